Source: an optimization exercise on an open RTL-to-GDS flow (aim: small area). Production flows keep margins and buffers that such runs may drop. RTL that was checked went through simulation tests only; none was proved equivalent to the original. The runs stand in the order in which they began. Some may have run side by side, so a run need not build on the results above it, and the first need not be the original design. The series may have gaps, and a smaller design here may also do less where the tests do not look. Function not checked in run 4: the RTL went through the layout flow alone.

==> design.v <==
package line_window_pkg;
    parameter int PIX_W = 8;
    parameter int DEF_ROW_W = 256;
    parameter int DEF_COL_H = 256;
    parameter int DEF_ROWS  = 3;
    typedef logic [PIX_W-1:0] pix_t;
    typedef struct packed {
        logic line;
        logic frame;
        pix_t pix;
    } pix_in_t;
endpackage
`timescale 1ns/1ps
module sync_tracker (
    input  logic                    i_clk,
    input  logic                    i_rst_n,
    input  line_window_pkg::pix_in_t i_stream,
    output line_window_pkg::pix_t   o_pix,         
    output logic                    o_act,         
    output logic                    o_frame,       
    output logic                    o_start,       
    output logic                    o_end,         
    output logic [1:0]              o_slot,        
    output logic                    o_close,       
    output logic                    o_part         
);
    logic       in_act;
    logic [6:0] r_grp;
    assign in_act = i_stream.line & i_stream.frame;
    always_ff @(posedge i_clk or negedge i_rst_n) begin
        if (!i_rst_n) begin
            o_act   <= 1'b0;
            o_frame <= 1'b0;
        end else begin
            o_act   <= in_act;
            o_frame <= i_stream.frame;
        end
    end
    always_ff @(posedge i_clk) begin
        o_pix <= i_stream.pix;
    end
    assign o_start = in_act & ~o_act;
    assign o_end   = ~in_act & o_act;
    always_ff @(posedge i_clk or negedge i_rst_n) begin
        if (!i_rst_n) begin
            o_slot <= 2'd0;
            r_grp  <= 7'd0;
        end else if (!i_stream.frame) begin
            o_slot <= 2'd0;
            r_grp  <= 7'd0;
        end else if (o_end) begin
            o_slot <= o_slot[1] ? 2'd0 : o_slot + 2'd1;
            if (o_slot[1]) r_grp <= r_grp + 7'd1;
        end
    end
    assign o_part  = r_grp[6] & r_grp[4] & r_grp[2] & r_grp[0];
    assign o_close = o_slot[1] | o_part;
endmodule
`timescale 1ns/1ps
module line_write_ctrl #(
    parameter int ROW_W = line_window_pkg::DEF_ROW_W
) (
    input  logic                     i_clk,
    input  logic                     i_act,
    input  logic                     i_start,
    input  logic [1:0]               i_slot,
    output logic [1:0]               o_we,
    output logic [1:0]               o_mark,
    input  logic [$clog2(ROW_W)-1:0] i_pos0,
    input  logic [$clog2(ROW_W)-1:0] i_pos1,
    output logic [$clog2(ROW_W)-3:0] o_tsel0,
    output logic [$clog2(ROW_W)-3:0] o_tsel1,
    output logic [1:0]               o_dsel0,
    output logic [1:0]               o_dsel1
);
    logic [$clog2(ROW_W)-1:0] r_rpos0, r_rpos1;
    logic                     load;
    localparam int ADDR_W = $clog2(ROW_W);
    assign o_we[0]   = i_act & (i_slot == 2'd0);
    assign o_we[1]   = i_act & (i_slot == 2'd1);
    assign o_mark[0] = i_start & (i_slot == 2'd0);
    assign o_mark[1] = i_start & (i_slot == 2'd1);
    assign load = i_start && i_slot == 2'd2;
    always_ff @(posedge i_clk) begin
        if (load) begin
            r_rpos0 <= i_pos0;
            r_rpos1 <= i_pos1;
        end
    end
    assign o_tsel0 = load ? i_pos0[ADDR_W-1:2] : r_rpos0[ADDR_W-1:2];
    assign o_tsel1 = load ? i_pos1[ADDR_W-1:2] : r_rpos1[ADDR_W-1:2];
    assign o_dsel0 = r_rpos0[1:0];
    assign o_dsel1 = r_rpos1[1:0];
endmodule
`timescale 1ns/1ps
module line_ram #(
    parameter int ROW_W = line_window_pkg::DEF_ROW_W
) (
    input  logic                     i_clk,
    input  logic                     i_we,       
    input  line_window_pkg::pix_t    i_wdata,
    input  logic                     i_mark,     
    output logic [$clog2(ROW_W)-1:0] o_pos,
    input  logic [$clog2(ROW_W)-3:0] i_tsel,     
    input  logic [1:0]               i_dsel,     
    output line_window_pkg::pix_t    o_rdata
);
    localparam int ADDR_W = $clog2(ROW_W);
    localparam int TAPS   = ROW_W / 4;
    line_window_pkg::pix_t ring [ROW_W];
    line_window_pkg::pix_t tap;
    line_window_pkg::pix_t dly [1:3];
    always_ff @(posedge i_clk) begin
        ring[0] <= i_we ? i_wdata : ring[ROW_W-1];
        for (int i = 1; i < ROW_W; i++) begin
            ring[i] <= ring[i-1];
        end
    end
    always_ff @(posedge i_clk) begin
        o_pos <= i_mark ? ADDR_W'(2) : o_pos + 1'b1;
    end
    always_comb begin
        tap = '0;
        for (int c = 0; c < TAPS; c++) begin
            tap = tap | (ring[4*c] & {line_window_pkg::PIX_W{i_tsel == (ADDR_W-2)'(c)}});
        end
    end
    always_ff @(posedge i_clk) begin
        dly[1] <= tap;
        dly[2] <= dly[1];
        dly[3] <= dly[2];
    end
    always_comb begin
        case (i_dsel)
            2'd0:    o_rdata = tap;
            2'd1:    o_rdata = dly[1];
            2'd2:    o_rdata = dly[2];
            default: o_rdata = dly[3];
        endcase
    end
endmodule
`timescale 1ns/1ps
module row_assembler (
    input  logic                    i_clk,
    input  logic                    i_rst_n,
    input  line_window_pkg::pix_t   i_pix,
    input  logic                    i_frame,
    input  logic                    i_start,
    input  logic                    i_end,
    input  logic                    i_close,
    input  logic                    i_part,
    input  line_window_pkg::pix_t   i_row0,
    input  line_window_pkg::pix_t   i_row1,
    output logic [23:0]             o_win,
    output logic                    o_win_valid,
    output logic                    o_partial,
    output logic                    o_frame
);
    localparam line_window_pkg::pix_t PAD = 8'h01;    
    logic                  r_rd, r_v1, r_v2, r_rp, r_p1, r_p2, r_frame_d1;
    line_window_pkg::pix_t r_pix_d1, r_pix_d2, r_a, r_b, r_c;
    always_ff @(posedge i_clk or negedge i_rst_n) begin
        if (!i_rst_n) begin
            r_rd        <= 1'b0;
            r_rp        <= 1'b0;
            r_v1        <= 1'b0;
            r_v2        <= 1'b0;
            r_p1        <= 1'b0;
            r_p2        <= 1'b0;
            o_win_valid <= 1'b0;
            o_partial   <= 1'b0;
            r_frame_d1  <= 1'b0;
            o_frame     <= 1'b0;
        end else begin
            if (i_end) begin
                r_rd <= 1'b0;
                r_rp <= 1'b0;
            end else if (i_start && i_close) begin
                r_rd <= 1'b1;
                r_rp <= i_part;
            end
            r_v1        <= r_rd;
            r_v2        <= r_v1;
            o_win_valid <= r_v2;
            r_p1        <= r_rp;
            r_p2        <= r_p1;
            o_partial   <= r_p2;
            r_frame_d1  <= i_frame;
            o_frame     <= r_frame_d1;
        end
    end
    always_ff @(posedge i_clk) begin
        r_pix_d1 <= i_pix;
        r_pix_d2 <= r_pix_d1;
        r_a      <= i_row0;
        r_b      <= i_row1;
        r_c      <= r_pix_d2;
    end
    assign o_win = !o_win_valid ? '0 :
                   o_partial    ? {r_c, PAD, PAD} : {r_a, r_b, r_c};
endmodule
`timescale 1ns/1ps
module line_window_top #(
    parameter int ROW_W = line_window_pkg::DEF_ROW_W,
    parameter int COL_H = line_window_pkg::DEF_COL_H,
    parameter int ROWS  = line_window_pkg::DEF_ROWS
) (
    input  logic                  i_clk,
    input  logic                  i_rst_n,
    input  line_window_pkg::pix_in_t               i_stream,
    output logic [line_window_pkg::PIX_W*ROWS-1:0] o_win,
    output logic                  o_win_valid,
    output logic                  o_partial,
    output logic                  o_frame
);
    localparam int ADDR_W = $clog2(ROW_W);
    line_window_pkg::pix_t pix;
    logic                  act, frame, start, row_end, close, part;
    logic [1:0]            slot, we, mark;
    logic [ADDR_W-1:0]     pos [2];
    logic [ADDR_W-3:0]     tsel [2];
    logic [1:0]            dsel [2];
    line_window_pkg::pix_t rdata [2];
    sync_tracker u_sync_tracker (
        .i_clk    (i_clk),
        .i_rst_n  (i_rst_n),
        .i_stream (i_stream),
        .o_pix    (pix),
        .o_act    (act),
        .o_frame  (frame),
        .o_start  (start),
        .o_end    (row_end),
        .o_slot   (slot),
        .o_close  (close),
        .o_part   (part)
    );
    line_write_ctrl #(
        .ROW_W (ROW_W)
    ) u_line_write_ctrl (
        .i_clk   (i_clk),
        .i_act   (act),
        .i_start (start),
        .i_slot  (slot),
        .o_we    (we),
        .o_mark  (mark),
        .i_pos0  (pos[0]),
        .i_pos1  (pos[1]),
        .o_tsel0 (tsel[0]),
        .o_tsel1 (tsel[1]),
        .o_dsel0 (dsel[0]),
        .o_dsel1 (dsel[1])
    );
    for (genvar k = 0; k < ROWS - 1; k++) begin : g_line_ram
        line_ram #(
            .ROW_W (ROW_W)
        ) u_line_ram (
            .i_clk   (i_clk),
            .i_we    (we[k]),
            .i_wdata (pix),
            .i_mark  (mark[k]),
            .o_pos   (pos[k]),
            .i_tsel  (tsel[k]),
            .i_dsel  (dsel[k]),
            .o_rdata (rdata[k])
        );
    end
    row_assembler u_row_assembler (
        .i_clk       (i_clk),
        .i_rst_n     (i_rst_n),
        .i_pix       (pix),
        .i_frame     (frame),
        .i_start     (start),
        .i_end       (row_end),
        .i_close     (close),
        .i_part      (part),
        .i_row0      (rdata[0]),
        .i_row1      (rdata[1]),
        .o_win       (o_win),
        .o_win_valid (o_win_valid),
        .o_partial   (o_partial),
        .o_frame     (o_frame)
    );
endmodule
==> run.sh <==
#!/bin/bash
# synth_recipe.tcl (not shown) runs the flow's synth.tcl, then flattens the netlist and writes it again
# the make line also repeats each setting of config.mk as NAME=value (left out here)
make -C /OpenROAD-flow-scripts/flow DESIGN_CONFIG=/design/flow/config.mk WORK_HOME=/design/flow/orfs CLKGATE_MAP_FILE= SYNTH_SCRIPT=/design/flow/synth_recipe.tcl finish
==> config.mk <==
export PLATFORM = sky130hd
export DESIGN_NAME = line_window_top
export DESIGN_NICKNAME = line_window_top
export VERILOG_FILES = /design/flow/design.v
export SDC_FILE = /design/flow/constraint.sdc
export NUM_CORES = 4
export LEC_CHECK = 0
export CAP_MARGIN = 20
export CORE_MARGIN = 2
export CORE_UTILIZATION = 70
export CTS_BUF_LIST = sky130_fd_sc_hd__clkbuf_4 sky130_fd_sc_hd__clkbuf_8
export SLEW_MARGIN = 20
==> constraint.sdc <==
create_clock -name core_clock -period 5.0 [get_ports {i_clk}]
set_input_delay 1.0000 -clock core_clock [delete_from_list [all_inputs] [get_ports {i_clk}]]
set_output_delay 1.0000 -clock core_clock [all_outputs]
set_load 0.01 [all_outputs]
==> summary.txt, run 1 <==
Clocking
  – Buffers from clock root to sink, at most: 4
  – Setup fix buffers added after clock tree synthesis: 0
  – H-tree depth reported by CTS: 6
  – Clock tree sinks: 4245
  – Clock latency of the later-clocked register in the worst-skew pair: 1070 ps
  – Number of buffers created by CTS: 589
  – Root buffer cell: sky130_fd_sc_hd__clkbuf_8
  – Number of hold buffers added after CTS: 0
  – Count of cells resized by post-cts repair: 0
  – CTS tree: built
  – Clock slew at reported path FFs: 70 ps

Setup path
  – Worst flop-to-flop path startpoint: u_sync_tracker.o_act
  – Crit path cell chain: clkinv_1 -> nand2_4 -> clkinv_1 -> mux2i_1 -> buf_4 -> a22o_1 -> a2111oi_0 -> buf_4 -> nand4_1 -> or4_1 -> o31a_1
  – Worst r2r dst: u_row_assembler.r_a[5]
  – Kind of capture point of the worst setup path: flip-flop
  – Buffer and inverter count on the worst path: 4
  – Top cell family by delay on the critical path: buffers and inverters
  – Type of the worst setup path: flip-flop to flip-flop
  – Crit-path max FO: 32
  – Maximum single-stage delay on the critical path: 720 ps
  – Cells on worst reg2reg path: 11
  – Setup slack of the most critical reg-to-reg path: 330 ps
  – Required @ worst endpoint: 5920 ps
  – Startpoint class of the critical path: flip-flop
  – Worst endpoint data arrival time: 5590 ps
  – Critical Path Slowest Stage Cell: sky130_fd_sc_hd__dfrtp_4

Detailed routing
  – Number of iterations in the first detailed-routing pass: 7
  – Post-Route WL: 262000 microns
  – Average wire per standard cell: 29.9 microns
  – Via count normalized by instance count: 5.75
  – Starting DRC count in detailed routing: 5901
  – DRC violation count after routing: 0
  – Via count of the routed design: 50300
  – Number of nets with antenna violations after routing: 0

Yosys
  – Most used flip-flop cell after synthesis: sky130_fd_sc_hd__dfxtp_1
  – Post-synth cell types: 72
  – Portion of synthesized cell area occupied by the leading cell type: 87.5%
  – Number of warnings reported in the yosys synthesis log: 11
  – Async set-or-reset flop fraction in the synthesized netlist: 0.495%
  – Main area contributors after synthesis: sky130_fd_sc_hd__dfxtp_1 (88%), sky130_fd_sc_hd__a22oi_1 (2.7%), sky130_fd_sc_hd__nor4_1 (0.68%), sky130_fd_sc_hd__dfrtp_1 (0.55%), sky130_fd_sc_hd__edfxtp_1 (0.50%)
  – Portion of the post-synthesis area used by sequential elements: 88.6%
  – Post-synth EDFFs: 16
  – Total of flip-flops plus latches after synthesis: 4245
  – Mapped cell area: 0.0962 sq mm
  – Synthesized instance count: 5877
  – Mean Syn Cell Area: 16.4 sq um
  – Cell type contributing the most total cell area after synthesis: sky130_fd_sc_hd__dfxtp_1
  – Nets in the synthesized netlist: 5892

Status
  – Run status: no timing/DRC/antenna violations

Layout
  – Area growth syn-to-layout: 16.2%
  – Fraction of layout instances using a drive strength above 1: 18.5%
  – Largest registers in the final layout: g_line_ram.u_line_ram.ring: 4096 flops, g_line_ram.u_line_ram.dly: 48 flops, g_line_ram.u_line_ram.o_pos: 16 flops
  – Largest register by flop count: g_line_ram.u_line_ram.ring
  – Count of nets after finishing: 6537
  – Highest-count cells in the layout ignoring fill and taps: sky130_fd_sc_hd__dfxtp_1 (4208), sky130_fd_sc_hd__clkbuf_8 (714), sky130_fd_sc_hd__a22oi_1 (349), sky130_fd_sc_hd__clkbuf_4 (203), sky130_fd_sc_hd__buf_4 (153)
  – Most frequent standard cell in the layout excluding fill and tap cells: sky130_fd_sc_hd__dfxtp_1
  – Flip-flop count of the largest register, all copies and words added: 4096

Timing
  – Final TNS setup: 0 ps
  – Post-layout minimum cycle time: 4670 ps
  – Max-Slew Margin vs Limit: 15.7%
  – Slew at the pin closest to its max-slew limit: 1250 ps
  – Worst clock skew: 77.5 ps
  – Crit share post-route: 93.4%
  – RSZ-0062 raised after global routing: no
  – Final max-slew violation count: 0
  – Setup Viol. Count Final: 0
  – Hold violation total from the final report: 0
  – Maximum clock frequency: 0.214 GHz

Placement
  – Total half-perimeter wirelength after legalization and detailed placement: 167000 microns
  – Final RePlAce weighted congestion: 1.04
  – Number of I/O port buffers: 38

Min path
  – Startpoint of the worst hold path: g_line_ram[0].u_line_ram.ring[158][1]
  – Number of cells on the worst hold path: 0
  – End point of the worst hold path: g_line_ram[0].u_line_ram.ring[159][1]
  – Class of the tightest hold or removal check: flip-flop to flip-flop

Floorplan
  – Ports placed on the boundary: 39
  – Initial core utilization: 70.2%
  – Core box area: 0.137 sq mm
  – Die height: 375 microns
  – Die area: 0.140 sq mm
  – Placement Rows: 136
  – Width of the die: 375 microns

Global route
  – Total global-route track usage: 37.1%
  – First-pass GRT wire length: 367000 microns
  – Largest net degree at the start of global routing: 62
  – Number of antenna violations at the first check in global routing: 34
  – Via count of the first global-routing pass: 51900
  – Global route total overflow: 0

Job
  – Number of maximum-capacitance violations: 0
-- how the worst max path moves through the flow --
stage / start / end / cells after the start
2_1_floorplan: i_stream[9] / u_row_assembler.r_a[0] / 8
3_3_place_gp: i_stream[9] / u_row_assembler.r_b[5] / 14
3_5_place_dp: i_stream[9] / u_row_assembler.r_b[5] / 14
4_1_cts: u_sync_tracker.o_act / u_row_assembler.r_a[5] / 11
5_1_grt: u_sync_tracker.o_act / u_row_assembler.r_a[5] / 11
6_report: u_sync_tracker.o_act / u_row_assembler.r_a[5] / 11
-- cell type report --
cell class	count	area (sq um)
sequential	4245	85300
fill	6094	25200
clock buffer	917	11400
multi-input combinational	1446	10300
tap	1794	2240
timing repair buffer	207	1850
clock inverter	75	627
inverter	33	124
antenna	28	70.1
-- logic make-up (layout without fill, tap and decap cells) --
kind of cell             Yosys count  in the layout  share of synthesized area [%]
buffers and inverters            186           1232                          0.823
multiplexers                      36             36                          0.451
AND/OR/NAND/NOR                  557            557                           3.47
flip-flops                      4245           4245                           88.6
adder cells (fa/ha/maj)            3              3                         0.0390
AO/OA/AOI/OAI                    834            834                           6.48
other                              0             28                              0
XOR/XNOR                          16             16                          0.146
-- stage by stage --
stage                     area [sq um]  hold slack, ps  instances  util [%]  setup WS [ps]
after global routing            112000             283       8722      81.6            194
after detailed placement         99800             312       7725      72.8           77.7
final                           112000             279       8745      81.6            328
after CTS                       112000             277       8717      81.6            428
after global placement           99800             309       7725      72.8           71.5
after floorplan                  96200             310       5877         -           1200
-- layer usage --
metal / GRT usage (%) / vias to the layer above / part of all wire [%] / routed length [microns]
met5: 0.515 / - / 0.076 / 200
met4: 16.9 / 12 / 4.6 / 12000
met3: 11.6 / 806 / 11 / 29200
met2: 52.1 / 3073 / 42 / 109000
met1: 53.0 / 24800 / 42 / 111000
li1: - / 21600 / - / -
-- Yosys cell counts (12+ instances only) --
cell                           n
sky130_fd_sc_hd__o21ai_0      63
sky130_fd_sc_hd__mux2_2       19
sky130_fd_sc_hd__nor3_1       26
sky130_fd_sc_hd__a22oi_1     349
sky130_fd_sc_hd__nand4_1      50
sky130_fd_sc_hd__nand2_1      67
sky130_fd_sc_hd__and2_1       24
sky130_fd_sc_hd__a221oi_1     34
sky130_fd_sc_hd__o211ai_1     17
sky130_fd_sc_hd__or4_1        25
sky130_fd_sc_hd__nand2b_1     29
sky130_fd_sc_hd__buf_2        33
sky130_fd_sc_hd__a22o_1       45
sky130_fd_sc_hd__inv_1        31
sky130_fd_sc_hd__buf_1        13
sky130_fd_sc_hd__nor4_1      105
sky130_fd_sc_hd__o21a_1       28
sky130_fd_sc_hd__o22ai_1      61
sky130_fd_sc_hd__clkbuf_1     97
sky130_fd_sc_hd__o2111ai_1    21
sky130_fd_sc_hd__a31o_2       45
sky130_fd_sc_hd__a2111oi_0    13
sky130_fd_sc_hd__edfxtp_1     16
sky130_fd_sc_hd__a211oi_1     24
sky130_fd_sc_hd__or2_2        25
sky130_fd_sc_hd__nand4b_1     12
sky130_fd_sc_hd__a21oi_1      37
sky130_fd_sc_hd__nor2_1       73
sky130_fd_sc_hd__dfxtp_1    4208
sky130_fd_sc_hd__dfrtp_1      21
sky130_fd_sc_hd__mux2i_1      13
sky130_fd_sc_hd__nor2b_1      26
sky130_fd_sc_hd__nand3_1      23
Power of run 1 is not shown: the default activity estimate is doubtful for this run.
==> run 2, diff against run 1 <==
--- a/config.mk
+++ b/config.mk
@@ -9,4 +9,4 @@
 export CORE_MARGIN = 2
-export CORE_UTILIZATION = 70
-export CTS_BUF_LIST = sky130_fd_sc_hd__clkbuf_4 sky130_fd_sc_hd__clkbuf_8
+export CORE_UTILIZATION = 60
+export CTS_BUF_LIST = sky130_fd_sc_hd__clkbuf_8
 export SLEW_MARGIN = 20
==> run 2 against run 1 <==
- design area is 0.25% higher
- synthesized cell count stayed put
- die area is 16% higher
==> summary.txt, run 2 <==
Status
  – Run status: no timing/DRC/antenna violations

Clocking
  – Number of buffers created by CTS: 600
  – Clock latency of the later-clocked register in the worst-skew pair: 1090 ps
  – Clock slew at reported path FFs: 70 ps
  – Setup fix buffers added after clock tree synthesis: 0
  – Clock tree sinks: 4245
  – Number of hold buffers added after CTS: 0
  – H-tree depth reported by CTS: 6
  – CTS tree: built
  – Buffers from clock root to sink, at most: 4
  – Count of cells resized by post-cts repair: 0
  – Root buffer cell: sky130_fd_sc_hd__clkbuf_8

Floorplan
  – Die area: 0.164 sq mm
  – Initial core utilization: 60.6%
  – Ports placed on the boundary: 39
  – Placement Rows: 146
  – Die height: 404 microns
  – Core box area: 0.159 sq mm
  – Width of the die: 404 microns

Detailed routing
  – Met1 Wirelength: 116000 microns
  – Number of iterations in the first detailed-routing pass: 11
  – DRC violation count after routing: 0
  – Via count normalized by instance count: 5.34
  – Number of nets with antenna violations after routing: 0
  – Total length of routed met3 wires: 24400 microns
  – Post-Route WL: 246000 microns
  – Average wire per standard cell: 27.1 microns
  – Starting DRC count in detailed routing: 5321
  – Top layer in use: met5
  – Metal2 WL: 96800 microns
  – Via count of the routed design: 48400

Setup path
  – Critical Path Slowest Stage Cell: sky130_fd_sc_hd__a2111oi_0
  – Type of the worst setup path: flip-flop to flip-flop
  – Startpoint class of the critical path: flip-flop
  – Kind of capture point of the worst setup path: flip-flop
  – Buffer and inverter count on the worst path: 4
  – Worst endpoint data arrival time: 5540 ps
  – Crit-path max FO: 33
  – Most frequent CP cell: sky130_fd_sc_hd__buf_4
  – Setup slack of the most critical reg-to-reg path: 350 ps
  – Top cell family by delay on the critical path: compound AO/OA/AOI/OAI gates
  – Maximum single-stage delay on the critical path: 990 ps
  – Required @ worst endpoint: 5890 ps
  – Crit path cell chain: clkinv_1 -> nand2_4 -> buf_12 -> o31ai_1 -> a2111oi_0 -> buf_4 -> o2111ai_1 -> nor4_1 -> buf_4 -> nand3_1 -> mux4_2

Yosys
  – Synthesized instance count: 5877
  – Nets in the synthesized netlist: 5892
  – Total of flip-flops plus latches after synthesis: 4245
  – Async set-or-reset flop fraction in the synthesized netlist: 0.495%
  – Mapped cell area: 0.0962 sq mm
  – Mean Syn Cell Area: 16.4 sq um
  – Main area contributors after synthesis: sky130_fd_sc_hd__dfxtp_1 (88%), sky130_fd_sc_hd__a22oi_1 (2.7%), sky130_fd_sc_hd__nor4_1 (0.68%), sky130_fd_sc_hd__dfrtp_1 (0.55%), sky130_fd_sc_hd__edfxtp_1 (0.50%)
  – Portion of the post-synthesis area used by sequential elements: 88.6%
  – Post-synth cell types: 72
  – Most used flip-flop cell after synthesis: sky130_fd_sc_hd__dfxtp_1
  – Count leader, synth: sky130_fd_sc_hd__dfxtp_1
  – Commonest cells in the synthesized netlist: sky130_fd_sc_hd__dfxtp_1 (4208), sky130_fd_sc_hd__a22oi_1 (349), sky130_fd_sc_hd__nor4_1 (105), sky130_fd_sc_hd__clkbuf_1 (97), sky130_fd_sc_hd__nor2_1 (73)
  – Cell type contributing the most total cell area after synthesis: sky130_fd_sc_hd__dfxtp_1
  – Number of warnings reported in the yosys synthesis log: 11
  – Portion of synthesized cell area occupied by the leading cell type: 87.5%
  – Post-synth EDFFs: 16

Global route
  – Total global-route track usage: 30.0%
  – Via count of the first global-routing pass: 47600
  – Number of antenna violations at the first check in global routing: 51
  – First-pass GRT wire length: 341000 microns
  – Global route total overflow: 0
  – Largest net degree at the start of global routing: 77

Layout
  – Largest registers in the final layout: g_line_ram.u_line_ram.ring: 4096 flops, g_line_ram.u_line_ram.dly: 48 flops, g_line_ram.u_line_ram.o_pos: 16 flops
  – Most frequent standard cell in the layout excluding fill and tap cells: sky130_fd_sc_hd__dfxtp_1
  – Share of the core filled with cells: 70.6%
  – Fin cells: 9074
  – Highest-count cells in the layout ignoring fill and taps: sky130_fd_sc_hd__dfxtp_1 (4208), sky130_fd_sc_hd__clkbuf_8 (737), sky130_fd_sc_hd__a22oi_1 (349), sky130_fd_sc_hd__inv_1 (215), sky130_fd_sc_hd__buf_4 (184)
  – Largest register by flop count: g_line_ram.u_line_ram.ring
  – Fraction of layout instances using a drive strength above 1: 16.5%
  – Flip-flop count of the largest register, all copies and words added: 4096
  – Area growth syn-to-layout: 16.5%
  – Count of nets after finishing: 6584

Timing
  – Worst clock skew: 99.2 ps
  – Final max-slew violation count: 0
  – RSZ-0062 raised after global routing: no
  – Post-layout minimum cycle time: 4650 ps
  – Maximum clock frequency: 0.215 GHz
  – Crit share post-route: 93.0%
  – Setup Viol. Count Final: 0
  – Slew at the pin closest to its max-slew limit: 1110 ps
  – Max-Slew Margin vs Limit: 24.1%
  – Hold violation total from the final report: 0

Placement
  – Final RePlAce weighted congestion: 0.984
  – Total half-perimeter wirelength after legalization and detailed placement: 171000 microns
  – Number of I/O port buffers: 38
  – Count of placed standard cells including taps: 8039

Job
  – Number of maximum-capacitance violations: 0

Min path
  – Class of the tightest hold or removal check: flip-flop to flip-flop
==> run 2: cell counts after synthesis <==
Identical to the previous run, type by type.
==> run 2: cell type report <==
cell class	count	area [sq um]
timing repair buffer	243	2180
multi-input combinational	1446	10300
sequential	4245	85300
antenna	23	57.6
clock inverter	275	1440
clock buffer	737	10100
inverter	33	124
tap	2072	2590
fill	10200	46600
==> run 2: metrics by stage <==
step,setup TNS (ps),setup slack (ps),cell area [sq um],hold WS [ps]
2_1_floorplan,0,1200,96200,310
4_1_cts,0,562,112000,250
3_3_place_gp,-48.7,-48.2,100000,309
6_report,0,350,112000,240
3_5_place_dp,-4.30,-4.30,100000,312
5_1_grt,0,340,112000,263
==> run 2: cells by family (layout without fill, tap and decap cells) <==
| logic type | Yosys count | in the layout | synth area share, % |
|---|---|---|---|
| flip-flops | 4245 | 4245 | 88.6 |
| AO/OA/AOI/OAI | 834 | 834 | 6.48 |
| AND/OR/NAND/NOR | 557 | 557 | 3.47 |
| buffers and inverters | 186 | 1288 | 0.823 |
| multiplexers | 36 | 36 | 0.451 |
| XOR/XNOR | 16 | 16 | 0.146 |
| adder cells (fa/ha/maj) | 3 | 3 | 0.0390 |
| other | 0 | 23 | 0 |
==> run 2: worst paths after layout <==
| check | from | endpoint | cells past startpoint |
|---|---|---|---|
| setup / recovery | u_sync_tracker.o_act | u_row_assembler.r_a[6] | 11 |
| hold / removal | g_line_ram[1].u_line_ram.ring[134][5] | g_line_ram[1].u_line_ram.ring[135][5] | 0 |
| setup reg to reg | u_sync_tracker.o_act | u_row_assembler.r_a[6] | 11 |
| hold reg to reg | g_line_ram[1].u_line_ram.ring[134][5] | g_line_ram[1].u_line_ram.ring[135][5] | 0 |
| max in group asynchronous | i_rst_n | u_sync_tracker.o_act | 1 |
| min in group asynchronous | i_rst_n | u_row_assembler.o_partial | 1 |
==> run 2: layer usage <==
layer / vias to the layer above / GRT usage [%]
li1: 21700 / -
met2: 2349 / 40.0
met3: 636 / 9.52
met1: 23800 / 45.4
met4: 10 / 11.3
met5: - / 0
Power of run 2 is not shown: the default activity estimate is doubtful for this run.
==> run 3, diff against run 2 <==
--- a/config.mk
+++ b/config.mk
@@ -9,4 +9,6 @@
 export CORE_MARGIN = 2
-export CORE_UTILIZATION = 60
+export CORE_UTILIZATION = 55
 export CTS_BUF_LIST = sky130_fd_sc_hd__clkbuf_8
+export CTS_CLUSTER_DIAMETER = 50
+export CTS_CLUSTER_SIZE = 20
 export SLEW_MARGIN = 20
==> run 3 against run 2 <==
- still clean on timing, DRC and antenna
- sequential share of layout area increased by 4.7 points
- die area grew 9.0%
- clock-buffer cell count decreased by 444
- global-route usage down 1.8 points
- first-iteration DRC count down 19%
==> summary.txt, run 3 <==
Status
  – Run status: no timing/DRC/antenna violations

Floorplan
  – Width of the die: 422 microns
  – Initial core utilization: 55.4%
  – Ports placed on the boundary: 39
  – Die area: 0.178 sq mm
  – Core box area: 0.174 sq mm
  – Die height: 422 microns
  – Placement Rows: 153

Setup path
  – Startpoint class of the critical path: input port
  – Type of the worst setup path: input port to flip-flop
  – Cells on worst reg2reg path: 11
  – Worst flop-to-flop path startpoint: u_sync_tracker.o_act
  – Worst r2r dst: u_row_assembler.r_a[7]
  – Crit-path max FO: 19
  – Kind of capture point of the worst setup path: flip-flop
  – Setup slack of the most critical reg-to-reg path: 500 ps
  – Worst endpoint data arrival time: 5460 ps
  – Required @ worst endpoint: 5930 ps

Yosys
  – Most used flip-flop cell after synthesis: sky130_fd_sc_hd__dfxtp_1
  – Commonest cells in the synthesized netlist: sky130_fd_sc_hd__dfxtp_1 (4208), sky130_fd_sc_hd__a22oi_1 (349), sky130_fd_sc_hd__nor4_1 (105), sky130_fd_sc_hd__clkbuf_1 (97), sky130_fd_sc_hd__nor2_1 (73)
  – Cell type contributing the most total cell area after synthesis: sky130_fd_sc_hd__dfxtp_1
  – Portion of synthesized cell area occupied by the leading cell type: 87.5%
  – Combinational family with the most area after synthesis: compound AO/OA/AOI/OAI gates
  – Portion of netlist area occupied by mux cells: 0.451%
  – Number of warnings reported in the yosys synthesis log: 11
  – Share of synthesized cell area in and, or, nand and nor gates: 3.47%
  – Portion of the post-synthesis area used by sequential elements: 88.6%
  – Post-synth EDFFs: 16
  – Synthesized instance count: 5877
  – Async set-or-reset flop fraction in the synthesized netlist: 0.495%
  – Main area contributors after synthesis: sky130_fd_sc_hd__dfxtp_1 (88%), sky130_fd_sc_hd__a22oi_1 (2.7%), sky130_fd_sc_hd__nor4_1 (0.68%), sky130_fd_sc_hd__dfrtp_1 (0.55%), sky130_fd_sc_hd__edfxtp_1 (0.50%)
  – Parity-gate share of the synthesized area counting xor and xnor cells: 0.146%
  – Mapped cell area: 0.0962 sq mm
  – Count leader, synth: sky130_fd_sc_hd__dfxtp_1
  – Adder-Cell Fraction of Synth Area: 0.0390%
  – Total of flip-flops plus latches after synthesis: 4245
  – Post-synth cell types: 72
  – Mean Syn Cell Area: 16.4 sq um
  – Nets in the synthesized netlist: 5892
  – Synthesized-area fraction occupied by ao, oa, aoi and oai cells: 6.48%

Global route
  – Global route total overflow: 0
  – Number of antenna violations at the first check in global routing: 16
  – First-pass GRT wire length: 346000 microns
  – Largest net degree at the start of global routing: 128
  – Via count of the first global-routing pass: 43700
  – Met3 layer usage reported by global route: 4.49%
  – Routing usage on met2: 47.8%
  – Total global-route track usage: 28.2%
  – Busiest grt layer: met2
  – Met1 Resource Use GR: 33.9%

Timing
  – Setup Viol. Count Final: 0
  – Slew at the pin closest to its max-slew limit: 1190 ps
  – Final TNS setup: 0 ps
  – RSZ-0062 raised after global routing: no
  – Maximum clock frequency: 0.221 GHz
  – Max-Slew Margin vs Limit: 20.4%
  – Final max-slew violation count: 0
  – Worst clock skew: 40.7 ps
  – Crit share post-route: 90.7%
  – Post-layout minimum cycle time: 4530 ps
  – Hold violation total from the final report: 0

Layout
  – Flip-flop count of the largest register, all copies and words added: 4096
  – Count of nets after finishing: 6285
  – Fin cells: 8678
  – Largest registers in the final layout: g_line_ram.u_line_ram.ring: 4096 flops, g_line_ram.u_line_ram.dly: 48 flops, g_line_ram.u_line_ram.o_pos: 16 flops
  – Highest-count cells in the layout ignoring fill and taps: sky130_fd_sc_hd__dfxtp_1 (4208), sky130_fd_sc_hd__a22oi_1 (349), sky130_fd_sc_hd__clkbuf_8 (293), sky130_fd_sc_hd__buf_4 (208), sky130_fd_sc_hd__nor4_1 (101)
  – Area growth syn-to-layout: 9.75%
  – Flip-flop and latch area: 0.0853 sq mm
  – Fraction of layout instances using a drive strength above 1: 10.9%
  – Number of inserted filler cells in the final layout: 13200
  – Largest register by flop count: g_line_ram.u_line_ram.ring
  – Share of the core filled with cells: 60.8%
  – Area used by multi-input combinational logic: 0.0103 sq mm
  – Most frequent standard cell in the layout excluding fill and tap cells: sky130_fd_sc_hd__dfxtp_1

Clocking
  – CTS tree: built
  – Number of buffers created by CTS: 277
  – Setup fix buffers added after clock tree synthesis: 0
  – Clock latency of the later-clocked register in the worst-skew pair: 1050 ps
  – Number of hold buffers added after CTS: 0
  – Root buffer cell: sky130_fd_sc_hd__clkbuf_8
  – Clock tree sinks: 4245
  – H-tree depth reported by CTS: 5
  – Clock slew at reported path FFs: 110 ps
  – Count of cells resized by post-cts repair: 0
  – Buffers from clock root to sink, at most: 4

Min path
  – End point of the worst hold path: g_line_ram[0].u_line_ram.ring[2][6]
  – Startpoint of the worst hold path: g_line_ram[0].u_line_ram.ring[1][6]
  – Number of cells on the worst hold path: 0
  – Class of the tightest hold or removal check: flip-flop to flip-flop

Detailed routing
  – Via count normalized by instance count: 5.18
  – Via count of the routed design: 44900
  – DRC violation count after routing: 0
  – Number of iterations in the first detailed-routing pass: 5
  – Post-Route WL: 253000 microns
  – Number of nets with antenna violations after routing: 0
  – Starting DRC count in detailed routing: 4308
  – Average wire per standard cell: 29.2 microns

Placement
  – Final RePlAce weighted congestion: 0.951
  – Number of I/O port buffers: 38
  – Total half-perimeter wirelength after legalization and detailed placement: 185000 microns
  – Count of placed standard cells including taps: 8316

Job
  – Number of maximum-capacitance violations: 0
## run 3: cell type report
class                      instances  area share [%]
antenna                           12          0.0284
clock buffer                     293            3.82
clock inverter                    57           0.536
inverter                          33           0.117
multi-input combinational       1446            9.79
sequential                      4245            80.7
tap                             2325            2.75
timing repair buffer             267            2.24
## run 3: cell families after synthesis
family          Yosys count
compound gates          834
xor+xnor                 16
fa+ha+maj                 3
buf+inv                 186
flops                  4245
mux                      36
simple gates            557
## run 3: worst max-delay path, cell delays in order
cell	delay, ps
sky130_fd_sc_hd__clkdlybuf4s50_1	620
sky130_fd_sc_hd__and4b_1	340
sky130_fd_sc_hd__buf_12	200
sky130_fd_sc_hd__buf_4	230
sky130_fd_sc_hd__a211oi_1	140
sky130_fd_sc_hd__or2_0	410
sky130_fd_sc_hd__a2111o_1	490
sky130_fd_sc_hd__nor4_1	850
sky130_fd_sc_hd__buf_4	230
sky130_fd_sc_hd__nand4_1	90
sky130_fd_sc_hd__or4_1	570
sky130_fd_sc_hd__o31a_1	260
## run 3: through the flow
| stage | instance area, sq um | setup slack, ps | hold slack, ps |
|---|---|---|---|
| floorplan | 96200 | 1200 | 310 |
| global placement | 101000 | -498 | 309 |
| detailed placement | 101000 | -533 | 312 |
| CTS | 106000 | 535 | 281 |
| global route | 106000 | 421 | 302 |
| finish | 106000 | 466 | 309 |
## run 3: worst max path at each step
stage | slack (ps) | to | from | cells past startpoint
5_1_grt | 420 | u_row_assembler.r_a[7] | u_sync_tracker.o_act | 11
6_report | 470 | u_row_assembler.r_a[7] | i_stream[9] | 12
3_3_place_gp | -500 | u_row_assembler.r_a[7] | i_stream[9] | 12
2_1_floorplan | 1200 | u_row_assembler.r_a[0] | i_stream[9] | 8
4_1_cts | 540 | u_row_assembler.r_a[7] | u_sync_tracker.o_act | 11
3_5_place_dp | -530 | u_row_assembler.r_a[7] | i_stream[9] | 12
## run 3: routing by layer
metal	share of wire, %	up-vias
met2	49	1488
li1	-	20700
met3	4.9	581
met5	0.027	-
met1	40	22100
met4	6.6	10
Power of run 3 is not shown: the default activity estimate is doubtful for this run.
==> run 4, diff against run 3 <==
--- a/design.v
+++ b/design.v
@@ -66,2 +66,4 @@
     input  logic [1:0]               i_slot,
+    input  logic                     i_close,
+    input  logic                     i_busy,     
     output logic [1:0]               o_we,
@@ -75,5 +77,4 @@
 );
-    logic [$clog2(ROW_W)-1:0] r_rpos0, r_rpos1;
-    logic                     load;
     localparam int ADDR_W = $clog2(ROW_W);
+    logic [ADDR_W-1:0] r_rpos0, r_rpos1;
     assign o_we[0]   = i_act & (i_slot == 2'd0);
@@ -82,5 +83,4 @@
     assign o_mark[1] = i_start & (i_slot == 2'd1);
-    assign load = i_start && i_slot == 2'd2;
-    always_ff @(posedge i_clk) begin
-        if (load) begin
+    always_ff @(posedge i_clk) begin
+        if (!(i_busy || (i_start && i_close))) begin
             r_rpos0 <= i_pos0;
@@ -89,4 +89,4 @@
     end
-    assign o_tsel0 = load ? i_pos0[ADDR_W-1:2] : r_rpos0[ADDR_W-1:2];
-    assign o_tsel1 = load ? i_pos1[ADDR_W-1:2] : r_rpos1[ADDR_W-1:2];
+    assign o_tsel0 = r_rpos0[ADDR_W-1:2];
+    assign o_tsel1 = r_rpos1[ADDR_W-1:2];
     assign o_dsel0 = r_rpos0[1:0];
@@ -119,3 +119,3 @@
     always_ff @(posedge i_clk) begin
-        o_pos <= i_mark ? ADDR_W'(2) : o_pos + 1'b1;
+        o_pos <= i_mark ? ADDR_W'(3) : o_pos + 1'b1;
     end
@@ -156,3 +156,4 @@
     output logic                    o_partial,
-    output logic                    o_frame
+    output logic                    o_frame,
+    output logic                    o_busy
 );
@@ -198,2 +199,3 @@
     end
+    assign o_busy = r_rd | r_v1 | r_v2;
     assign o_win = !o_win_valid ? '0 :
@@ -217,3 +219,3 @@
     line_window_pkg::pix_t pix;
-    logic                  act, frame, start, row_end, close, part;
+    logic                  act, frame, start, row_end, close, part, busy;
     logic [1:0]            slot, we, mark;
@@ -243,2 +245,4 @@
         .i_slot  (slot),
+        .i_close (close),
+        .i_busy  (busy),
         .o_we    (we),
@@ -280,3 +284,4 @@
         .o_partial   (o_partial),
-        .o_frame     (o_frame)
+        .o_frame     (o_frame),
+        .o_busy      (busy)
     );
--- a/config.mk
+++ b/config.mk
@@ -7,2 +7,3 @@
 export LEC_CHECK = 0
+export ABC_AREA = 1
 export CAP_MARGIN = 20
@@ -11,4 +12,4 @@
 export CTS_BUF_LIST = sky130_fd_sc_hd__clkbuf_8
-export CTS_CLUSTER_DIAMETER = 50
-export CTS_CLUSTER_SIZE = 20
+export CTS_CLUSTER_DIAMETER = 45
+export CTS_CLUSTER_SIZE = 18
 export SLEW_MARGIN = 20
==> run 4 against run 3 <==
- worst setup slack improved by 260 ps
- clock-buffer cell count grew 61
- via count is 1.5% higher
- clock skew grew 40 ps
- register-to-register slack gained 900 ps
- die area rose by 0.42%
- core utilization grew 0.35 points
- flip-flop and latch count did not move
- critical path depth decreased by 8
- first-iteration DRC count fell by 24%
- critical endpoint is now o_win[1]
==> summary.txt, run 4 <==
Status
  – Run status: no timing/DRC/antenna violations

Clocking
  – CTS tree: built
  – Setup fix buffers added after clock tree synthesis: 0
  – Clock tree sinks: 4245
  – Clock slew at reported path FFs: 100 ps
  – Number of hold buffers added after CTS: 0
  – Clock latency of the later-clocked register in the worst-skew pair: 1080 ps
  – Root buffer cell: sky130_fd_sc_hd__clkbuf_8
  – Count of cells resized by post-cts repair: 0
  – Number of buffers created by CTS: 331
  – H-tree depth reported by CTS: 5
  – Buffers from clock root to sink, at most: 4

Yosys
  – Most used flip-flop cell after synthesis: sky130_fd_sc_hd__dfxtp_1
  – Portion of synthesized cell area occupied by the leading cell type: 87.2%
  – Cell type contributing the most total cell area after synthesis: sky130_fd_sc_hd__dfxtp_1
  – Total of flip-flops plus latches after synthesis: 4245
  – Mapped cell area: 0.0966 sq mm
  – Commonest cells in the synthesized netlist: sky130_fd_sc_hd__dfxtp_1 (4208), sky130_fd_sc_hd__nand2_1 (1017), sky130_fd_sc_hd__nand3_1 (715), sky130_fd_sc_hd__nor2_1 (416), sky130_fd_sc_hd__clkbuf_1 (114)
  – Main area contributors after synthesis: sky130_fd_sc_hd__dfxtp_1 (87%), sky130_fd_sc_hd__nand2_1 (4.0%), sky130_fd_sc_hd__nand3_1 (3.7%), sky130_fd_sc_hd__nor2_1 (1.6%), sky130_fd_sc_hd__nand4_1 (0.73%)
  – Post-synth cell types: 26
  – Mean Syn Cell Area: 14.0 sq um
  – Nets in the synthesized netlist: 6913
  – Synthesized instance count: 6898
  – Post-synth EDFFs: 16
  – Number of warnings reported in the yosys synthesis log: 11
  – Count leader, synth: sky130_fd_sc_hd__dfxtp_1
  – Async set-or-reset flop fraction in the synthesized netlist: 0.495%
  – Portion of the post-synthesis area used by sequential elements: 88.2%

Setup path
  – Critical path launch point: u_row_assembler.o_partial
  – Crit-path max FO: 19
  – Startpoint class of the critical path: flip-flop
  – Required @ worst endpoint: 4000 ps
  – Worst endpoint data arrival time: 3270 ps
  – Kind of capture point of the worst setup path: output port
  – Type of the worst setup path: flip-flop to output port
  – Worst flop-to-flop path startpoint: u_line_write_ctrl.r_rpos1[2]

Global route
  – Global route total overflow: 0
  – Largest net degree at the start of global routing: 121
  – First-pass GRT wire length: 283000 microns
  – Total global-route track usage: 21.6%
  – Via count of the first global-routing pass: 43800
  – Number of antenna violations at the first check in global routing: 19

Timing
  – Hold violation total from the final report: 0
  – RSZ-0062 raised after global routing: no
  – Final max-slew violation count: 0
  – Final TNS setup: 0 ps
  – Crit share post-route: 85.5%
  – Max-Slew Margin vs Limit: 24.4%
  – Post-layout minimum cycle time: 4270 ps
  – Setup Viol. Count Final: 0
  – Maximum clock frequency: 0.234 GHz
  – Worst clock skew: 80.8 ps
  – Slew at the pin closest to its max-slew limit: 1130 ps

Placement
  – Final RePlAce weighted congestion: 0.844
  – Total half-perimeter wirelength after legalization and detailed placement: 127000 microns
  – Number of I/O port buffers: 38

Layout
  – Largest register by flop count: g_line_ram.u_line_ram.ring
  – Flip-flop count of the largest register, all copies and words added: 4096
  – Largest registers in the final layout: g_line_ram.u_line_ram.ring: 4096 flops, g_line_ram.u_line_ram.dly: 48 flops, g_line_ram.u_line_ram.o_pos: 16 flops
  – Fraction of layout instances using a drive strength above 1: 8.10%
  – Area growth syn-to-layout: 10.2%
  – Highest-count cells in the layout ignoring fill and taps: sky130_fd_sc_hd__dfxtp_1 (4208), sky130_fd_sc_hd__nand2_1 (1017), sky130_fd_sc_hd__nand3_1 (715), sky130_fd_sc_hd__nor2_1 (385), sky130_fd_sc_hd__clkbuf_8 (354)
  – Most frequent standard cell in the layout excluding fill and tap cells: sky130_fd_sc_hd__dfxtp_1
  – Count of nets after finishing: 7180
  – Number of inserted filler cells in the final layout: 13500

Floorplan
  – Placement Rows: 153
  – Core box area: 0.174 sq mm
  – Initial core utilization: 55.5%
  – Die area: 0.179 sq mm
  – Die height: 423 microns
  – Width of the die: 423 microns
  – Ports placed on the boundary: 39

Detailed routing
  – Via count of the routed design: 45600
  – Starting DRC count in detailed routing: 3290
  – DRC violation count after routing: 0
  – Average wire per standard cell: 20.1 microns
  – Post-Route WL: 194000 microns
  – Via count normalized by instance count: 4.72
  – Number of iterations in the first detailed-routing pass: 6
  – Number of nets with antenna violations after routing: 0

Job
  – Number of maximum-capacitance violations: 0

Min path
  – Startpoint of the worst hold path: g_line_ram[1].u_line_ram.ring[77][1]
  – Class of the tightest hold or removal check: flip-flop to flip-flop
## run 4: changes by cell type after synthesis, sizes merged, moves of 61 or more
cell | previous run | this run
a22oi | 349 | 0
inv | 31 | 99
nand2 | 68 | 1017
nand3 | 23 | 715
nand4 | 50 | 113
nor2 | 73 | 426
nor4 | 105 | 1
o22ai | 61 | 0
## run 4: path summary, 6_finish.rpt
| check | endpoint | slack, ps | cells after the start |
|---|---|---|---|
| max | o_win[1] | 730 | 4 |
| min | g_line_ram[1].u_line_ram.ring[78][1] | 260 | 0 |
| max reg2reg | u_row_assembler.r_b[4] | 1400 | 12 |
| min reg2reg | g_line_ram[1].u_line_ram.ring[78][1] | 260 | 0 |
| max in group asynchronous | u_row_assembler.o_win_valid | 4370 | 2 |
| min in group asynchronous | u_row_assembler.o_frame | 320 | 2 |
## run 4: cell type report
| class | count | area [sq um] | share of cell area (%) |
|---|---|---|---|
| inverters | 104 | 393 | 0.369 |
| clock inverters | 147 | 1550 | 1.46 |
| clock buffers | 354 | 4870 | 4.58 |
| multi-input cells | 2383 | 10500 | 9.89 |
| repair buffers | 100 | 921 | 0.865 |
| diodes | 9 | 22.5 | 0.0212 |
| well taps | 2325 | 2910 | 2.73 |
| flip-flops and latches | 4245 | 85200 | 80.1 |
## run 4: metal layers
layer	vias to the layer above	GRT usage, %	share of wire (%)
met1	21900	34.2	52
met4	2	6.77	2.6
met3	316	3.70	5.2
met5	-	0	0.0072
met2	1042	29.9	40
li1	22400	-	-
## run 4: metrics by stage
step	setup WS (ps)	instance area [sq um]	hold WS, ps	cells	utilization, %
CTS	601	106000	227	9658	61.1
floorplan	1650	96600	310	6898	-
detailed placement	1510	100000	312	9157	57.4
finish	726	106000	258	9667	61.1
global placement	1520	100000	310	9157	57.4
global route	558	106000	254	9661	61.1
## run 4: kinds of logic after synthesis
kind of cell    count (synthesis)  share of synthesized area (%)
fa+ha+maj                       3                         0.0388
simple gates                 2287                           10.2
compound gates                 90                          0.467
flops                        4245                           88.2
xor+xnor                        3                         0.0272
buf+inv                       270                           1.08
## run 4: worst max-delay path: stages (launching register included)
cell,delay [ps]
sky130_fd_sc_hd__dfrtp_1,560
sky130_fd_sc_hd__inv_1,140
sky130_fd_sc_hd__nand2_1,600
sky130_fd_sc_hd__nor2_1,330
sky130_fd_sc_hd__clkdlybuf4s50_1,590
Power of run 4 is not shown: the default activity estimate is doubtful for this run.
==> run 5, diff against run 4 <==
--- a/design.v
+++ b/design.v
@@ -21,2 +21,3 @@
     output logic                    o_start,       
+    output logic                    o_start_d,     
     output logic                    o_end,         
@@ -31,5 +32,7 @@
         if (!i_rst_n) begin
-            o_act   <= 1'b0;
-            o_frame <= 1'b0;
+            o_act     <= 1'b0;
+            o_frame   <= 1'b0;
+            o_start_d <= 1'b0;
         end else begin
+            o_start_d <= o_start;
             o_act   <= in_act;
@@ -65,2 +68,3 @@
     input  logic                     i_start,
+    input  logic                     i_start_d,
     input  logic [1:0]               i_slot,
@@ -70,25 +74,9 @@
     output logic [1:0]               o_mark,
-    input  logic [$clog2(ROW_W)-1:0] i_pos0,
-    input  logic [$clog2(ROW_W)-1:0] i_pos1,
-    output logic [$clog2(ROW_W)-3:0] o_tsel0,
-    output logic [$clog2(ROW_W)-3:0] o_tsel1,
-    output logic [1:0]               o_dsel0,
-    output logic [1:0]               o_dsel1
-);
-    localparam int ADDR_W = $clog2(ROW_W);
-    logic [ADDR_W-1:0] r_rpos0, r_rpos1;
+    output logic                     o_hold
+);
     assign o_we[0]   = i_act & (i_slot == 2'd0);
     assign o_we[1]   = i_act & (i_slot == 2'd1);
-    assign o_mark[0] = i_start & (i_slot == 2'd0);
-    assign o_mark[1] = i_start & (i_slot == 2'd1);
-    always_ff @(posedge i_clk) begin
-        if (!(i_busy || (i_start && i_close))) begin
-            r_rpos0 <= i_pos0;
-            r_rpos1 <= i_pos1;
-        end
-    end
-    assign o_tsel0 = r_rpos0[ADDR_W-1:2];
-    assign o_tsel1 = r_rpos1[ADDR_W-1:2];
-    assign o_dsel0 = r_rpos0[1:0];
-    assign o_dsel1 = r_rpos1[1:0];
+    assign o_mark[0] = i_start_d & (i_slot == 2'd0);
+    assign o_mark[1] = i_start_d & (i_slot == 2'd1);
+    assign o_hold    = i_busy | (i_start & i_close);
 endmodule
@@ -96,3 +84,4 @@
 module line_ram #(
-    parameter int ROW_W = line_window_pkg::DEF_ROW_W
+    parameter int ROW_W = line_window_pkg::DEF_ROW_W,
+    parameter int STEP  = 8
 ) (
@@ -102,5 +91,3 @@
     input  logic                     i_mark,     
-    output logic [$clog2(ROW_W)-1:0] o_pos,
-    input  logic [$clog2(ROW_W)-3:0] i_tsel,     
-    input  logic [1:0]               i_dsel,     
+    input  logic                     i_hold,     
     output line_window_pkg::pix_t    o_rdata
@@ -108,6 +95,11 @@
     localparam int ADDR_W = $clog2(ROW_W);
-    localparam int TAPS   = ROW_W / 4;
+    localparam int STEP_W = $clog2(STEP);
+    localparam int TAPS   = ROW_W / STEP;
     line_window_pkg::pix_t ring [ROW_W];
-    line_window_pkg::pix_t tap;
-    line_window_pkg::pix_t dly [1:3];
+    line_window_pkg::pix_t dly [STEP];
+    logic [ADDR_W-1:0]        pos;
+    logic [ADDR_W-STEP_W-1:0] tsel;
+    logic [STEP_W-1:0]        dsel;
+    assign tsel = pos[ADDR_W-1:STEP_W];
+    assign dsel = pos[STEP_W-1:0];
     always_ff @(posedge i_clk) begin
@@ -119,23 +111,17 @@
     always_ff @(posedge i_clk) begin
-        o_pos <= i_mark ? ADDR_W'(3) : o_pos + 1'b1;
+        if (i_mark) pos <= ADDR_W'(3);
+        else if (!i_hold) pos <= pos + 1'b1;
     end
     always_comb begin
-        tap = '0;
+        dly[0] = '0;
         for (int c = 0; c < TAPS; c++) begin
-            tap = tap | (ring[4*c] & {line_window_pkg::PIX_W{i_tsel == (ADDR_W-2)'(c)}});
-        end
-    end
-    always_ff @(posedge i_clk) begin
-        dly[1] <= tap;
-        dly[2] <= dly[1];
-        dly[3] <= dly[2];
-    end
-    always_comb begin
-        case (i_dsel)
-            2'd0:    o_rdata = tap;
-            2'd1:    o_rdata = dly[1];
-            2'd2:    o_rdata = dly[2];
-            default: o_rdata = dly[3];
-        endcase
-    end
+            dly[0] = dly[0] | (ring[STEP*c] & {line_window_pkg::PIX_W{tsel == (ADDR_W-STEP_W)'(c)}});
+        end
+    end
+    always_ff @(posedge i_clk) begin
+        for (int j = 1; j < STEP; j++) begin
+            dly[j] <= dly[j-1];
+        end
+    end
+    assign o_rdata = dly[dsel];
 endmodule
@@ -219,7 +205,4 @@
     line_window_pkg::pix_t pix;
-    logic                  act, frame, start, row_end, close, part, busy;
+    logic                  act, frame, start, start_d, row_end, close, part, busy, hold;
     logic [1:0]            slot, we, mark;
-    logic [ADDR_W-1:0]     pos [2];
-    logic [ADDR_W-3:0]     tsel [2];
-    logic [1:0]            dsel [2];
     line_window_pkg::pix_t rdata [2];
@@ -233,2 +216,3 @@
         .o_start  (start),
+        .o_start_d(start_d),
         .o_end    (row_end),
@@ -244,2 +228,3 @@
         .i_start (start),
+        .i_start_d(start_d),
         .i_slot  (slot),
@@ -249,8 +234,3 @@
         .o_mark  (mark),
-        .i_pos0  (pos[0]),
-        .i_pos1  (pos[1]),
-        .o_tsel0 (tsel[0]),
-        .o_tsel1 (tsel[1]),
-        .o_dsel0 (dsel[0]),
-        .o_dsel1 (dsel[1])
+        .o_hold  (hold)
     );
@@ -264,5 +244,3 @@
             .i_mark  (mark[k]),
-            .o_pos   (pos[k]),
-            .i_tsel  (tsel[k]),
-            .i_dsel  (dsel[k]),
+            .i_hold  (hold),
             .o_rdata (rdata[k])
--- a/config.mk
+++ b/config.mk
@@ -7,3 +7,2 @@
 export LEC_CHECK = 0
-export ABC_AREA = 1
 export CAP_MARGIN = 20
@@ -12,4 +11,4 @@
 export CTS_BUF_LIST = sky130_fd_sc_hd__clkbuf_8
-export CTS_CLUSTER_DIAMETER = 45
-export CTS_CLUSTER_SIZE = 18
+export CTS_CLUSTER_DIAMETER = 50
+export CTS_CLUSTER_SIZE = 20
 export SLEW_MARGIN = 20
==> run 5 against run 4 <==
- hold slack better by 36 ps
- still clean on timing, DRC and antenna
- critical endpoint is now o_win[11]
- flip-flop and latch count is 49 higher
- register-to-register slack better by 290 ps
- non-clock buffer count is 39 lower
- global-route usage is 3.9 points lower
- highest routed layer is now met4
- core utilization is 1.2 points lower
- largest cell class unchanged
- design area is 5.7% lower
- wire length is 21% lower
- fmax is 0.33% higher
- critical path depth is 1 lower
- first-iteration DRC count is 31% lower
- area after synthesis is 3.8% lower
==> summary.txt, run 5 <==
Status
  – Run status: no timing/DRC/antenna violations

Setup path
  – Crit path cell chain: nor2b_2 -> and2_1 -> clkdlybuf4s50_1
  – Buffer and inverter count on the worst path: 1
  – Worst flop-to-flop path startpoint: g_line_ram[1].u_line_ram.pos[3]
  – Worst endpoint data arrival time: 3260 ps
  – Critical Path Slowest Stage Cell: sky130_fd_sc_hd__nor2b_2
  – Crit-path max FO: 14
  – Critical path launch point: u_row_assembler.o_partial
  – Required @ worst endpoint: 4000 ps
  – Startpoint class of the critical path: flip-flop
  – Maximum single-stage delay on the critical path: 860 ps
  – Type of the worst setup path: flip-flop to output port
  – Top cell family by delay on the critical path: simple AND/OR/NAND/NOR gates
  – Kind of capture point of the worst setup path: output port

Floorplan
  – Placement Rows: 150
  – Die area: 0.172 sq mm
  – Width of the die: 415 microns
  – Core box area: 0.168 sq mm
  – Initial core utilization: 55.5%
  – Die height: 415 microns
  – Ports placed on the boundary: 39

Clocking
  – Number of hold buffers added after CTS: 0
  – Setup fix buffers added after clock tree synthesis: 0
  – Number of buffers created by CTS: 277
  – CTS tree: built
  – Clock tree sinks: 4294
  – Buffers from clock root to sink, at most: 4
  – Count of cells resized by post-cts repair: 0
  – Clock latency of the later-clocked register in the worst-skew pair: 1010 ps
  – Clock slew at reported path FFs: 110 ps
  – Root buffer cell: sky130_fd_sc_hd__clkbuf_8
  – H-tree depth reported by CTS: 5

Yosys
  – Portion of the post-synthesis area used by sequential elements: 92.6%
  – Count leader, synth: sky130_fd_sc_hd__dfxtp_1
  – Total of flip-flops plus latches after synthesis: 4294
  – Share of synthesized cell area in and, or, nand and nor gates: 2.61%
  – Portion of synthesized cell area occupied by the leading cell type: 92.0%
  – Adder-Cell Fraction of Synth Area: 0.175%
  – Post-synth EDFFs: 0
  – Most used flip-flop cell after synthesis: sky130_fd_sc_hd__dfxtp_1
  – Async set-or-reset flop fraction in the synthesized netlist: 0.512%
  – Main area contributors after synthesis: sky130_fd_sc_hd__dfxtp_1 (92%), sky130_fd_sc_hd__mux2i_1 (0.91%), sky130_fd_sc_hd__dfrtp_1 (0.59%), sky130_fd_sc_hd__mux2_2 (0.56%), sky130_fd_sc_hd__nand3_1 (0.41%)
  – Post-synth cell types: 77
  – Synthesized instance count: 5286
  – Cell type contributing the most total cell area after synthesis: sky130_fd_sc_hd__dfxtp_1
  – Mean Syn Cell Area: 17.6 sq um
  – Nets in the synthesized netlist: 5311
  – Combinational family with the most area after synthesis: simple AND/OR/NAND/NOR gates
  – Commonest cells in the synthesized netlist: sky130_fd_sc_hd__dfxtp_1 (4272), sky130_fd_sc_hd__mux2i_1 (85), sky130_fd_sc_hd__nand3_1 (77), sky130_fd_sc_hd__clkbuf_1 (60), sky130_fd_sc_hd__nor2_1 (52)
  – Portion of netlist area occupied by mux cells: 1.57%
  – Number of warnings reported in the yosys synthesis log: 7
  – Parity-gate share of the synthesized area counting xor and xnor cells: 0.160%
  – Synthesized-area fraction occupied by ao, oa, aoi and oai cells: 2.34%
  – Mapped cell area: 0.0930 sq mm

Global route
  – Busiest grt layer: met2
  – Routing usage on met2: 27.4%
  – Via count of the first global-routing pass: 34400
  – Global route total overflow: 0
  – Met1 Resource Use GR: 24.6%
  – Met3 layer usage reported by global route: 3.35%
  – Total global-route track usage: 17.7%
  – First-pass GRT wire length: 223000 microns
  – Largest net degree at the start of global routing: 45
  – Number of antenna violations at the first check in global routing: 21

Detailed routing
  – DRC violation count after routing: 0
  – Number of iterations in the first detailed-routing pass: 7
  – Post-Route WL: 154000 microns
  – Via count normalized by instance count: 4.61
  – Average wire per standard cell: 19.7 microns
  – Starting DRC count in detailed routing: 2286
  – Via count of the routed design: 35900
  – Number of nets with antenna violations after routing: 0

Timing
  – Final TNS setup: 0 ps
  – Maximum clock frequency: 0.235 GHz
  – Hold slack final: 294 ps
  – Post-layout minimum cycle time: 4260 ps
  – Hold violation total from the final report: 0
  – Final max-slew violation count: 0
  – Worst clock skew: 48.1 ps
  – Max-Slew Margin vs Limit: 26.5%
  – RSZ-0062 raised after global routing: no
  – Crit share post-route: 85.2%
  – Slew at the pin closest to its max-slew limit: 1100 ps
  – Setup Viol. Count Final: 0

Layout
  – Largest register by flop count: g_line_ram.u_line_ram.ring
  – Most frequent standard cell in the layout excluding fill and tap cells: sky130_fd_sc_hd__dfxtp_1
  – Fraction of layout instances using a drive strength above 1: 7.69%
  – Fin cells: 7788
  – Highest-count cells in the layout ignoring fill and taps: sky130_fd_sc_hd__dfxtp_1 (4262), sky130_fd_sc_hd__clkbuf_8 (291), sky130_fd_sc_hd__mux2i_1 (85), sky130_fd_sc_hd__nand3_1 (77), sky130_fd_sc_hd__nor2_1 (51)
  – Number of inserted filler cells in the final layout: 12500
  – Count of nets after finishing: 5544
  – Flip-flop count of the largest register, all copies and words added: 4096
  – Area growth syn-to-layout: 7.97%
  – Largest registers in the final layout: g_line_ram.u_line_ram.ring: 4096 flops, g_line_ram.u_line_ram.dly: 112 flops, g_line_ram.u_line_ram.pos: 16 flops

Min path
  – Startpoint of the worst hold path: g_line_ram[1].u_line_ram.ring[135][6]
  – Class of the tightest hold or removal check: flip-flop to flip-flop

Placement
  – Number of I/O port buffers: 38
  – Total half-perimeter wirelength after legalization and detailed placement: 104000 microns
  – Final RePlAce weighted congestion: 0.885
  – Count of placed standard cells including taps: 7443

Job
  – Number of maximum-capacitance violations: 0
==> run 5: changes by cell type after synthesis, sizes merged, moves of 73 or more <==
cell,change
inv,-87
mux2i,+85
nand2,-975
nand3,-638
nand4,-73
nor2,-374
==> run 5: routing by layer <==
| metal | routed length [microns] | up-vias |
|---|---|---|
| met1 | 72900 | 17200 |
| met3 | 6540 | 395 |
| met5 | 0 | - |
| li1 | - | 17500 |
| met4 | 6160 | 0 |
| met2 | 67900 | 823 |
==> run 5: path summary, 6_finish.rpt <==
kind / end / slack (ps) / depth (start not counted)
worst max-delay path: o_win[11] / 740 / 3
worst min-delay path: g_line_ram[1].u_line_ram.ring[136][6] / 290 / 0
worst max register to register: u_row_assembler.r_b[3] / 1690 / 7
worst min register to register: g_line_ram[1].u_line_ram.ring[136][6] / 290 / 0
max in group asynchronous: u_sync_tracker.o_frame / 4160 / 2
min in group asynchronous: u_sync_tracker.r_grp[1] / 500 / 2
==> run 5: cell families (layout without fill, tap and decap cells) <==
| group | count (synthesis) | after routing |
|---|---|---|
| simple gates | 429 | 429 |
| flops | 4294 | 4294 |
| compound gates | 278 | 278 |
| other cells | 0 | 5 |
| buf+inv | 119 | 412 |
| fa+ha+maj | 13 | 13 |
| xor+xnor | 17 | 17 |
| mux | 136 | 136 |
==> run 5: layout make-up <==
cell class / count / area, sq um / share of cell area [%]
sequential: 4294 / 86100 / 85.7
inverter: 12 / 45.0 / 0.0449
tap: 2204 / 2760 / 2.75
antenna: 5 / 12.5 / 0.0125
multi-input combinational: 873 / 6420 / 6.39
clock inverter: 48 / 519 / 0.517
timing repair buffer: 61 / 551 / 0.548
clock buffer: 291 / 4010 / 3.99
==> run 5: metrics by stage <==
stage / setup slack, ps / instance area [sq um] / utilization, %
finish: 740 / 100000 / 59.9
global route: 466 / 100000 / 59.9
CTS: 501 / 100000 / 59.9
detailed placement: 1670 / 95800 / 57.2
global placement: 1670 / 95800 / 57.2
floorplan: 2430 / 93000 / -
Power of run 5 is not shown: the default activity estimate is doubtful for this run.
==> run 6, diff against run 5 <==
==> flow/run.sh (new file) <==
#!/bin/bash
# The standard layout (standard.sh, unchanged synthesis and steps), with the
# clock tree built without dummy balancing loads. Each make step keeps its own logs under
# orfs/logs/; the whole make output goes to standard.log here.
set -euo pipefail
CTS="-sink_clustering_enable -repair_clock_nets -buf_list sky130_fd_sc_hd__clkbuf_8"
CTS="$CTS -sink_clustering_size 20 -sink_clustering_max_diameter 50 -dont_use_dummy_load"
bash standard.sh "CTS_ARGS=$CTS" finish > standard.log 2>&1
==> standard.sh (new file) <==
#!/bin/bash
# synth_recipe.tcl (not shown) runs the flow's synth.tcl, then flattens the netlist and writes it again
# the make line also repeats each setting of config.mk as NAME=value (left out here)
make -C /OpenROAD-flow-scripts/flow DESIGN_CONFIG=/design/flow/config.mk WORK_HOME=/design/flow/orfs CLKGATE_MAP_FILE= SYNTH_SCRIPT=/design/flow/synth_recipe.tcl "${@:-finish}"
removed: run.sh
==> run 6 against run 5 <==
- cell count shrank 0.74%
- hold slack worse by 54 ps
- clock-buffer cell count fell by 14
- worst setup slack improved by 25 ps
- core utilization decreased by 0.42 points
==> summary.txt, run 6 <==
Yosys
  – Total of flip-flops plus latches after synthesis: 4294
  – Synthesized instance count: 5286
  – Portion of the post-synthesis area used by sequential elements: 92.6%
  – Commonest cells in the synthesized netlist: sky130_fd_sc_hd__dfxtp_1 (4272), sky130_fd_sc_hd__mux2i_1 (85), sky130_fd_sc_hd__nand3_1 (77), sky130_fd_sc_hd__clkbuf_1 (60), sky130_fd_sc_hd__nor2_1 (52)
  – Number of warnings reported in the yosys synthesis log: 7
  – Async set-or-reset flop fraction in the synthesized netlist: 0.512%
  – Mean Syn Cell Area: 17.6 sq um
  – Mapped cell area: 0.0930 sq mm
  – Main area contributors after synthesis: sky130_fd_sc_hd__dfxtp_1 (92%), sky130_fd_sc_hd__mux2i_1 (0.91%), sky130_fd_sc_hd__dfrtp_1 (0.59%), sky130_fd_sc_hd__mux2_2 (0.56%), sky130_fd_sc_hd__nand3_1 (0.41%)
  – Post-synth EDFFs: 0
  – Cell type contributing the most total cell area after synthesis: sky130_fd_sc_hd__dfxtp_1
  – Nets in the synthesized netlist: 5311
  – Portion of synthesized cell area occupied by the leading cell type: 92.0%
  – Most used flip-flop cell after synthesis: sky130_fd_sc_hd__dfxtp_1
  – Post-synth cell types: 77
  – Count leader, synth: sky130_fd_sc_hd__dfxtp_1

Clocking
  – Count of cells resized by post-cts repair: 0
  – Clock slew at reported path FFs: 110 ps
  – H-tree depth reported by CTS: 5
  – Number of buffers created by CTS: 277
  – Clock latency of the later-clocked register in the worst-skew pair: 1020 ps
  – CTS tree: built
  – Buffers from clock root to sink, at most: 4
  – Root buffer cell: sky130_fd_sc_hd__clkbuf_8
  – Clock tree sinks: 4294

Timing
  – Setup Viol. Count Final: 0
  – Crit share post-route: 84.7%
  – Hold violation total from the final report: 0
  – Slew at the pin closest to its max-slew limit: 1110 ps
  – Final max-slew violation count: 0
  – Worst clock skew: 83.4 ps
  – Max-Slew Margin vs Limit: 26.1%
  – Smallest setup slack after layout: 766 ps
  – Final TNS setup: 0 ps
  – RSZ-0062 raised after global routing: no
  – Maximum clock frequency: 0.236 GHz
  – Post-layout minimum cycle time: 4230 ps

Detailed routing
  – Post-Route WL: 153000 microns
  – DRC violation count after routing: 0
  – Number of iterations in the first detailed-routing pass: 5
  – Starting DRC count in detailed routing: 2410
  – Number of nets with antenna violations after routing: 0
  – Via count normalized by instance count: 4.62
  – Via count of the routed design: 35700
  – Average wire per standard cell: 19.8 microns

Global route
  – Routing usage on met2: 27.4%
  – Via count of the first global-routing pass: 34200
  – Number of antenna violations at the first check in global routing: 22
  – Total global-route track usage: 17.7%
  – Met1 Resource Use GR: 24.5%
  – First-pass GRT wire length: 222000 microns
  – Busiest grt layer: met2
  – Global route total overflow: 0
  – Met3 layer usage reported by global route: 3.33%
  – Largest net degree at the start of global routing: 45

Layout
  – Area used by multi-input combinational logic: 0.00642 sq mm
  – Count of nets after finishing: 5544
  – Area growth syn-to-layout: 7.21%
  – Largest registers in the final layout: g_line_ram.u_line_ram.ring: 4096 flops, g_line_ram.u_line_ram.dly: 112 flops, g_line_ram.u_line_ram.pos: 16 flops
  – Fraction of layout instances using a drive strength above 1: 6.85%
  – Most frequent standard cell in the layout excluding fill and tap cells: sky130_fd_sc_hd__dfxtp_1
  – Highest-count cells in the layout ignoring fill and taps: sky130_fd_sc_hd__dfxtp_1 (4262), sky130_fd_sc_hd__clkbuf_8 (277), sky130_fd_sc_hd__mux2i_1 (85), sky130_fd_sc_hd__nand3_1 (77), sky130_fd_sc_hd__nor2_1 (51)
  – Flip-flop and latch area: 0.0861 sq mm
  – Flip-flop count of the largest register, all copies and words added: 4096
  – Largest register by flop count: g_line_ram.u_line_ram.ring
  – Number of inserted filler cells in the final layout: 12600

Setup path
  – Startpoint class of the critical path: flip-flop
  – Critical Path Slowest Stage Cell: sky130_fd_sc_hd__nor2b_2
  – Kind of capture point of the worst setup path: output port
  – Maximum single-stage delay on the critical path: 840 ps
  – Crit path cell chain: nor2b_2 -> and2_1 -> clkdlybuf4s50_1
  – Required @ worst endpoint: 4000 ps
  – Worst endpoint data arrival time: 3230 ps
  – Type of the worst setup path: flip-flop to output port
  – Crit-path max FO: 14

Min path
  – Class of the tightest hold or removal check: flip-flop to flip-flop

Floorplan
  – Die area: 0.172 sq mm
  – Die height: 415 microns
  – Width of the die: 415 microns
  – Placement Rows: 150
  – Core box area: 0.168 sq mm
  – Initial core utilization: 55.5%
  – Ports placed on the boundary: 39

Job
  – Number of maximum-capacitance violations: 0

Placement
  – Final RePlAce weighted congestion: 0.885
  – Total half-perimeter wirelength after legalization and detailed placement: 104000 microns
  – Number of I/O port buffers: 38
  – Worst setup timing slack at the placement stage: 1670 ps

Status
  – Run status: no timing/DRC/antenna violations
[run 6: cell counts after synthesis]
No cell type changed its count.
[run 6: routing by layer]
metal | wire, microns | vias up
li1 | - | 17400
met1 | 72400 | 17100
met2 | 67900 | 784
met3 | 6820 | 380
met4 | 6160 | 0
met5 | 0 | -
[run 6: area by class of cell]
| type | instances | area share, % |
|---|---|---|
| flip-flops and latches | 4294 | 86.4 |
| multi-input cells | 873 | 6.44 |
| clock buffers | 277 | 3.82 |
| well taps | 2204 | 2.77 |
| repair buffers | 61 | 0.552 |
| inverters | 12 | 0.0452 |
| diodes | 9 | 0.0226 |
[run 6: final timing paths]
kind                                                           start                                    to  slack (ps)  cells past startpoint
worst max-delay path                       u_row_assembler.o_partial                             o_win[11]         770                      3
worst min-delay path            g_line_ram[1].u_line_ram.ring[26][6]  g_line_ram[1].u_line_ram.ring[27][6]         240                      0
worst max register to register       g_line_ram[1].u_line_ram.pos[3]                u_row_assembler.r_b[4]        1770                      7
worst min register to register  g_line_ram[1].u_line_ram.ring[26][6]  g_line_ram[1].u_line_ram.ring[27][6]         240                      0
max in group asynchronous                                    i_rst_n                  u_sync_tracker.o_act        4150                      2
min in group asynchronous                                    i_rst_n              u_sync_tracker.o_slot[0]         510                      2
[run 6: cell families after synthesis]
family | synth area share [%]
xor gates and xnor gates | 0.160
muxes | 1.57
and+or+nand+nor | 2.61
AOI/OAI and AO/OA | 2.34
DFF | 92.6
adders and majority gates | 0.175
buffers and inverters | 0.579
[run 6: timing repair]
item                      4_1_cts  5_1_grt
setup buffers                   0        0
hold endpoints to repair        0       22
hold buffers                    0        1
[run 6: critical path: cells and delay by family (launching register included)]
family                 cells  cell delay (ps)
AND/OR/NAND/NOR            2             1100
flip-flops                 1              580
buffers and inverters      1              540
[run 6: through the flow]
| step | hold slack [ps] | utilization [%] | instances | instance area [sq um] |
|---|---|---|---|---|
| 6_report | 240 | 59.5 | 7730 | 99700 |
| 5_1_grt | 231 | 59.5 | 7725 | 99700 |
| 4_1_cts | 237 | 59.5 | 7720 | 99700 |
| 3_5_place_dp | 312 | 57.2 | 7443 | 95800 |
| 3_3_place_gp | 310 | 57.2 | 7443 | 95800 |
| 2_1_floorplan | 310 | - | 5286 | 93000 |
Power of run 6 is not shown: the default activity estimate is doubtful for this run.
==> run 7, diff against run 6 <==
--- a/design.v
+++ b/design.v
@@ -125,3 +125,8 @@
     end
-    assign o_rdata = dly[dsel];
+    always_comb begin
+        o_rdata = '0;
+        for (int j = 0; j < STEP; j++) begin
+            o_rdata = o_rdata | (dly[j] & {line_window_pkg::PIX_W{dsel == STEP_W'(j)}});
+        end
+    end
 endmodule
==> run 7 against run 6 <==
- still clean
- via count decreased by 0.64%
- non-clock buffer count increased by 6
- clock-buffer cell count increased by 1
- critical path type unchanged
- highest routed layer unchanged
==> summary.txt, run 7 <==
Min path
  – End point of the worst hold path: g_line_ram[0].u_line_ram.ring[11][3]
  – Startpoint of the worst hold path: g_line_ram[0].u_line_ram.ring[10][3]
  – Number of cells on the worst hold path: 0
  – Class of the tightest hold or removal check: flip-flop to flip-flop

Yosys
  – Commonest cells in the synthesized netlist: sky130_fd_sc_hd__dfxtp_1 (4272), sky130_fd_sc_hd__mux2i_1 (83), sky130_fd_sc_hd__clkbuf_1 (63), sky130_fd_sc_hd__nor2_1 (52), sky130_fd_sc_hd__a22oi_1 (46)
  – Count leader, synth: sky130_fd_sc_hd__dfxtp_1
  – Nets in the synthesized netlist: 5216
  – Total of flip-flops plus latches after synthesis: 4294
  – Most used flip-flop cell after synthesis: sky130_fd_sc_hd__dfxtp_1
  – Synthesized instance count: 5191
  – Mapped cell area: 0.0923 sq mm
  – Post-synth cell types: 62
  – Portion of the post-synthesis area used by sequential elements: 93.3%
  – Cell type contributing the most total cell area after synthesis: sky130_fd_sc_hd__dfxtp_1
  – Number of warnings reported in the yosys synthesis log: 7
  – Post-synth EDFFs: 0
  – Async set-or-reset flop fraction in the synthesized netlist: 0.512%
  – Portion of synthesized cell area occupied by the leading cell type: 92.7%
  – Main area contributors after synthesis: sky130_fd_sc_hd__dfxtp_1 (93%), sky130_fd_sc_hd__mux2i_1 (0.90%), sky130_fd_sc_hd__dfrtp_1 (0.60%), sky130_fd_sc_hd__a22oi_1 (0.37%), sky130_fd_sc_hd__a32oi_1 (0.35%)
  – Mean Syn Cell Area: 17.8 sq um

Floorplan
  – Width of the die: 414 microns
  – Ports placed on the boundary: 39
  – Die height: 414 microns
  – Placement Rows: 150
  – Initial core utilization: 55.3%
  – Die area: 0.171 sq mm
  – Core box area: 0.167 sq mm

Layout
  – Number of inserted filler cells in the final layout: 12500
  – Largest register by flop count: g_line_ram.u_line_ram.ring
  – Share of the core filled with cells: 59.4%
  – Highest-count cells in the layout ignoring fill and taps: sky130_fd_sc_hd__dfxtp_1 (4265), sky130_fd_sc_hd__clkbuf_8 (278), sky130_fd_sc_hd__mux2i_1 (83), sky130_fd_sc_hd__nor2_1 (51), sky130_fd_sc_hd__a22oi_1 (46)
  – Fraction of layout instances using a drive strength above 1: 6.49%
  – Fin cells: 7650
  – Flip-flop count of the largest register, all copies and words added: 4096
  – Largest registers in the final layout: g_line_ram.u_line_ram.ring: 4096 flops, g_line_ram.u_line_ram.dly: 112 flops, g_line_ram.u_line_ram.pos: 16 flops
  – Most frequent standard cell in the layout excluding fill and tap cells: sky130_fd_sc_hd__dfxtp_1
  – Area growth syn-to-layout: 7.45%
  – Count of nets after finishing: 5466

Clocking
  – Buffers from clock root to sink, at most: 4
  – Clock tree sinks: 4294
  – Count of cells resized by post-cts repair: 0
  – Setup fix buffers added after clock tree synthesis: 0
  – Clock latency of the later-clocked register in the worst-skew pair: 1000 ps
  – Number of buffers created by CTS: 278
  – Root buffer cell: sky130_fd_sc_hd__clkbuf_8
  – CTS tree: built
  – H-tree depth reported by CTS: 5
  – Clock slew at reported path FFs: 110 ps
  – Number of hold buffers added after CTS: 1

Timing
  – Smallest setup slack after layout: 780 ps
  – Slew at the pin closest to its max-slew limit: 1100 ps
  – Final max-slew violation count: 0
  – Post-layout minimum cycle time: 4220 ps
  – RSZ-0062 raised after global routing: no
  – Hold violation total from the final report: 0
  – Setup Viol. Count Final: 0
  – Final TNS setup: 0 ps
  – Crit share post-route: 84.4%
  – Maximum clock frequency: 0.237 GHz
  – Max-Slew Margin vs Limit: 26.3%
  – Worst clock skew: 109 ps

Placement
  – Total half-perimeter wirelength after legalization and detailed placement: 99600 microns
  – Worst setup timing slack at the placement stage: 1350 ps
  – Final RePlAce weighted congestion: 0.838
  – Count of placed standard cells including taps: 7364
  – Number of I/O port buffers: 38

Detailed routing
  – Via count normalized by instance count: 4.64
  – Metal2 WL: 65600 microns
  – Average wire per standard cell: 19.6 microns
  – Via count of the routed design: 35500
  – DRC violation count after routing: 0
  – Starting DRC count in detailed routing: 2304
  – Total length of routed met3 wires: 7100 microns
  – Post-Route WL: 150000 microns
  – Number of iterations in the first detailed-routing pass: 5
  – Met1 Wirelength: 71300 microns
  – Top layer in use: met4
  – Number of nets with antenna violations after routing: 0

Setup path
  – Critical Path Slowest Stage Cell: sky130_fd_sc_hd__nor2b_2
  – Required @ worst endpoint: 4000 ps
  – Startpoint class of the critical path: flip-flop
  – Worst r2r dst: u_row_assembler.r_a[2]
  – Worst flop-to-flop path startpoint: g_line_ram[0].u_line_ram.pos[4]
  – Crit path cell chain: buf_4 -> nor2b_2 -> buf_4 -> and2_1 -> clkdlybuf4s50_1
  – Kind of capture point of the worst setup path: output port
  – Crit-path max FO: 12
  – Most frequent CP cell: sky130_fd_sc_hd__buf_4
  – Maximum single-stage delay on the critical path: 590 ps
  – Cells on worst reg2reg path: 7
  – Worst endpoint data arrival time: 3220 ps
  – Setup slack of the most critical reg-to-reg path: 1440 ps
  – Type of the worst setup path: flip-flop to output port

Global route
  – Number of antenna violations at the first check in global routing: 14
  – Via count of the first global-routing pass: 34600
  – First-pass GRT wire length: 218000 microns
  – Global route total overflow: 0
  – Largest net degree at the start of global routing: 42
  – Total global-route track usage: 17.5%

Status
  – Run status: no timing/DRC/antenna violations

Job
  – Number of maximum-capacitance violations: 0
## run 7: cell count changes after synthesis, sizes merged, moves of 12 or more
| cell | change |
|---|---|
| nand2 | -12 |
| nor4 | -12 |
| nand3 | -32 |
| mux2 | -28 |
| nor3 | -13 |
| a32oi | +21 |
## run 7: layout make-up
cell class | instances | area, sq um | share of cell area (%)
diodes | 7 | 17.5 | 0.0177
clock buffers | 278 | 3830 | 3.86
inverters | 12 | 45.0 | 0.0454
multi-input cells | 788 | 5840 | 5.89
flip-flops and latches | 4294 | 86100 | 86.8
well taps | 2204 | 2760 | 2.78
repair buffers | 67 | 596 | 0.601
## run 7: worst max-delay path by stage
stage,from,to,slack [ps],cells after the start
after global routing,u_row_assembler.o_partial,o_win[3],620,5
after floorplan,i_stream[9],g_line_ram[0].u_line_ram.pos[1],2610,5
after detailed placement,i_stream[8],g_line_ram[1].u_line_ram.pos[5],1350,7
after global placement,i_stream[8],g_line_ram[1].u_line_ram.pos[5],1350,7
after CTS,u_row_assembler.o_partial,o_win[3],620,5
final,u_row_assembler.o_partial,o_win[3],780,5
## run 7: stage by stage
step	area, sq um	hold slack, ps
after CTS	99100	265
after global placement	95300	309
after global routing	99200	260
after detailed placement	95300	312
final	99200	263
after floorplan	92300	310
## run 7: worst max-delay path: cells and delay by family (launching register included)
family                 cells  cell delay, ps
AND/OR/NAND/NOR            2             740
buffers and inverters      3            1120
flip-flops                 1             370
## run 7: routing by layer
layer,GRT usage (%),vias up
met5,0,-
met4,7.08,0
met3,3.49,374
met2,27.0,845
met1,24.4,17100
li1,-,17200
## run 7: cell families (layout without fill, tap and decap cells)
| kind of cell | after synthesis | after routing | share of synthesized area [%] |
|---|---|---|---|
| AO/OA/AOI/OAI | 301 | 301 | 2.59 |
| XOR/XNOR | 13 | 13 | 0.123 |
| adder cells (fa/ha/maj) | 13 | 13 | 0.176 |
| buffers and inverters | 109 | 357 | 0.472 |
| flip-flops | 4294 | 4294 | 93.3 |
| multiplexers | 103 | 103 | 1.14 |
| other | 0 | 7 | 0 |
| AND/OR/NAND/NOR | 358 | 358 | 2.23 |
Power of run 7 is not shown: the default activity estimate is doubtful for this run.
==> run 8, diff against run 7 <==
--- a/flow/run.sh
+++ b/flow/run.sh
@@ -6,3 +6,3 @@
 CTS="-sink_clustering_enable -repair_clock_nets -buf_list sky130_fd_sc_hd__clkbuf_8"
-CTS="$CTS -sink_clustering_size 20 -sink_clustering_max_diameter 50 -dont_use_dummy_load"
+CTS="$CTS -sink_clustering_size 20 -sink_clustering_max_diameter 45 -dont_use_dummy_load"
 bash standard.sh "CTS_ARGS=$CTS" finish > standard.log 2>&1
--- a/config.mk
+++ b/config.mk
@@ -9,5 +9,5 @@
 export CORE_MARGIN = 2
-export CORE_UTILIZATION = 55
+export CORE_UTILIZATION = 65
 export CTS_BUF_LIST = sky130_fd_sc_hd__clkbuf_8
-export CTS_CLUSTER_DIAMETER = 50
+export CTS_CLUSTER_DIAMETER = 45
 export CTS_CLUSTER_SIZE = 20
==> run 8 against run 7 <==
- core utilization is 10 points higher
- clock-buffer cell count is 4 higher
- non-clock buffer count is 7 lower
- critical path type unchanged
- largest cell class unchanged
- highest routed layer is now met5
==> summary.txt, run 8 <==
Clocking
  – Root buffer cell: sky130_fd_sc_hd__clkbuf_8
  – Clock slew at reported path FFs: 110 ps
  – Number of buffers created by CTS: 282
  – Buffers from clock root to sink, at most: 4
  – Clock latency of the later-clocked register in the worst-skew pair: 970 ps
  – Setup fix buffers added after clock tree synthesis: 0
  – H-tree depth reported by CTS: 5
  – Clock tree sinks: 4294
  – CTS tree: built

Timing
  – Worst clock skew: 66.3 ps
  – Smallest setup slack after layout: 448 ps
  – Post-layout minimum cycle time: 4550 ps
  – Final TNS setup: 0 ps
  – Hold violation total from the final report: 0
  – RSZ-0062 raised after global routing: no
  – Max-Slew Margin vs Limit: 23.9%
  – Maximum clock frequency: 0.220 GHz
  – Slew at the pin closest to its max-slew limit: 1140 ps
  – Final max-slew violation count: 0
  – Setup Viol. Count Final: 0
  – Crit share post-route: 91.0%

Setup path
  – Type of the worst setup path: flip-flop to output port
  – Worst endpoint data arrival time: 3550 ps
  – Required @ worst endpoint: 4000 ps
  – Crit path cell chain: nor2b_2 -> buf_4 -> and2_1 -> clkdlybuf4s50_1
  – Kind of capture point of the worst setup path: output port
  – Number of cells on the critical path: 4
  – Buffer and inverter count on the worst path: 2
  – Cells on worst reg2reg path: 6
  – Top cell family by delay on the critical path: simple AND/OR/NAND/NOR gates
  – Crit-path max FO: 12
  – Critical Path Slowest Stage Cell: sky130_fd_sc_hd__dfrtp_1
  – Startpoint class of the critical path: flip-flop
  – Maximum single-stage delay on the critical path: 690 ps

Layout
  – Most frequent standard cell in the layout excluding fill and tap cells: sky130_fd_sc_hd__dfxtp_1
  – Fraction of layout instances using a drive strength above 1: 6.35%
  – Largest registers in the final layout: g_line_ram.u_line_ram.ring: 4096 flops, g_line_ram.u_line_ram.dly: 112 flops, g_line_ram.u_line_ram.pos: 16 flops
  – Area growth syn-to-layout: 7.02%
  – Highest-count cells in the layout ignoring fill and taps: sky130_fd_sc_hd__dfxtp_1 (4268), sky130_fd_sc_hd__clkbuf_8 (282), sky130_fd_sc_hd__mux2i_1 (83), sky130_fd_sc_hd__nor2_1 (51), sky130_fd_sc_hd__a22oi_1 (46)
  – Count of nets after finishing: 5463
  – Largest register by flop count: g_line_ram.u_line_ram.ring
  – Flip-flop count of the largest register, all copies and words added: 4096

Floorplan
  – Placement Rows: 138
  – Ports placed on the boundary: 39
  – Die height: 381 microns
  – Core box area: 0.141 sq mm
  – Die area: 0.145 sq mm
  – Width of the die: 381 microns
  – Initial core utilization: 65.3%

Global route
  – First-pass GRT wire length: 216000 microns
  – Global route total overflow: 0
  – Total global-route track usage: 20.4%
  – Largest net degree at the start of global routing: 41
  – Via count of the first global-routing pass: 34300
  – Number of antenna violations at the first check in global routing: 19

Detailed routing
  – Via count normalized by instance count: 4.85
  – Number of iterations in the first detailed-routing pass: 6
  – Post-Route WL: 148000 microns
  – Number of nets with antenna violations after routing: 0
  – Total length of routed met3 wires: 7190 microns
  – Met1 Wirelength: 70500 microns
  – Via count of the routed design: 35600
  – DRC violation count after routing: 0
  – Starting DRC count in detailed routing: 2438
  – Average wire per standard cell: 20.2 microns
  – Metal2 WL: 63600 microns
  – Top layer in use: met5

Yosys
  – Post-synth cell types: 62
  – Synthesized instance count: 5191
  – Mapped cell area: 0.0923 sq mm
  – Most used flip-flop cell after synthesis: sky130_fd_sc_hd__dfxtp_1
  – Main area contributors after synthesis: sky130_fd_sc_hd__dfxtp_1 (93%), sky130_fd_sc_hd__mux2i_1 (0.90%), sky130_fd_sc_hd__dfrtp_1 (0.60%), sky130_fd_sc_hd__a22oi_1 (0.37%), sky130_fd_sc_hd__a32oi_1 (0.35%)
  – Combinational family with the most area after synthesis: compound AO/OA/AOI/OAI gates
  – Number of warnings reported in the yosys synthesis log: 7
  – Async set-or-reset flop fraction in the synthesized netlist: 0.512%
  – Portion of synthesized cell area occupied by the leading cell type: 92.7%
  – Parity-gate share of the synthesized area counting xor and xnor cells: 0.123%
  – Cell type contributing the most total cell area after synthesis: sky130_fd_sc_hd__dfxtp_1
  – Count leader, synth: sky130_fd_sc_hd__dfxtp_1
  – Portion of the post-synthesis area used by sequential elements: 93.3%
  – Mean Syn Cell Area: 17.8 sq um
  – Commonest cells in the synthesized netlist: sky130_fd_sc_hd__dfxtp_1 (4272), sky130_fd_sc_hd__mux2i_1 (83), sky130_fd_sc_hd__clkbuf_1 (63), sky130_fd_sc_hd__nor2_1 (52), sky130_fd_sc_hd__a22oi_1 (46)
  – Post-synth EDFFs: 0
  – Portion of netlist area occupied by mux cells: 1.14%
  – Total of flip-flops plus latches after synthesis: 4294
  – Synthesized-area fraction occupied by ao, oa, aoi and oai cells: 2.59%
  – Adder-Cell Fraction of Synth Area: 0.176%
  – Share of synthesized cell area in and, or, nand and nor gates: 2.23%
  – Nets in the synthesized netlist: 5216

Placement
  – Total half-perimeter wirelength after legalization and detailed placement: 99600 microns
  – Number of I/O port buffers: 38
  – Final RePlAce weighted congestion: 0.863
  – Worst setup timing slack at the placement stage: 1260 ps

Min path
  – Class of the tightest hold or removal check: flip-flop to flip-flop
  – Number of cells on the worst hold path: 0

Job
  – Number of maximum-capacitance violations: 0

Status
  – Run status: no timing/DRC/antenna violations
==> run 8: cell count changes in the layout (fill, tap and decap cells not counted), moves of 2 or more <==
cell                       delta
sky130_fd_sc_hd__dfxtp_2      -2
sky130_fd_sc_hd__dfxtp_1      +3
sky130_fd_sc_hd__clkbuf_8     +4
sky130_fd_sc_hd__buf_4        -7
sky130_fd_sc_hd__diode_2      +3
==> run 8: kinds of logic (layout without fill, tap and decap cells) <==
| group | Yosys count | count (layout) |
|---|---|---|
| compound gates | 301 | 301 |
| xor+xnor | 13 | 13 |
| fa+ha+maj | 13 | 13 |
| buf+inv | 109 | 354 |
| flops | 4294 | 4294 |
| mux | 103 | 103 |
| other cells | 0 | 10 |
| simple gates | 358 | 358 |
==> run 8: area by class of cell <==
class	instances	area [sq um]
Multi-Input combinational cell	788	5830
Inverter	12	45.0
Tap cell	1890	2360
Antenna cell	10	25.0
Clock buffer	282	3880
Fill cell	9454	42500
Timing Repair Buffer	60	543
Sequential cell	4294	86100
==> run 8: repair_timing <==
action                    CTS  global route
hold buffers                0             1
hold endpoints to repair    0            22
gates resized for setup     0             0
==> run 8: metal layers <==
layer  track usage [%]  vias up
li1                  -    17100
met1              29.3    17100
met3              3.71      409
met4              9.01        2
met5                 0        -
met2              30.7      960
==> run 8: per-stage QoR <==
stage	cell area [sq um]	hold slack (ps)	utilization, %	instances
after detailed placement	94900	312	67.2	7043
after CTS	98700	274	69.9	7325
after floorplan	92300	310	-	5191
after global routing	98800	291	69.9	7329
after global placement	94900	310	67.2	7043
final	98800	287	69.9	7336
==> run 8: worst paths after layout <==
| kind | startpoint | end | slack (ps) |
|---|---|---|---|
| min | g_line_ram[0].u_line_ram.ring[156][6] | g_line_ram[0].u_line_ram.ring[157][6] | 290 |
| max in group asynchronous | i_rst_n | u_sync_tracker.r_grp[4] | 4110 |
| max | u_row_assembler.o_partial | o_win[6] | 450 |
| max reg2reg | g_line_ram[0].u_line_ram.pos[5] | u_row_assembler.r_a[4] | 1680 |
| min reg2reg | g_line_ram[0].u_line_ram.ring[156][6] | g_line_ram[0].u_line_ram.ring[157][6] | 290 |
| min in group asynchronous | i_rst_n | u_row_assembler.r_p1 | 530 |
==> run 8: worst reg2reg max path: stages (launching register included) <==
cell and delay, ps:
sky130_fd_sc_hd__dfxtp_2 960, sky130_fd_sc_hd__or3b_2 710, sky130_fd_sc_hd__nor2_1 880, sky130_fd_sc_hd__a221oi_1 250, sky130_fd_sc_hd__o2111ai_1 120, sky130_fd_sc_hd__or3_1 220, sky130_fd_sc_hd__a211o_1 150
Power of run 8 is not shown: the default activity estimate is doubtful for this run.
==> run 9, diff against run 8 <==
--- a/flow/run.sh
+++ b/flow/run.sh
@@ -6,3 +6,3 @@
 CTS="-sink_clustering_enable -repair_clock_nets -buf_list sky130_fd_sc_hd__clkbuf_8"
-CTS="$CTS -sink_clustering_size 20 -sink_clustering_max_diameter 45 -dont_use_dummy_load"
+CTS="$CTS -sink_clustering_size 20 -sink_clustering_max_diameter 45 -dont_use_dummy_load -tree_buf sky130_fd_sc_hd__clkbuf_4"
 bash standard.sh "CTS_ARGS=$CTS" finish > standard.log 2>&1
==> run 9 against run 8 <==
- still clean on timing, DRC and antenna
- clock skew is 4.9 ps higher
- synthesized cell count unchanged
- design area barely moved
- via count is essentially flat
- highest routed layer unchanged
==> summary.txt, run 9 <==
Timing
  – Hold violation total from the final report: 0
  – Maximum clock frequency: 0.221 GHz
  – Max-Slew Margin vs Limit: 24.3%
  – Final max-slew violation count: 0
  – Crit share post-route: 90.3%
  – Setup Viol. Count Final: 0
  – Worst clock skew: 71.3 ps
  – Slew at the pin closest to its max-slew limit: 1130 ps
  – RSZ-0062 raised after global routing: no
  – Post-layout minimum cycle time: 4520 ps
  – Final TNS setup: 0 ps

Clocking
  – Clock tree sinks: 4294
  – Buffers from clock root to sink, at most: 4
  – Root buffer cell: sky130_fd_sc_hd__clkbuf_8
  – H-tree depth reported by CTS: 5
  – Number of buffers created by CTS: 282
  – Setup fix buffers added after clock tree synthesis: 0
  – CTS tree: built
  – Clock slew at reported path FFs: 110 ps
  – Count of cells resized by post-cts repair: 0
  – Clock latency of the later-clocked register in the worst-skew pair: 960 ps
  – Number of hold buffers added after CTS: 0

Floorplan
  – Die area: 0.145 sq mm
  – Width of the die: 381 microns
  – Core box area: 0.141 sq mm
  – Ports placed on the boundary: 39
  – Initial core utilization: 65.3%
  – Die height: 381 microns
  – Placement Rows: 138

Global route
  – Largest net degree at the start of global routing: 41
  – First-pass GRT wire length: 216000 microns
  – Number of antenna violations at the first check in global routing: 20
  – Total global-route track usage: 20.4%
  – Via count of the first global-routing pass: 34300
  – Global route total overflow: 0

Layout
  – Final standard cell area without fillers: 0.0987 sq mm
  – Area growth syn-to-layout: 6.94%
  – Fraction of layout instances using a drive strength above 1: 6.35%
  – Highest-count cells in the layout ignoring fill and taps: sky130_fd_sc_hd__dfxtp_1 (4268), sky130_fd_sc_hd__clkbuf_8 (266), sky130_fd_sc_hd__mux2i_1 (83), sky130_fd_sc_hd__nor2_1 (51), sky130_fd_sc_hd__a22oi_1 (46)
  – Share of the core filled with cells: 69.9%
  – Most frequent standard cell in the layout excluding fill and tap cells: sky130_fd_sc_hd__dfxtp_1
  – Area used by multi-input combinational logic: 0.00583 sq mm
  – Largest register by flop count: g_line_ram.u_line_ram.ring
  – Largest registers in the final layout: g_line_ram.u_line_ram.ring: 4096 flops, g_line_ram.u_line_ram.dly: 112 flops, g_line_ram.u_line_ram.pos: 16 flops
  – Flip-flop and latch area: 0.0861 sq mm
  – Count of nets after finishing: 5463
  – Flip-flop count of the largest register, all copies and words added: 4096
  – Number of inserted filler cells in the final layout: 9459

Setup path
  – Crit-path max FO: 12
  – Type of the worst setup path: flip-flop to output port
  – Startpoint class of the critical path: flip-flop
  – Worst endpoint data arrival time: 3520 ps
  – Required @ worst endpoint: 4000 ps
  – Kind of capture point of the worst setup path: output port

Yosys
  – Post-synth cell types: 62
  – Nets in the synthesized netlist: 5216
  – Most used flip-flop cell after synthesis: sky130_fd_sc_hd__dfxtp_1
  – Mean Syn Cell Area: 17.8 sq um
  – Mapped cell area: 0.0923 sq mm
  – Total of flip-flops plus latches after synthesis: 4294
  – Portion of synthesized cell area occupied by the leading cell type: 92.7%
  – Count leader, synth: sky130_fd_sc_hd__dfxtp_1
  – Number of warnings reported in the yosys synthesis log: 7
  – Main area contributors after synthesis: sky130_fd_sc_hd__dfxtp_1 (93%), sky130_fd_sc_hd__mux2i_1 (0.90%), sky130_fd_sc_hd__dfrtp_1 (0.60%), sky130_fd_sc_hd__a22oi_1 (0.37%), sky130_fd_sc_hd__a32oi_1 (0.35%)
  – Commonest cells in the synthesized netlist: sky130_fd_sc_hd__dfxtp_1 (4272), sky130_fd_sc_hd__mux2i_1 (83), sky130_fd_sc_hd__clkbuf_1 (63), sky130_fd_sc_hd__nor2_1 (52), sky130_fd_sc_hd__a22oi_1 (46)
  – Synthesized instance count: 5191
  – Cell type contributing the most total cell area after synthesis: sky130_fd_sc_hd__dfxtp_1
  – Portion of the post-synthesis area used by sequential elements: 93.3%
  – Async set-or-reset flop fraction in the synthesized netlist: 0.512%
  – Post-synth EDFFs: 0

Placement
  – Placed Area: 0.0949 sq mm
  – Total half-perimeter wirelength after legalization and detailed placement: 99600 microns
  – Final RePlAce weighted congestion: 0.863
  – Number of I/O port buffers: 38

Detailed routing
  – Number of nets with antenna violations after routing: 0
  – Via count normalized by instance count: 4.84
  – Number of iterations in the first detailed-routing pass: 6
  – Starting DRC count in detailed routing: 2464
  – Average wire per standard cell: 20.1 microns
  – Via count of the routed design: 35600
  – DRC violation count after routing: 0
  – Post-Route WL: 148000 microns

Job
  – Number of maximum-capacitance violations: 0

Status
  – Run status: no timing/DRC/antenna violations

Min path
  – Class of the tightest hold or removal check: flip-flop to flip-flop
-- run 9: cell counts after synthesis --
No cell type changed its count.
-- run 9: cell families after synthesis --
| logic type | after synthesis | synth area share (%) |
|---|---|---|
| AND/OR/NAND/NOR | 358 | 2.23 |
| flip-flops | 4294 | 93.3 |
| AO/OA/AOI/OAI | 301 | 2.59 |
| XOR/XNOR | 13 | 0.123 |
| adder cells (fa/ha/maj) | 13 | 0.176 |
| buffers and inverters | 109 | 0.472 |
| multiplexers | 103 | 1.14 |
-- run 9: through the flow --
stage,cells,hold WS [ps],setup WS (ps)
floorplan,5191,310,2610
global placement,7043,310,1320
detailed placement,7043,312,1260
CTS,7325,273,346
global route,7334,291,257
finish,7344,281,485
-- run 9: path summary, 6_finish.rpt --
check / slack (ps) / endpoint / depth (start not counted) / start
setup / recovery: 480 / o_win[6] / 4 / u_row_assembler.o_partial
hold / removal: 280 / g_line_ram[0].u_line_ram.ring[157][6] / 0 / g_line_ram[0].u_line_ram.ring[156][6]
setup reg to reg: 1680 / u_row_assembler.r_a[4] / 6 / g_line_ram[0].u_line_ram.pos[5]
hold reg to reg: 280 / g_line_ram[0].u_line_ram.ring[157][6] / 0 / g_line_ram[0].u_line_ram.ring[156][6]
max in group asynchronous: 4090 / u_sync_tracker.r_grp[4] / 2 / i_rst_n
min in group asynchronous: 540 / u_row_assembler.r_p1 / 2 / i_rst_n
-- run 9: metal layers --
metal	vias up	part of all wire, %	track usage (%)
met3	393	5.0	3.66
met2	981	43	30.8
li1	17100	-	-
met4	2	4.4	8.89
met1	17100	48	29.3
met5	-	0.0088	0
-- run 9: final cells by class --
type | instances | share of cell area (%)
well taps | 1890 | 2.40
inverters | 12 | 0.0456
multi-input cells | 788 | 5.91
clock buffers | 282 | 3.83
flip-flops and latches | 4294 | 87.2
diodes | 18 | 0.0456
repair buffers | 60 | 0.550
-- run 9: critical path, cell delays in order, from the launching register on --
cell                              delay (ps)
sky130_fd_sc_hd__dfrtp_1                 690
sky130_fd_sc_hd__nor2b_2                 620
sky130_fd_sc_hd__buf_4                   290
sky130_fd_sc_hd__and2_1                  320
sky130_fd_sc_hd__clkdlybuf4s50_1         630
Power of run 9 is not shown: the default activity estimate is doubtful for this run.
==> run 10, diff against run 9 <==
--- a/flow/run.sh
+++ b/flow/run.sh
@@ -6,3 +6,3 @@
 CTS="-sink_clustering_enable -repair_clock_nets -buf_list sky130_fd_sc_hd__clkbuf_8"
-CTS="$CTS -sink_clustering_size 20 -sink_clustering_max_diameter 45 -dont_use_dummy_load -tree_buf sky130_fd_sc_hd__clkbuf_4"
+CTS="$CTS -sink_clustering_size 20 -sink_clustering_max_diameter 60 -dont_use_dummy_load -tree_buf sky130_fd_sc_hd__clkbuf_4"
 bash standard.sh "CTS_ARGS=$CTS" finish > standard.log 2>&1
--- a/config.mk
+++ b/config.mk
@@ -11,3 +11,3 @@
 export CTS_BUF_LIST = sky130_fd_sc_hd__clkbuf_8
-export CTS_CLUSTER_DIAMETER = 45
+export CTS_CLUSTER_DIAMETER = 60
 export CTS_CLUSTER_SIZE = 20
==> run 10 against run 9 <==
- first-iteration DRC count rose by 2.7%
- global-route usage decreased by 0.14 points
- via count shrank 0.90%
- register-to-register slack improved by 50 ps
- fmax decreased by 0.57%
- worst setup slack worse by 26 ps
- cell count is 0.68% lower
- flip-flop and latch count unchanged
- area after synthesis unchanged
- core utilization fell by 0.47 points
- largest cell class unchanged
- highest routed layer unchanged
==> summary.txt, run 10 <==
Status
  – Run status: no timing/DRC/antenna violations

Timing
  – Hold violation total from the final report: 0
  – Maximum clock frequency: 0.220 GHz
  – Slew at the pin closest to its max-slew limit: 1140 ps
  – Max-Slew Margin vs Limit: 24.0%
  – Setup Viol. Count Final: 0
  – Crit share post-route: 90.8%
  – RSZ-0062 raised after global routing: no
  – Worst clock skew: 96.7 ps
  – Final TNS setup: 0 ps
  – Final max-slew violation count: 0
  – Post-layout minimum cycle time: 4540 ps

Layout
  – Most frequent standard cell in the layout excluding fill and tap cells: sky130_fd_sc_hd__dfxtp_1
  – Flip-flop count of the largest register, all copies and words added: 4096
  – Final standard cell area without fillers: 0.0980 sq mm
  – Fraction of layout instances using a drive strength above 1: 5.51%
  – Count of nets after finishing: 5415
  – Number of inserted filler cells in the final layout: 9529
  – Largest registers in the final layout: g_line_ram.u_line_ram.ring: 4096 flops, g_line_ram.u_line_ram.dly: 112 flops, g_line_ram.u_line_ram.pos: 16 flops
  – Largest register by flop count: g_line_ram.u_line_ram.ring
  – Fin cells: 7294
  – Area growth syn-to-layout: 6.21%
  – Highest-count cells in the layout ignoring fill and taps: sky130_fd_sc_hd__dfxtp_1 (4268), sky130_fd_sc_hd__clkbuf_8 (218), sky130_fd_sc_hd__mux2i_1 (83), sky130_fd_sc_hd__nor2_1 (51), sky130_fd_sc_hd__a22oi_1 (46)

Setup path
  – Type of the worst setup path: flip-flop to output port
  – Crit-path max FO: 12
  – Cells on worst reg2reg path: 7
  – Required @ worst endpoint: 4000 ps
  – Critical Path Slowest Stage Cell: sky130_fd_sc_hd__dfrtp_1
  – Buffer and inverter count on the worst path: 2
  – Maximum single-stage delay on the critical path: 690 ps
  – Startpoint class of the critical path: flip-flop
  – Top cell family by delay on the critical path: simple AND/OR/NAND/NOR gates
  – Kind of capture point of the worst setup path: output port
  – Number of cells on the critical path: 4
  – Setup slack of the most critical reg-to-reg path: 1730 ps
  – Worst endpoint data arrival time: 3540 ps
  – Crit path cell chain: nor2b_2 -> buf_4 -> and2_1 -> clkdlybuf4s50_1

Yosys
  – Most used flip-flop cell after synthesis: sky130_fd_sc_hd__dfxtp_1
  – Cell type contributing the most total cell area after synthesis: sky130_fd_sc_hd__dfxtp_1
  – Portion of netlist area occupied by mux cells: 1.14%
  – Count leader, synth: sky130_fd_sc_hd__dfxtp_1
  – Main area contributors after synthesis: sky130_fd_sc_hd__dfxtp_1 (93%), sky130_fd_sc_hd__mux2i_1 (0.90%), sky130_fd_sc_hd__dfrtp_1 (0.60%), sky130_fd_sc_hd__a22oi_1 (0.37%), sky130_fd_sc_hd__a32oi_1 (0.35%)
  – Async set-or-reset flop fraction in the synthesized netlist: 0.512%
  – Post-synth EDFFs: 0
  – Total of flip-flops plus latches after synthesis: 4294
  – Commonest cells in the synthesized netlist: sky130_fd_sc_hd__dfxtp_1 (4272), sky130_fd_sc_hd__mux2i_1 (83), sky130_fd_sc_hd__clkbuf_1 (63), sky130_fd_sc_hd__nor2_1 (52), sky130_fd_sc_hd__a22oi_1 (46)
  – Adder-Cell Fraction of Synth Area: 0.176%
  – Share of synthesized cell area in and, or, nand and nor gates: 2.23%
  – Nets in the synthesized netlist: 5216
  – Mean Syn Cell Area: 17.8 sq um
  – Mapped cell area: 0.0923 sq mm
  – Portion of the post-synthesis area used by sequential elements: 93.3%
  – Combinational family with the most area after synthesis: compound AO/OA/AOI/OAI gates
  – Number of warnings reported in the yosys synthesis log: 7
  – Post-synth cell types: 62
  – Portion of synthesized cell area occupied by the leading cell type: 92.7%
  – Synthesized instance count: 5191
  – Synthesized-area fraction occupied by ao, oa, aoi and oai cells: 2.59%
  – Parity-gate share of the synthesized area counting xor and xnor cells: 0.123%

Floorplan
  – Die area: 0.145 sq mm
  – Ports placed on the boundary: 39
  – Die height: 381 microns
  – Placement Rows: 138
  – Width of the die: 381 microns
  – Initial core utilization: 65.3%
  – Core box area: 0.141 sq mm

Global route
  – Total global-route track usage: 20.3%
  – Global route total overflow: 0
  – Largest net degree at the start of global routing: 41
  – Number of antenna violations at the first check in global routing: 23
  – First-pass GRT wire length: 215000 microns
  – Via count of the first global-routing pass: 33900

Detailed routing
  – Via count normalized by instance count: 4.83
  – Number of nets with antenna violations after routing: 0
  – Number of iterations in the first detailed-routing pass: 6
  – DRC violation count after routing: 0
  – Post-Route WL: 147000 microns
  – Starting DRC count in detailed routing: 2530
  – Via count of the routed design: 35300
  – Average wire per standard cell: 20.1 microns

Clocking
  – Buffers from clock root to sink, at most: 3
  – Count of cells resized by post-cts repair: 0
  – Setup fix buffers added after clock tree synthesis: 0
  – Clock latency of the later-clocked register in the worst-skew pair: 1060 ps
  – Clock tree sinks: 4294
  – CTS tree: built
  – Root buffer cell: sky130_fd_sc_hd__clkbuf_8
  – Clock slew at reported path FFs: 120 ps
  – Number of buffers created by CTS: 234
  – H-tree depth reported by CTS: 4

Min path
  – Class of the tightest hold or removal check: flip-flop to flip-flop
  – Number of cells on the worst hold path: 0

Placement
  – Count of placed standard cells including taps: 7043
  – Placed Area: 0.0949 sq mm
  – Total half-perimeter wirelength after legalization and detailed placement: 99600 microns
  – Final RePlAce weighted congestion: 0.863
  – Number of I/O port buffers: 38

Job
  – Number of maximum-capacitance violations: 0
run 10: cell counts after synthesis:
Identical to the previous run, type by type.
run 10: area by class of cell:
cell class | count | area, sq um | area share [%]
Antenna cell | 16 | 40.0 | 0.0408
Clock buffer | 234 | 3120 | 3.18
Inverter | 12 | 45.0 | 0.0460
Multi-Input combinational cell | 788 | 5830 | 5.95
Sequential cell | 4294 | 86100 | 87.8
Tap cell | 1890 | 2360 | 2.41
Timing Repair Buffer | 60 | 543 | 0.554
run 10: layer usage:
layer,GRT usage (%),up-vias,part of all wire [%]
met5,0,-,0.031
met3,3.76,320,4.9
li1,-,17000,-
met2,30.7,893,43
met1,29.2,17000,48
met4,8.04,4,4.0
run 10: repair_timing:
action,4_1_cts,5_1_grt
endpoints found under the hold margin,0,22
hold buffers,0,1
setup endpoints to repair,0,0
run 10: per-stage QoR:
step                      setup slack [ps]  hold WS, ps  util, %
after floorplan                       2610          310        -
after global placement                1320          310     67.2
after detailed placement              1260          312     67.2
after CTS                              296          221     69.4
after global routing                   204          242     69.4
final                                  459          248     69.4
run 10: logic make-up after synthesis:
kind of cell             Yosys count
XOR/XNOR                          13
adder cells (fa/ha/maj)           13
buffers and inverters            109
AO/OA/AOI/OAI                    301
AND/OR/NAND/NOR                  358
multiplexers                     103
flip-flops                      4294
run 10: final timing paths:
path                                                        from                                     to
min in group asynchronous                                i_rst_n                u_sync_tracker.r_grp[1]
max reg2reg                      g_line_ram[1].u_line_ram.pos[4]                 u_row_assembler.r_b[3]
max in group asynchronous                                i_rst_n                   u_row_assembler.r_p2
max                                    u_row_assembler.o_partial                               o_win[6]
min reg2reg                g_line_ram[1].u_line_ram.ring[172][0]  g_line_ram[1].u_line_ram.ring[173][0]
min                        g_line_ram[1].u_line_ram.ring[172][0]  g_line_ram[1].u_line_ram.ring[173][0]
run 10: worst reg2reg max path: stages (launching register included):
cell	delay, ps
sky130_fd_sc_hd__dfxtp_1	810
sky130_fd_sc_hd__buf_4	400
sky130_fd_sc_hd__nand4bb_1	670
sky130_fd_sc_hd__nor2_1	140
sky130_fd_sc_hd__nor2_1	260
sky130_fd_sc_hd__nand4_1	160
sky130_fd_sc_hd__or3_1	460
sky130_fd_sc_hd__a211o_1	290
Power of run 10 is not shown: the default activity estimate is doubtful for this run.
==> run 11, diff against run 10 <==
==> flow/run.sh (replaced) <==
#!/bin/bash
# The standard layout (standard.sh, unchanged synthesis and steps), with the
# clock tree built without dummy balancing loads and the port buffers made from the
# smallest buffer cell. Each make step keeps its own logs under orfs/logs/; the whole
# make output goes to standard.log here.
set -euo pipefail
CTS="-sink_clustering_enable -repair_clock_nets -buf_list sky130_fd_sc_hd__clkbuf_8"
CTS="$CTS -sink_clustering_size 20 -sink_clustering_max_diameter 60 -dont_use_dummy_load -tree_buf sky130_fd_sc_hd__clkbuf_4"
bash standard.sh "CTS_ARGS=$CTS" "BUFFER_PORTS_ARGS=-buffer_cell sky130_fd_sc_hd__buf_1" finish > standard.log 2>&1
==> run 11 against run 10 <==
- non-clock buffer count increased by 3
- still clean on timing, DRC and antenna
- sequential share of layout area increased by 0.12 points
- via count shrank 0.55%
==> summary.txt, run 11 <==
Yosys
  – Portion of netlist area occupied by mux cells: 1.14%
  – Number of warnings reported in the yosys synthesis log: 7
  – Synthesized instance count: 5191
  – Parity-gate share of the synthesized area counting xor and xnor cells: 0.123%
  – Synthesized-area fraction occupied by ao, oa, aoi and oai cells: 2.59%
  – Mapped cell area: 0.0923 sq mm
  – Adder-Cell Fraction of Synth Area: 0.176%
  – Most used flip-flop cell after synthesis: sky130_fd_sc_hd__dfxtp_1
  – Portion of synthesized cell area occupied by the leading cell type: 92.7%
  – Total of flip-flops plus latches after synthesis: 4294
  – Mean Syn Cell Area: 17.8 sq um
  – Post-synth cell types: 62
  – Combinational family with the most area after synthesis: compound AO/OA/AOI/OAI gates
  – Cell type contributing the most total cell area after synthesis: sky130_fd_sc_hd__dfxtp_1
  – Async set-or-reset flop fraction in the synthesized netlist: 0.512%
  – Nets in the synthesized netlist: 5216
  – Commonest cells in the synthesized netlist: sky130_fd_sc_hd__dfxtp_1 (4272), sky130_fd_sc_hd__mux2i_1 (83), sky130_fd_sc_hd__clkbuf_1 (63), sky130_fd_sc_hd__nor2_1 (52), sky130_fd_sc_hd__a22oi_1 (46)
  – Portion of the post-synthesis area used by sequential elements: 93.3%
  – Count leader, synth: sky130_fd_sc_hd__dfxtp_1
  – Share of synthesized cell area in and, or, nand and nor gates: 2.23%
  – Post-synth EDFFs: 0
  – Main area contributors after synthesis: sky130_fd_sc_hd__dfxtp_1 (93%), sky130_fd_sc_hd__mux2i_1 (0.90%), sky130_fd_sc_hd__dfrtp_1 (0.60%), sky130_fd_sc_hd__a22oi_1 (0.37%), sky130_fd_sc_hd__a32oi_1 (0.35%)

Timing
  – RSZ-0062 raised after global routing: no
  – Hold violation total from the final report: 0
  – Final max-slew violation count: 0
  – Smallest setup slack after layout: 871 ps
  – Final TNS setup: 0 ps
  – Post-layout minimum cycle time: 4130 ps
  – Max-Slew Margin vs Limit: 18.9%
  – Maximum clock frequency: 0.242 GHz
  – Worst clock skew: 163 ps
  – Setup Viol. Count Final: 0
  – Slew at the pin closest to its max-slew limit: 1220 ps
  – Crit share post-route: 82.6%

Detailed routing
  – Via count normalized by instance count: 4.81
  – Number of nets with antenna violations after routing: 0
  – Via count of the routed design: 35100
  – Post-Route WL: 152000 microns
  – Number of iterations in the first detailed-routing pass: 5
  – Starting DRC count in detailed routing: 2176
  – DRC violation count after routing: 0
  – Average wire per standard cell: 20.8 microns

Setup path
  – Maximum single-stage delay on the critical path: 910 ps
  – Startpoint class of the critical path: flip-flop
  – Crit path cell chain: nor2b_2 -> and2_1 -> buf_1
  – Critical Path Slowest Stage Cell: sky130_fd_sc_hd__nor2b_2
  – Type of the worst setup path: flip-flop to output port
  – Crit-path max FO: 14
  – Required @ worst endpoint: 4000 ps
  – Worst endpoint data arrival time: 3130 ps
  – Kind of capture point of the worst setup path: output port

Min path
  – Class of the tightest hold or removal check: input port to flip-flop

Placement
  – Worst setup timing slack at the placement stage: 1750 ps
  – Placed Area: 0.0946 sq mm
  – Count of placed standard cells including taps: 7041
  – Total half-perimeter wirelength after legalization and detailed placement: 106000 microns
  – Number of I/O port buffers: 38
  – Final RePlAce weighted congestion: 0.857

Global route
  – Number of antenna violations at the first check in global routing: 19
  – First-pass GRT wire length: 219000 microns
  – Via count of the first global-routing pass: 33500
  – Global route total overflow: 0
  – Total global-route track usage: 20.9%
  – Largest net degree at the start of global routing: 41

Layout
  – Flip-flop count of the largest register, all copies and words added: 4096
  – Fin cells: 7296
  – Final standard cell area without fillers: 0.0979 sq mm
  – Largest register by flop count: g_line_ram.u_line_ram.ring
  – Highest-count cells in the layout ignoring fill and taps: sky130_fd_sc_hd__dfxtp_1 (4268), sky130_fd_sc_hd__clkbuf_8 (222), sky130_fd_sc_hd__mux2i_1 (83), sky130_fd_sc_hd__nor2_1 (51), sky130_fd_sc_hd__a22oi_1 (46)
  – Largest registers in the final layout: g_line_ram.u_line_ram.ring: 4096 flops, g_line_ram.u_line_ram.dly: 112 flops, g_line_ram.u_line_ram.pos: 16 flops
  – Number of inserted filler cells in the final layout: 9372
  – Area growth syn-to-layout: 6.07%
  – Most frequent standard cell in the layout excluding fill and tap cells: sky130_fd_sc_hd__dfxtp_1
  – Fraction of layout instances using a drive strength above 1: 5.58%
  – Count of nets after finishing: 5422

Floorplan
  – Initial core utilization: 65.3%
  – Core box area: 0.141 sq mm
  – Width of the die: 381 microns
  – Die height: 381 microns
  – Die area: 0.145 sq mm
  – Ports placed on the boundary: 39
  – Placement Rows: 138

Clocking
  – Count of cells resized by post-cts repair: 0
  – Setup fix buffers added after clock tree synthesis: 0
  – Root buffer cell: sky130_fd_sc_hd__clkbuf_8
  – Buffers from clock root to sink, at most: 3
  – Number of hold buffers added after CTS: 6
  – Clock slew at reported path FFs: 110 ps
  – Clock latency of the later-clocked register in the worst-skew pair: 1050 ps
  – Number of buffers created by CTS: 238
  – Clock tree sinks: 4294
  – CTS tree: built
  – H-tree depth reported by CTS: 4

Job
  – Number of maximum-capacitance violations: 0

Status
  – Run status: no timing/DRC/antenna violations
run 11: worst paths after layout:
kind	from	end	slack (ps)	cells past startpoint
worst max-delay path	u_row_assembler.o_partial	o_win[6]	870	3
worst max register to register	g_line_ram[0].u_line_ram.pos[5]	u_row_assembler.r_a[4]	1740	6
worst min register to register	g_line_ram[0].u_line_ram.ring[116][2]	g_line_ram[0].u_line_ram.ring[117][2]	250	0
worst min-delay path	i_stream[1]	u_sync_tracker.o_pix[1]	120	1
min in group asynchronous	i_rst_n	u_row_assembler.r_p1	520	3
max in group asynchronous	i_rst_n	u_row_assembler.r_v1	4180	3
run 11: cell families (layout without fill, tap and decap cells):
logic type               count (synthesis)  after routing
adder cells (fa/ha/maj)                 13             13
buffers and inverters                  109            313
flip-flops                            4294           4294
AO/OA/AOI/OAI                          301            301
AND/OR/NAND/NOR                        358            358
other                                    0             11
XOR/XNOR                                13             13
multiplexers                           103            103
run 11: area by class of cell:
type	instances	area, sq um	share of cell area, %
Timing Repair Buffer	63	345	0.353
Inverter	12	45.0	0.0460
Antenna cell	11	27.5	0.0281
Sequential cell	4294	86100	87.9
Tap cell	1890	2360	2.42
Multi-Input combinational cell	788	5850	5.98
Clock buffer	238	3180	3.24
run 11: metrics by stage:
step           hold slack, ps  utilization, %
2_1_floorplan             310               -
3_3_place_gp              310            67.0
3_5_place_dp              312            67.0
4_1_cts                 0.993            69.3
5_1_grt                  20.4            69.3
6_report                  118            69.3
run 11: critical path: cells and delay by family, from the launching register on:
| family | cells | cell delay [ps] |
|---|---|---|
| simple gates | 2 | 1340 |
| flops | 1 | 600 |
| buf+inv | 1 | 190 |
run 11: layer usage:
layer  wire length [microns]  track usage (%)  vias to the layer above
met4                    4020             5.94                        0
met1                   72900             29.9                    17000
met3                    5720             3.46                      249
met2                   69100             33.2                      705
met5                       0                0                        -
li1                        -                -                    17100
Power of run 11 is not shown: the default activity estimate is doubtful for this run.

==> re-timing with driven ports <==
The flow's constraints put no driver on any port. The routed layouts listed below were extracted and timed again, unchanged, in two steps. Step 1 sets driving cells, clkbuf_16 on the clock port and buf_2 on the other inputs (assumed; they add their load-dependent delay and slew). Step 2 moves the port delays by t, midway between the first and last clock arrival at a register: inputs arrive t later, outputs are due t later. That takes back most of the time a late clock gives input paths. Slacks: ideal ports / drivers / drivers and shift; pairs: ideal ports / drivers.
run	t (ns)	slack for setup (ns)	worst setup path after step 2	pins driven straight from the clock port
run 1	1.118	0.328 / 0.328 / -0.179	input to register	1
run 2	1.129	0.350 / 0.350 / -0.218	input to register	1
run 3	1.103	0.466 / 0.496 / -0.583	input to register	1
run 4	1.112	0.726 / 0.651 / 1.397	register to register	1
run 5	1.067	0.740 / 0.661 / 1.693	input to register	1
run 6	1.052	0.766 / 0.687 / 1.678	input to register	1
run 7	1.022	0.780 / 0.701 / 1.328	input to register	1
run 8	1.020	0.448 / 0.372 / 1.165	input to register	1
run 9	1.005	0.485 / 0.410 / 1.182	input to register	1
run 10	1.065	0.459 / 0.384 / 1.144	input to register	1
run 11	1.043	0.871 / 0.797 / 1.639	input to register	1
Met with ideal ports but missed after step 2: setup timing in run 1, run 2 and run 3. The setup slack of run 3, which loses most, moves by +0.030 ns with the drivers and by -1.049 ns with both steps.
